Context: an optimization exercise on an open-source flow, tuned for small area, a short achievable clock period and few clock cycles per item. The choices shown serve that exercise and are no tape-out recipe.
RTL that was checked went through simulation tests only; none was proved equivalent to the original.
The runs stand in the order in which they began. Some may have run side by side, so a run need not build on the results above it, and the first need not be the original design.
The series may have gaps, and a smaller design here may also do less where the tests do not look.
The RTL of runs 2 to 4 and 10 was laid out without a check of its function.
Power and IR drop assume default switching activity.

[design.v]
module m31_ext_mix16 #(
  parameter int T     = 16,
  parameter int TAG_W = 8
) (
  input  logic               clk,
  input  logic               rst_n,
  input  logic               in_valid,
  output logic               in_ready,
  input  logic [T*31-1:0]    in_state,
  input  logic [TAG_W-1:0]   in_tag,
  output logic               out_valid,
  input  logic               out_ready,
  output logic [T*31-1:0]    out_state,
  output logic [TAG_W-1:0]   out_tag
);
  localparam logic [30:0] P   = 31'h7FFF_FFFF;
  localparam int          BLK = T / 4;
  function automatic logic [30:0] madd(input logic [30:0] a, input logic [30:0] b);
    logic [31:0] sum;
    logic [30:0] r;
    sum = {1'b0, a} + {1'b0, b};
    r   = sum[30:0] + {30'd0, sum[31]};
    madd = (r == P) ? 31'd0 : r;
  endfunction
  logic                 vld_p1_q, vld_p1_d;
  logic                 vld_p2_q, vld_p2_d;
  logic [T*31-1:0]      x_p1_q,   x_p1_d;
  logic [3:0][30:0]     s_p1_q,   s_p1_d;
  logic [TAG_W-1:0]     tag_p1_q, tag_p1_d;
  logic [T*31-1:0]      y_p2_q,   y_p2_d;
  logic [TAG_W-1:0]     tag_p2_q, tag_p2_d;
  logic                 s1_load;
  logic                 s2_load;
  logic [3:0][30:0]     col_sum;
  logic [T*31-1:0]      y_mix;
  always_comb begin
    s2_load  = vld_p1_q && (!vld_p2_q || out_ready);
    in_ready = !vld_p1_q || s2_load;
    s1_load  = in_valid && in_ready;
  end
  always_comb begin
    col_sum = '0;
    for (int j = 0; j < 4; j++) begin
      for (int k = 0; k < BLK; k++) begin
        col_sum[j] = madd(col_sum[j], in_state[31*(4*k+j) +: 31]);
      end
    end
  end
  always_comb begin
    y_mix = '0;
    for (int i = 0; i < T; i++) begin
      y_mix[31*i +: 31] = madd(x_p1_q[31*i +: 31], s_p1_q[i % 4]);
    end
  end
  always_comb begin
    x_p1_d   = s1_load ? in_state : x_p1_q;
    s_p1_d   = s1_load ? col_sum  : s_p1_q;
    tag_p1_d = s1_load ? in_tag   : tag_p1_q;
    vld_p1_d = s1_load ? 1'b1 : (s2_load ? 1'b0 : vld_p1_q);
    y_p2_d   = s2_load ? y_mix    : y_p2_q;
    tag_p2_d = s2_load ? tag_p1_q : tag_p2_q;
    vld_p2_d = s2_load ? 1'b1 : (out_ready ? 1'b0 : vld_p2_q);
  end
  always_ff @(posedge clk) begin
    if (!rst_n) begin
      vld_p1_q <= 1'b0;
      vld_p2_q <= 1'b0;
      x_p1_q   <= '0;
      s_p1_q   <= '0;
      tag_p1_q <= '0;
      y_p2_q   <= '0;
      tag_p2_q <= '0;
    end else begin
      vld_p1_q <= vld_p1_d;
      x_p1_q   <= x_p1_d;
      s_p1_q   <= s_p1_d;
      tag_p1_q <= tag_p1_d;
      vld_p2_q <= vld_p2_d;
      y_p2_q   <= y_p2_d;
      tag_p2_q <= tag_p2_d;
    end
  end
  assign out_valid = vld_p2_q;
  assign out_state = y_p2_q;
  assign out_tag   = tag_p2_q;
endmodule
[run.sh]
#!/bin/bash
# synth_recipe.tcl (not shown) runs the flow's synth.tcl, then flattens the netlist and writes it again
# the make line also repeats each setting of config.mk as NAME=value (left out here)
make -C /OpenROAD-flow-scripts/flow DESIGN_CONFIG=/design/flow/config.mk WORK_HOME=/design/flow/orfs CLKGATE_MAP_FILE= SYNTH_SCRIPT=/design/flow/synth_recipe.tcl finish
[config.mk]
export PLATFORM = sky130hd
export DESIGN_NAME = m31_ext_mix16
export DESIGN_NICKNAME = m31_ext_mix16
export VERILOG_FILES = /design/flow/design.v
export SDC_FILE = /design/flow/constraint.sdc
export NUM_CORES = 4
export LEC_CHECK = 0
export CAP_MARGIN = 20
export CORE_MARGIN = 2
export CORE_UTILIZATION = 40
export SLEW_MARGIN = 20
[constraint.sdc]
create_clock -name core_clock -period 23.0 [get_ports {clk}]
set_input_delay 4.6000 -clock core_clock [delete_from_list [all_inputs] [get_ports {clk}]]
set_output_delay 4.6000 -clock core_clock [all_outputs]
set_load 0.01 [all_outputs]
==> results of run 1 <==
layer usage:
metal	up-vias	global-route usage (%)	wire length, um
li1	61700	-	-
met3	859	4.82	38700
met4	8	19.1	34200
met2	4850	50.1	219000
met1	60900	44.5	226000
met5	-	0	53
cell type report:
| cell class | count | area share (%) |
|---|---|---|
| Antenna cell | 12 | 0.0215 |
| Clock buffer | 192 | 2.98 |
| Clock inverter | 72 | 0.757 |
| Inverter | 290 | 0.785 |
| Multi-Input combinational cell | 13900 | 64.9 |
| Sequential cell | 1134 | 16.3 |
| Tap cell | 3900 | 3.49 |
| Timing Repair Buffer | 1658 | 10.8 |
logic make-up after synthesis:
| kind of cell | Yosys count | synth area share [%] |
|---|---|---|
| multiplexers | 87 | 0.763 |
| flip-flops | 1134 | 19.4 |
| buffers and inverters | 1073 | 3.53 |
| XOR/XNOR | 1414 | 10.6 |
| AO/OA/AOI/OAI | 4826 | 27.2 |
| AND/OR/NAND/NOR | 6669 | 28.2 |
| adder cells (fa/ha/maj) | 953 | 10.4 |
placed cells by master, fill, tap and decap left out, drive strengths merged, types with 71 or more instances in the layout:
cell type,count
nand2,2415
a21oi,1456
dfxtp,1134
nor2,1096
clkdlybuf4s50,1012
ha,924
xnor2,870
o21ai,844
buf,646
xor2,542
a21o,539
nand3,498
nor3,484
nand4,346
and2,317
inv,301
nor4,227
and3,220
a31oi,193
clkbuf,192
or3,166
o21a,160
a211oi,152
a22o,136
nor2b,134
o211ai,134
nand2b,126
o21bai,120
o31ai,120
a21boi,114
or2,100
nor3b,90
and4,85
or4,80
a2111oi,77
a211o,73
nor4b,71
sequential cells by signal (all words and copies together), names as in the netlist:
| signal | cells |
|---|---|
| s_p1_q | 124 |
| x_p1_q | 496 |
| vld_p1_q | 1 |
| y_p2_q | 496 |
| tag_p2_q | 8 |
| vld_p2_q | 1 |
| tag_p1_q | 8 |
power breakdown:
part | internal, mW | switching, mW
registers | 2.24 | 0.602
logic | 3.69 | 5.89
clock network | 1.51 | 1.02
total | 7.44 | 7.52
worst max-delay path: cells and delay by family:
family                   cells  cell delay, ns
AO/OA/AOI/OAI               31            6.25
XOR/XNOR                     3            0.47
adder cells (fa/ha/maj)      8            1.89
buffers and inverters        7            1.53
AND/OR/NAND/NOR             30            7.81
metrics by stage:
step / setup TNS (ns) / instance area [um^2]
after floorplan: 0 / 117000
after global placement: -0.0367 / 134000
after detailed placement: -3.22 / 134000
after CTS: 0 / 139000
after global routing: -0.861 / 140000
final: 0 / 140000
path summary, 6_finish.rpt:
path                       to  slack [ns]  depth (start not counted)   startpoint
setup / recovery    s_p1_q[9]        1.11                         79  in_state[4]
hold / removal    y_p2_q[436]        0.44                          2  y_p2_q[436]
setup reg to reg  y_p2_q[241]       14.99                         22   s_p1_q[96]
hold reg to reg   y_p2_q[436]        0.44                          2  y_p2_q[436]
timing repair:
action / in CTS / in global routing
setup endpoints to repair: 0 / 123
resized for setup: 0 / 35
setup buffers: 0 / 3
==> results.cfg, run 1 <==
[status]
outcome = timing/DRC/antenna clean

[global_routing]
grt.overflow.total = 0
grt_util_all_layers_pct = 33.1
grt_max_degree = 161
antenna_found_initial = 20
grt_pass1_wl_mm = 753
grt_pass1_vias = 116000

[critical_path]
timing.setup.critical_path_class = in -> reg
cp_capture_type = register
cp_slowest_cell = or4b_2
required_ns = 23.69
cpPeakStageDelay_ns = 0.64
worstSetupStartpointType = input port
timing.critical_path.arrival_ns = 22.57
critPathMostFrequentCell = ha_1
timing.critical_path.fanout_max = 29

[placement]
place.detailed.instances = 20900
post-dp-hpwl_mm = 420
finalWeightedCongestion = 1.01
port_buffers = 1013
dpl_worst_slack_ns = -0.172

[routing]
routed_wire_length_per_instance_um = 24.4
dr_total_vias = 128000
detail_route.first_pass.iterations = 7
route.detailed.vias_per_inst = 6.05
drt_first_iter_violations = 12700
drt_wl_total_mm = 517
detail_route.drc_violations = 0
drtAntennaViolNets = 0

[logic_synthesis]
synth-seq-area-share_pct = 19.4
synth-warning-count = 1
synth_net_count = 17600
syn-cell-area_um2 = 117000
synth-async-reset-ratio_pct = 0
synth_top_cell_area_share_pct = 19.4
netlist.top_cell.by_area = dfxtp_1
synth.lib_cells_used.distinct = 115
synth.most_common_cell = nand2_1
syn_area_per_cell_um2 = 7.25
postSynthCellCount = 16200
synth_enable_flop_cells = 0
ys_seq_elements = 1134
synth.top_cells.by_count = 2,414 x nand2_1, 1,453 x a21oi_1, 1,134 x dfxtp_1
top_area_cells_in_the_synthesized_netlist = dfxtp_1 19%, ha_1 9.9%, nand2_1 7.7%
synth_top_flop_cell = dfxtp_1

[finish]
fillerInstances = 29700
post_route_cells_drive_above_1_share_pct = 7.04
finalCoreUtilization_pct = 48.0
post_layout_nonfiller_instances = 21200
register_area_um2 = 22700
final_nets = 18600
area_growth_pct = 19.3
area_of_the_multi_input_gates_um2 = 90700

[sta]
finalCriticalPeriod_ns = 21.89
fmax_ghz = 0.0457
max_slew_margin_pct = 25.9
number_of_endpoints_failing_setup_at_the_final_stage = 0
post-route-period-util_pct = 95.2
worstMarginPinSlew_ns = 1.11
skew_ns = 0.0913
final-hold-violation-count = 0
setup_ws_ns = 1.11
fin_hold_ws_ns = 0.441
final_max_slew_viol_count = 0

[pwr]
leakagePower_nw = 55.6
fin_total_pwr_mw = 15.0
powerDensity_nw_per_um2 = 107
power.ir.vdd_worst_v = 0.0000614

[die]
starting_utilization_of_the_core_area_pct = 40.2
placement_rows = 198
design.portCount = 1014
chipWidth_um = 545
core_um2 = 291000
die_height_um = 545
die-area_um2 = 297000

[clocking]
register_clock_pin_slew_on_the_reported_worst_setup_and_hold_paths_ns = 0.06
cts-htree-levels = 4
cts_buffers = 148
tritoncts = built
post_cts_hold_buffer_count = 0
worst_skew_pair.late_latency_ns = 0.89
cts_buffer_depth = 4
cts-root-buf = clkbuf_16
cts.sinks = 1134

[hold_path]
worstHoldPathType = reg -> reg

[job]
maxCapViolCount = 0
Testbench counts, summed over its fixed seeds: cycles 4,816, items 4,800.
==> inputs of run 2 (changes only) <==
==> design.v (replaced) <==
module m31_ext_mix16 #(
  parameter int T     = 16,
  parameter int TAG_W = 8
) (
  input  logic               clk,
  input  logic               rst_n,
  input  logic               in_valid,
  output logic               in_ready,
  input  logic [T*31-1:0]    in_state,
  input  logic [TAG_W-1:0]   in_tag,
  output logic               out_valid,
  input  logic               out_ready,
  output logic [T*31-1:0]    out_state,
  output logic [TAG_W-1:0]   out_tag
);
  function automatic logic [61:0] csa(input logic [30:0] a, input logic [30:0] b,
                                      input logic [30:0] c);
    logic [30:0] s, m;
    s = a ^ b ^ c;
    m = (a & b) | (a & c) | (b & c);
    csa = {s, m[29:0], m[30]};
  endfunction
  function automatic logic [30:0] colsum(input logic [30:0] x0, input logic [30:0] x1,
                                         input logic [30:0] x2, input logic [30:0] x3);
    logic [61:0] u, v;
    logic [30:0] r;
    logic        z;
    u = csa(x0, x1, x2);
    v = csa(u[61:31], u[30:0], x3);
    z = &(v[61:31] & v[30:0]);
    r = cadd(v[61:31], v[30:0]);
    colsum = z ? 31'd0 : r;
  endfunction
  function automatic logic [30:0] cadd(input logic [30:0] a, input logic [30:0] b);
    logic [30:0] g, t, gg, pp, gn, pn, cin;
    logic c;
    g  = a & b;
    t  = a ^ b;
    gg = g;
    pp = t;
    gn = gg; pn = pp;
    gn[1] = gg[1] | (pp[1] & gg[0]); pn[1] = pp[1] & pp[0];
    gn[2] = gg[2] | (pp[2] & gg[1]); pn[2] = pp[2] & pp[1];
    gn[3] = gg[3] | (pp[3] & gg[2]); pn[3] = pp[3] & pp[2];
    gn[4] = gg[4] | (pp[4] & gg[3]); pn[4] = pp[4] & pp[3];
    gn[5] = gg[5] | (pp[5] & gg[4]); pn[5] = pp[5] & pp[4];
    gn[6] = gg[6] | (pp[6] & gg[5]); pn[6] = pp[6] & pp[5];
    gn[7] = gg[7] | (pp[7] & gg[6]); pn[7] = pp[7] & pp[6];
    gn[8] = gg[8] | (pp[8] & gg[7]); pn[8] = pp[8] & pp[7];
    gn[9] = gg[9] | (pp[9] & gg[8]); pn[9] = pp[9] & pp[8];
    gn[10] = gg[10] | (pp[10] & gg[9]); pn[10] = pp[10] & pp[9];
    gn[11] = gg[11] | (pp[11] & gg[10]); pn[11] = pp[11] & pp[10];
    gn[12] = gg[12] | (pp[12] & gg[11]); pn[12] = pp[12] & pp[11];
    gn[13] = gg[13] | (pp[13] & gg[12]); pn[13] = pp[13] & pp[12];
    gn[14] = gg[14] | (pp[14] & gg[13]); pn[14] = pp[14] & pp[13];
    gn[15] = gg[15] | (pp[15] & gg[14]); pn[15] = pp[15] & pp[14];
    gn[16] = gg[16] | (pp[16] & gg[15]); pn[16] = pp[16] & pp[15];
    gn[17] = gg[17] | (pp[17] & gg[16]); pn[17] = pp[17] & pp[16];
    gn[18] = gg[18] | (pp[18] & gg[17]); pn[18] = pp[18] & pp[17];
    gn[19] = gg[19] | (pp[19] & gg[18]); pn[19] = pp[19] & pp[18];
    gn[20] = gg[20] | (pp[20] & gg[19]); pn[20] = pp[20] & pp[19];
    gn[21] = gg[21] | (pp[21] & gg[20]); pn[21] = pp[21] & pp[20];
    gn[22] = gg[22] | (pp[22] & gg[21]); pn[22] = pp[22] & pp[21];
    gn[23] = gg[23] | (pp[23] & gg[22]); pn[23] = pp[23] & pp[22];
    gn[24] = gg[24] | (pp[24] & gg[23]); pn[24] = pp[24] & pp[23];
    gn[25] = gg[25] | (pp[25] & gg[24]); pn[25] = pp[25] & pp[24];
    gn[26] = gg[26] | (pp[26] & gg[25]); pn[26] = pp[26] & pp[25];
    gn[27] = gg[27] | (pp[27] & gg[26]); pn[27] = pp[27] & pp[26];
    gn[28] = gg[28] | (pp[28] & gg[27]); pn[28] = pp[28] & pp[27];
    gn[29] = gg[29] | (pp[29] & gg[28]); pn[29] = pp[29] & pp[28];
    gn[30] = gg[30] | (pp[30] & gg[29]); pn[30] = pp[30] & pp[29];
    gg = gn; pp = pn;
    gn = gg; pn = pp;
    gn[2] = gg[2] | (pp[2] & gg[0]); pn[2] = pp[2] & pp[0];
    gn[3] = gg[3] | (pp[3] & gg[1]); pn[3] = pp[3] & pp[1];
    gn[4] = gg[4] | (pp[4] & gg[2]); pn[4] = pp[4] & pp[2];
    gn[5] = gg[5] | (pp[5] & gg[3]); pn[5] = pp[5] & pp[3];
    gn[6] = gg[6] | (pp[6] & gg[4]); pn[6] = pp[6] & pp[4];
    gn[7] = gg[7] | (pp[7] & gg[5]); pn[7] = pp[7] & pp[5];
    gn[8] = gg[8] | (pp[8] & gg[6]); pn[8] = pp[8] & pp[6];
    gn[9] = gg[9] | (pp[9] & gg[7]); pn[9] = pp[9] & pp[7];
    gn[10] = gg[10] | (pp[10] & gg[8]); pn[10] = pp[10] & pp[8];
    gn[11] = gg[11] | (pp[11] & gg[9]); pn[11] = pp[11] & pp[9];
    gn[12] = gg[12] | (pp[12] & gg[10]); pn[12] = pp[12] & pp[10];
    gn[13] = gg[13] | (pp[13] & gg[11]); pn[13] = pp[13] & pp[11];
    gn[14] = gg[14] | (pp[14] & gg[12]); pn[14] = pp[14] & pp[12];
    gn[15] = gg[15] | (pp[15] & gg[13]); pn[15] = pp[15] & pp[13];
    gn[16] = gg[16] | (pp[16] & gg[14]); pn[16] = pp[16] & pp[14];
    gn[17] = gg[17] | (pp[17] & gg[15]); pn[17] = pp[17] & pp[15];
    gn[18] = gg[18] | (pp[18] & gg[16]); pn[18] = pp[18] & pp[16];
    gn[19] = gg[19] | (pp[19] & gg[17]); pn[19] = pp[19] & pp[17];
    gn[20] = gg[20] | (pp[20] & gg[18]); pn[20] = pp[20] & pp[18];
    gn[21] = gg[21] | (pp[21] & gg[19]); pn[21] = pp[21] & pp[19];
    gn[22] = gg[22] | (pp[22] & gg[20]); pn[22] = pp[22] & pp[20];
    gn[23] = gg[23] | (pp[23] & gg[21]); pn[23] = pp[23] & pp[21];
    gn[24] = gg[24] | (pp[24] & gg[22]); pn[24] = pp[24] & pp[22];
    gn[25] = gg[25] | (pp[25] & gg[23]); pn[25] = pp[25] & pp[23];
    gn[26] = gg[26] | (pp[26] & gg[24]); pn[26] = pp[26] & pp[24];
    gn[27] = gg[27] | (pp[27] & gg[25]); pn[27] = pp[27] & pp[25];
    gn[28] = gg[28] | (pp[28] & gg[26]); pn[28] = pp[28] & pp[26];
    gn[29] = gg[29] | (pp[29] & gg[27]); pn[29] = pp[29] & pp[27];
    gn[30] = gg[30] | (pp[30] & gg[28]); pn[30] = pp[30] & pp[28];
    gg = gn; pp = pn;
    gn = gg; pn = pp;
    gn[4] = gg[4] | (pp[4] & gg[0]); pn[4] = pp[4] & pp[0];
    gn[5] = gg[5] | (pp[5] & gg[1]); pn[5] = pp[5] & pp[1];
    gn[6] = gg[6] | (pp[6] & gg[2]); pn[6] = pp[6] & pp[2];
    gn[7] = gg[7] | (pp[7] & gg[3]); pn[7] = pp[7] & pp[3];
    gn[8] = gg[8] | (pp[8] & gg[4]); pn[8] = pp[8] & pp[4];
    gn[9] = gg[9] | (pp[9] & gg[5]); pn[9] = pp[9] & pp[5];
    gn[10] = gg[10] | (pp[10] & gg[6]); pn[10] = pp[10] & pp[6];
    gn[11] = gg[11] | (pp[11] & gg[7]); pn[11] = pp[11] & pp[7];
    gn[12] = gg[12] | (pp[12] & gg[8]); pn[12] = pp[12] & pp[8];
    gn[13] = gg[13] | (pp[13] & gg[9]); pn[13] = pp[13] & pp[9];
    gn[14] = gg[14] | (pp[14] & gg[10]); pn[14] = pp[14] & pp[10];
    gn[15] = gg[15] | (pp[15] & gg[11]); pn[15] = pp[15] & pp[11];
    gn[16] = gg[16] | (pp[16] & gg[12]); pn[16] = pp[16] & pp[12];
    gn[17] = gg[17] | (pp[17] & gg[13]); pn[17] = pp[17] & pp[13];
    gn[18] = gg[18] | (pp[18] & gg[14]); pn[18] = pp[18] & pp[14];
    gn[19] = gg[19] | (pp[19] & gg[15]); pn[19] = pp[19] & pp[15];
    gn[20] = gg[20] | (pp[20] & gg[16]); pn[20] = pp[20] & pp[16];
    gn[21] = gg[21] | (pp[21] & gg[17]); pn[21] = pp[21] & pp[17];
    gn[22] = gg[22] | (pp[22] & gg[18]); pn[22] = pp[22] & pp[18];
    gn[23] = gg[23] | (pp[23] & gg[19]); pn[23] = pp[23] & pp[19];
    gn[24] = gg[24] | (pp[24] & gg[20]); pn[24] = pp[24] & pp[20];
    gn[25] = gg[25] | (pp[25] & gg[21]); pn[25] = pp[25] & pp[21];
    gn[26] = gg[26] | (pp[26] & gg[22]); pn[26] = pp[26] & pp[22];
    gn[27] = gg[27] | (pp[27] & gg[23]); pn[27] = pp[27] & pp[23];
    gn[28] = gg[28] | (pp[28] & gg[24]); pn[28] = pp[28] & pp[24];
    gn[29] = gg[29] | (pp[29] & gg[25]); pn[29] = pp[29] & pp[25];
    gn[30] = gg[30] | (pp[30] & gg[26]); pn[30] = pp[30] & pp[26];
    gg = gn; pp = pn;
    gn = gg; pn = pp;
    gn[8] = gg[8] | (pp[8] & gg[0]); pn[8] = pp[8] & pp[0];
    gn[9] = gg[9] | (pp[9] & gg[1]); pn[9] = pp[9] & pp[1];
    gn[10] = gg[10] | (pp[10] & gg[2]); pn[10] = pp[10] & pp[2];
    gn[11] = gg[11] | (pp[11] & gg[3]); pn[11] = pp[11] & pp[3];
    gn[12] = gg[12] | (pp[12] & gg[4]); pn[12] = pp[12] & pp[4];
    gn[13] = gg[13] | (pp[13] & gg[5]); pn[13] = pp[13] & pp[5];
    gn[14] = gg[14] | (pp[14] & gg[6]); pn[14] = pp[14] & pp[6];
    gn[15] = gg[15] | (pp[15] & gg[7]); pn[15] = pp[15] & pp[7];
    gn[16] = gg[16] | (pp[16] & gg[8]); pn[16] = pp[16] & pp[8];
    gn[17] = gg[17] | (pp[17] & gg[9]); pn[17] = pp[17] & pp[9];
    gn[18] = gg[18] | (pp[18] & gg[10]); pn[18] = pp[18] & pp[10];
    gn[19] = gg[19] | (pp[19] & gg[11]); pn[19] = pp[19] & pp[11];
    gn[20] = gg[20] | (pp[20] & gg[12]); pn[20] = pp[20] & pp[12];
    gn[21] = gg[21] | (pp[21] & gg[13]); pn[21] = pp[21] & pp[13];
    gn[22] = gg[22] | (pp[22] & gg[14]); pn[22] = pp[22] & pp[14];
    gn[23] = gg[23] | (pp[23] & gg[15]); pn[23] = pp[23] & pp[15];
    gn[24] = gg[24] | (pp[24] & gg[16]); pn[24] = pp[24] & pp[16];
    gn[25] = gg[25] | (pp[25] & gg[17]); pn[25] = pp[25] & pp[17];
    gn[26] = gg[26] | (pp[26] & gg[18]); pn[26] = pp[26] & pp[18];
    gn[27] = gg[27] | (pp[27] & gg[19]); pn[27] = pp[27] & pp[19];
    gn[28] = gg[28] | (pp[28] & gg[20]); pn[28] = pp[28] & pp[20];
    gn[29] = gg[29] | (pp[29] & gg[21]); pn[29] = pp[29] & pp[21];
    gn[30] = gg[30] | (pp[30] & gg[22]); pn[30] = pp[30] & pp[22];
    gg = gn; pp = pn;
    gn = gg; pn = pp;
    gn[16] = gg[16] | (pp[16] & gg[0]); pn[16] = pp[16] & pp[0];
    gn[17] = gg[17] | (pp[17] & gg[1]); pn[17] = pp[17] & pp[1];
    gn[18] = gg[18] | (pp[18] & gg[2]); pn[18] = pp[18] & pp[2];
    gn[19] = gg[19] | (pp[19] & gg[3]); pn[19] = pp[19] & pp[3];
    gn[20] = gg[20] | (pp[20] & gg[4]); pn[20] = pp[20] & pp[4];
    gn[21] = gg[21] | (pp[21] & gg[5]); pn[21] = pp[21] & pp[5];
    gn[22] = gg[22] | (pp[22] & gg[6]); pn[22] = pp[22] & pp[6];
    gn[23] = gg[23] | (pp[23] & gg[7]); pn[23] = pp[23] & pp[7];
    gn[24] = gg[24] | (pp[24] & gg[8]); pn[24] = pp[24] & pp[8];
    gn[25] = gg[25] | (pp[25] & gg[9]); pn[25] = pp[25] & pp[9];
    gn[26] = gg[26] | (pp[26] & gg[10]); pn[26] = pp[26] & pp[10];
    gn[27] = gg[27] | (pp[27] & gg[11]); pn[27] = pp[27] & pp[11];
    gn[28] = gg[28] | (pp[28] & gg[12]); pn[28] = pp[28] & pp[12];
    gn[29] = gg[29] | (pp[29] & gg[13]); pn[29] = pp[29] & pp[13];
    gn[30] = gg[30] | (pp[30] & gg[14]); pn[30] = pp[30] & pp[14];
    gg = gn; pp = pn;
    c = gg[30] | pp[30];
    cin[0] = c;
    for (int i = 1; i < 31; i++) cin[i] = gg[i-1] | (pp[i-1] & c);
    cadd = t ^ cin;
  endfunction
  function automatic logic [30:0] ladd(input logic [30:0] a, input logic [30:0] b);
    logic [30:0] g, t, gg, pp, gn, pn, cin;
    logic c;
    g  = a & b;
    t  = a ^ b;
    gg = g;
    pp = t;
    gn = gg; pn = pp;
    gn[1] = gg[1] | (pp[1] & gg[0]); pn[1] = pp[1] & pp[0];
    gn[3] = gg[3] | (pp[3] & gg[2]); pn[3] = pp[3] & pp[2];
    gn[5] = gg[5] | (pp[5] & gg[4]); pn[5] = pp[5] & pp[4];
    gn[7] = gg[7] | (pp[7] & gg[6]); pn[7] = pp[7] & pp[6];
    gn[9] = gg[9] | (pp[9] & gg[8]); pn[9] = pp[9] & pp[8];
    gn[11] = gg[11] | (pp[11] & gg[10]); pn[11] = pp[11] & pp[10];
    gn[13] = gg[13] | (pp[13] & gg[12]); pn[13] = pp[13] & pp[12];
    gn[15] = gg[15] | (pp[15] & gg[14]); pn[15] = pp[15] & pp[14];
    gn[17] = gg[17] | (pp[17] & gg[16]); pn[17] = pp[17] & pp[16];
    gn[19] = gg[19] | (pp[19] & gg[18]); pn[19] = pp[19] & pp[18];
    gn[21] = gg[21] | (pp[21] & gg[20]); pn[21] = pp[21] & pp[20];
    gn[23] = gg[23] | (pp[23] & gg[22]); pn[23] = pp[23] & pp[22];
    gn[25] = gg[25] | (pp[25] & gg[24]); pn[25] = pp[25] & pp[24];
    gn[27] = gg[27] | (pp[27] & gg[26]); pn[27] = pp[27] & pp[26];
    gn[29] = gg[29] | (pp[29] & gg[28]); pn[29] = pp[29] & pp[28];
    gg = gn; pp = pn;
    gn = gg; pn = pp;
    gn[3] = gg[3] | (pp[3] & gg[1]); pn[3] = pp[3] & pp[1];
    gn[7] = gg[7] | (pp[7] & gg[5]); pn[7] = pp[7] & pp[5];
    gn[11] = gg[11] | (pp[11] & gg[9]); pn[11] = pp[11] & pp[9];
    gn[15] = gg[15] | (pp[15] & gg[13]); pn[15] = pp[15] & pp[13];
    gn[19] = gg[19] | (pp[19] & gg[17]); pn[19] = pp[19] & pp[17];
    gn[23] = gg[23] | (pp[23] & gg[21]); pn[23] = pp[23] & pp[21];
    gn[27] = gg[27] | (pp[27] & gg[25]); pn[27] = pp[27] & pp[25];
    gg = gn; pp = pn;
    gn = gg; pn = pp;
    gn[7] = gg[7] | (pp[7] & gg[3]); pn[7] = pp[7] & pp[3];
    gn[15] = gg[15] | (pp[15] & gg[11]); pn[15] = pp[15] & pp[11];
    gn[23] = gg[23] | (pp[23] & gg[19]); pn[23] = pp[23] & pp[19];
    gg = gn; pp = pn;
    gn = gg; pn = pp;
    gn[15] = gg[15] | (pp[15] & gg[7]); pn[15] = pp[15] & pp[7];
    gg = gn; pp = pn;
    gn = gg; pn = pp;
    gn[23] = gg[23] | (pp[23] & gg[15]); pn[23] = pp[23] & pp[15];
    gg = gn; pp = pn;
    gn = gg; pn = pp;
    gn[11] = gg[11] | (pp[11] & gg[7]); pn[11] = pp[11] & pp[7];
    gn[19] = gg[19] | (pp[19] & gg[15]); pn[19] = pp[19] & pp[15];
    gn[27] = gg[27] | (pp[27] & gg[23]); pn[27] = pp[27] & pp[23];
    gg = gn; pp = pn;
    gn = gg; pn = pp;
    gn[5] = gg[5] | (pp[5] & gg[3]); pn[5] = pp[5] & pp[3];
    gn[9] = gg[9] | (pp[9] & gg[7]); pn[9] = pp[9] & pp[7];
    gn[13] = gg[13] | (pp[13] & gg[11]); pn[13] = pp[13] & pp[11];
    gn[17] = gg[17] | (pp[17] & gg[15]); pn[17] = pp[17] & pp[15];
    gn[21] = gg[21] | (pp[21] & gg[19]); pn[21] = pp[21] & pp[19];
    gn[25] = gg[25] | (pp[25] & gg[23]); pn[25] = pp[25] & pp[23];
    gn[29] = gg[29] | (pp[29] & gg[27]); pn[29] = pp[29] & pp[27];
    gg = gn; pp = pn;
    gn = gg; pn = pp;
    gn[2] = gg[2] | (pp[2] & gg[1]); pn[2] = pp[2] & pp[1];
    gn[4] = gg[4] | (pp[4] & gg[3]); pn[4] = pp[4] & pp[3];
    gn[6] = gg[6] | (pp[6] & gg[5]); pn[6] = pp[6] & pp[5];
    gn[8] = gg[8] | (pp[8] & gg[7]); pn[8] = pp[8] & pp[7];
    gn[10] = gg[10] | (pp[10] & gg[9]); pn[10] = pp[10] & pp[9];
    gn[12] = gg[12] | (pp[12] & gg[11]); pn[12] = pp[12] & pp[11];
    gn[14] = gg[14] | (pp[14] & gg[13]); pn[14] = pp[14] & pp[13];
    gn[16] = gg[16] | (pp[16] & gg[15]); pn[16] = pp[16] & pp[15];
    gn[18] = gg[18] | (pp[18] & gg[17]); pn[18] = pp[18] & pp[17];
    gn[20] = gg[20] | (pp[20] & gg[19]); pn[20] = pp[20] & pp[19];
    gn[22] = gg[22] | (pp[22] & gg[21]); pn[22] = pp[22] & pp[21];
    gn[24] = gg[24] | (pp[24] & gg[23]); pn[24] = pp[24] & pp[23];
    gn[26] = gg[26] | (pp[26] & gg[25]); pn[26] = pp[26] & pp[25];
    gn[28] = gg[28] | (pp[28] & gg[27]); pn[28] = pp[28] & pp[27];
    gn[30] = gg[30] | (pp[30] & gg[29]); pn[30] = pp[30] & pp[29];
    gg = gn; pp = pn;
    c = gg[30] | pp[30];
    cin[0] = c;
    for (int i = 1; i < 31; i++) cin[i] = gg[i-1] | (pp[i-1] & c);
    ladd = t ^ cin;
  endfunction
  logic [3:0][30:0] col_in;
  always_comb begin
    for (int j = 0; j < 4; j++)
      col_in[j] = colsum(in_state[31*j +: 31], in_state[31*(4+j) +: 31],
                         in_state[31*(8+j) +: 31], in_state[31*(12+j) +: 31]);
  end
  logic               vld_q;
  logic [T*31-1:0]    x_q;
  logic [3:0][30:0]   s_q;
  logic [TAG_W-1:0]   tag_q;
  logic               load;
  assign in_ready = !vld_q || out_ready;
  assign load     = in_valid && in_ready;
  always_ff @(posedge clk) begin
    if (!rst_n) vld_q <= 1'b0;
    else        vld_q <= load || (vld_q && !out_ready);
  end
  always_ff @(posedge clk) begin
    if (in_ready) begin
      x_q   <= in_state;
      s_q   <= col_in;
      tag_q <= in_tag;
    end
  end
  always_comb begin
    for (int i = 0; i < T; i++)
      out_state[31*i +: 31] = ladd(x_q[31*i +: 31], s_q[i % 4]);
  end
  assign out_valid = vld_q;
  assign out_tag   = tag_q;
endmodule
==> results.cfg, run 2 <==
[routing]
routed-wl-met3_mm = 18.4
dr_total_vias = 46300
route.detailed.vias_per_inst = 5.85
drt_wl_total_mm = 224
routed_wire_length_per_instance_um = 28.3
topRoutingLayerUsed = met5
dr_wl_met2_mm = 105
drt-met1-wl_mm = 90.2
drt_first_iter_violations = 4084
drtAntennaViolNets = 0
detail_route.drc_violations = 0
detail_route.first_pass.iterations = 6

[sta]
worstMarginPinSlew_ns = 1.13
rsz_0062_raised_after_global_routing = false
number_of_endpoints_failing_setup_at_the_final_stage = 0
finalCriticalPeriod_ns = 10.86
post_route_setup_tns_ns = 0
skew_ns = 0.0192
fmax_ghz = 0.0921
max_slew_margin_pct = 24.4
final_max_slew_viol_count = 0
post-route-period-util_pct = 47.2
fin_hold_ws_ns = 1.08
final-hold-violation-count = 0

[die]
placement_rows = 134
design.portCount = 1014
chipWidth_um = 371
die-area_um2 = 138000
core_um2 = 134000
starting_utilization_of_the_core_area_pct = 40.3
die_height_um = 371

[clocking]
cts_repair_resize_count = 0
cts-htree-levels = 3
cts-root-buf = clkbuf_16
register_clock_pin_slew_on_the_reported_worst_setup_and_hold_paths_ns = 0.06
cts_buffers = 83
cts.sinks = 629
postCtsSetupRepairBufs = 0
worst_skew_pair.late_latency_ns = 0.69
cts_buffer_depth = 3
tritoncts = built
post_cts_hold_buffer_count = 0

[pwr]
powerDensity_nw_per_um2 = 170
leakagePower_nw = 28.0
power.ir.vdd_worst_v = 0.000110

[status]
outcome = timing/DRC/antenna clean

[logic_synthesis]
synth.lib_cells_used.distinct = 98
syn_area_per_cell_um2 = 10.8
synth_top_cell_area_share_pct = 35.0
postSynthCellCount = 4969
synth_enable_flop_cells = 628
synth_net_count = 6365
synth-async-reset-ratio_pct = 0
synth-warning-count = 1
synth-seq-area-share_pct = 35.1
top_area_cells_in_the_synthesized_netlist = edfxtp_1 35%, ha_1 14%, fa_1 10%
synth.most_common_cell = edfxtp_1
ys_seq_elements = 629
netlist.top_cell.by_area = edfxtp_1
syn-cell-area_um2 = 53900
synth_top_flop_cell = edfxtp_1
synth.top_cells.by_count = 628 x edfxtp_1, 620 x ha_1, 443 x a21oi_1

[global_routing]
grt.overflow.total = 0
antenna_found_initial = 54
grt_max_degree = 182
grt_pass1_wl_mm = 314
grt_util_all_layers_pct = 31.6
grt_pass1_vias = 44900

[critical_path]
reg_to_reg_end = x_q[358]
worst_flop_to_flop_path_startpoint = vld_q
reg2reg_depth = 4
timing.critical_path.fanout_max = 34
cp_capture_type = primary output
timing.critical_path.arrival_ns = 6.26
required_ns = 18.40
timing.setup.critical_path_class = in -> out
worstSetupStartpointType = input port
regToRegSetupSlack_ns = 19.11

[finish]
leading_cell_type_in_the_layout_fill_and_taps_excluded = clkdlybuf4s50_1
final_cell_mix = 1,013 x clkdlybuf4s50_1, 628 x edfxtp_1, 620 x ha_1
top_regs = x_q: 496 flops, s_q: 124 flops, tag_q: 8 flops
post_route_cells_drive_above_1_share_pct = 4.20
final_nets = 7444
area_growth_pct = 28.0
flip_flop_count_of_the_largest_register_all_copies_and_words_added = 496
top_reg_by_flops = x_q
fillerInstances = 12000

[hold_path]
holdPathStages = 1
hold_path.startpoint = vld_q
worstHoldPathType = reg -> reg
min_to = x_q[6]

[job]
maxCapViolCount = 0

[placement]
post-dp-hpwl_mm = 189
finalWeightedCongestion = 0.977
port_buffers = 1013
## run 2: cell types whose count changed after synthesis, moves of 597 or more
cell	change
nand2_1	-2206
dfxtp_1	-1133
a21oi_1	-1010
nor2_1	-775
clkbuf_1	-664
edfxtp_1	+628
o21ai_0	-597
## run 2: worst max path at each step
stage / start / endpoint / slack (ns)
after floorplan: out_ready / in_ready / 5.96
after global placement: out_ready / in_ready / 12.16
after detailed placement: out_ready / in_ready / 12.13
after CTS: out_ready / in_ready / 12.14
after global routing: out_ready / in_ready / 12.09
final: out_ready / in_ready / 12.14
## run 2: through the flow
| step | instance area (um^2) | power [mW] | setup WS [ns] | utilization, % | instances |
|---|---|---|---|---|---|
| 6_report | 68900 | 11.7 | 12.14 | 51.6 | 7913 |
| 5_1_grt | 68900 | 12.4 | 12.09 | 51.5 | 7897 |
| 4_1_cts | 68800 | 11.7 | 12.14 | 51.5 | 7884 |
| 3_5_place_dp | 66300 | 10.4 | 12.13 | 49.6 | 7731 |
| 3_3_place_gp | 66300 | 10.3 | 12.16 | 49.6 | 7731 |
| 2_1_floorplan | 53900 | 6.18 | 5.96 | - | 4969 |
## run 2: worst max-delay path, stage by stage
cell and delay (ns):
clkdlybuf4s50_1 0.46, nand2b_4 0.50, clkdlybuf4s50_1 0.66
## run 2: layout make-up
| type | count | area, um^2 | area share [%] |
|---|---|---|---|
| multi-input cells | 4152 | 34300 | 49.7 |
| flip-flops and latches | 629 | 18900 | 27.4 |
| repair buffers | 1043 | 10400 | 15.1 |
| clock buffers | 102 | 2210 | 3.21 |
| well taps | 1768 | 2210 | 3.21 |
| inverters | 139 | 522 | 0.757 |
| clock inverters | 51 | 363 | 0.527 |
| diodes | 29 | 72.6 | 0.105 |
## run 2: logic make-up after synthesis
logic type,share of synthesized area (%)
DFF,35.1
muxes,0.409
and+or+nand+nor,11.5
buffers and inverters,1.34
AOI/OAI and AO/OA,19.0
xor gates and xnor gates,8.29
adders and majority gates,24.4
## run 2: power breakdown
group	leakage (nW)	switching [mW]	total [mW]	internal, mW
combinational	20.2	4.69	8.65	3.97
clock	1.27	0.560	1.28	0.717
sequential	6.51	0.291	1.81	1.52
## run 2: metal layers
metal  vias up  global-route usage [%]
li1      21200                       -
met1     22700                    39.9
met2      1849                    51.7
met3       399                    7.40
met4        40                    13.4
met5         -                       0
==> inputs of run 3 (changes only) <==
--- a/design.v
+++ b/design.v
@@ -264,27 +264,27 @@
                          in_state[31*(8+j) +: 31], in_state[31*(12+j) +: 31]);
   end
   logic               vld_q;
-  logic [T*31-1:0]    x_q;
-  logic [3:0][30:0]   s_q;
+  logic [T*31-1:0]    y_q;
   logic [TAG_W-1:0]   tag_q;
   logic               load;
+  logic [T*31-1:0]    y_d;
   assign in_ready = !vld_q || out_ready;
   assign load     = in_valid && in_ready;
+  always_comb begin
+    for (int i = 0; i < T; i++)
+      y_d[31*i +: 31] = ladd(in_state[31*i +: 31], col_in[i % 4]);
+  end
   always_ff @(posedge clk) begin
     if (!rst_n) vld_q <= 1'b0;
     else        vld_q <= load || (vld_q && !out_ready);
   end
   always_ff @(posedge clk) begin
     if (in_ready) begin
-      x_q   <= in_state;
-      s_q   <= col_in;
+      y_q   <= y_d;
       tag_q <= in_tag;
     end
   end
-  always_comb begin
-    for (int i = 0; i < T; i++)
-      out_state[31*i +: 31] = ladd(x_q[31*i +: 31], s_q[i % 4]);
-  end
   assign out_valid = vld_q;
+  assign out_state = y_q;
   assign out_tag   = tag_q;
 endmodule
==> results.cfg, run 3 <==
[routing]
detail_route.drc_violations = 0
detail_route.first_pass.iterations = 6
route.detailed.vias_per_inst = 5.79
drt_wl_total_mm = 205
dr_total_vias = 43200
routed_wire_length_per_instance_um = 27.5
drtAntennaViolNets = 0
drt_first_iter_violations = 3390

[clocking]
postCtsSetupRepairBufs = 0
cts_buffer_depth = 3
cts_buffers = 66
cts.sinks = 505
cts-root-buf = clkbuf_16
post_cts_hold_buffer_count = 0
tritoncts = built
cts_repair_resize_count = 0
register_clock_pin_slew_on_the_reported_worst_setup_and_hold_paths_ns = 0.06
cts-htree-levels = 3
worst_skew_pair.late_latency_ns = 0.64

[die]
die_height_um = 354
die-area_um2 = 125000
placement_rows = 128
starting_utilization_of_the_core_area_pct = 40.3
chipWidth_um = 354
core_um2 = 122000
design.portCount = 1014

[pwr]
powerDensity_nw_per_um2 = 200
power_report.internal_total_mw = 6.50
power.ir.vdd_worst_v = 0.000104
p_clk_share_pct = 8.0
netSwitchingPower_mw = 6.14
fin_total_pwr_mw = 12.6
combPwrFrac_pct = 73.8
sequentialPowerShare_pct = 18.1
switching_share_pct = 48.5
leakagePower_nw = 26.0

[placement]
placement.cell_area_um2 = 61000
dpl_worst_slack_ns = 9.44
post-dp-hpwl_mm = 175
place.detailed.instances = 7316
finalWeightedCongestion = 1.01
port_buffers = 1013

[global_routing]
grt.overflow.total = 0
grt_max_degree = 68
grt_pass1_vias = 42500
grt_pass1_wl_mm = 291
antenna_found_initial = 55
grt_util_all_layers_pct = 31.7

[sta]
max_slew_margin_pct = 18.5
fmax_ghz = 0.0760
final-hold-violation-count = 0
worstMarginPinSlew_ns = 1.21
number_of_endpoints_failing_setup_at_the_final_stage = 0
post-route-period-util_pct = 57.2
final_max_slew_viol_count = 0
rsz_0062_raised_after_global_routing = false
finalCriticalPeriod_ns = 13.16
post_route_setup_tns_ns = 0
skew_ns = 0.0253
setup_ws_ns = 9.84

[critical_path]
timing.setup.critical_path_class = in -> reg
required_ns = 23.39
worstSetupStartpointType = input port
worstSetupStartpoint = in_state[93]
timing.critical_path.fanout_max = 6
worst_flop_to_flop_path_startpoint = vld_q
regToRegSetupSlack_ns = 18.79
cp_capture_type = register
timing.critical_path.arrival_ns = 13.55

[finish]
flip_flop_count_of_the_largest_register_all_copies_and_words_added = 496
final_cell_mix = 1,013 x clkdlybuf4s50_1, 620 x ha_1, 504 x edfxtp_1
post_layout_nonfiller_instances = 7462
leading_cell_type_in_the_layout_fill_and_taps_excluded = clkdlybuf4s50_1
post_route_design_area_um2 = 63200
top_regs = y_q: 496 flops, tag_q: 8 flops, vld_q: 1 flops
area_growth_pct = 29.1
final_nets = 7155
post_route_cells_drive_above_1_share_pct = 3.31
top_reg_by_flops = y_q

[logic_synthesis]
top_area_cells_in_the_synthesized_netlist = edfxtp_1 31%, ha_1 16%, fa_1 11%
netlist.top_cell.by_area = edfxtp_1
synth.most_common_cell = ha_1
postSynthCellCount = 4714
syn-cell-area_um2 = 48900
synth_net_count = 6110
ys_seq_elements = 505
synth_top_cell_area_share_pct = 30.9
syn_area_per_cell_um2 = 10.4
synth-async-reset-ratio_pct = 0
synth-warning-count = 1
synth-seq-area-share_pct = 31.0
synth_top_flop_cell = edfxtp_1
synth.lib_cells_used.distinct = 83
synth.top_cells.by_count = 620 x ha_1, 504 x edfxtp_1, 423 x a21oi_1
synth_enable_flop_cells = 504

[job]
maxCapViolCount = 0

[hold_path]
hold_path.startpoint = vld_q
worstHoldPathType = reg -> reg

[status]
outcome = timing/DRC/antenna clean
[run 3: cell count changes after synthesis, moves of 38 or more]
cell	before	now
o21ai_0	222	181
nor2_1	321	361
a21o_1	333	295
edfxtp_1	628	504
nand2b_1	87	36
[run 3: logic make-up (layout without fill, tap and decap cells)]
logic type	count (synthesis)	after routing	synth area share [%]
adders and majority gates	888	888	26.8
xor gates and xnor gates	524	524	9.38
DFF	505	505	31.0
other	0	31	0
AOI/OAI and AO/OA	1416	1416	19.2
buffers and inverters	184	1276	1.43
muxes	14	14	0.309
and+or+nand+nor	1183	1183	11.9
[run 3: layer usage]
layer | GRT usage [%] | up-vias | part of all wire (%)
li1 | - | 20000 | -
met1 | 38.5 | 20900 | 40
met2 | 52.1 | 1851 | 47
met3 | 8.49 | 395 | 8.6
met4 | 14.9 | 40 | 4.8
met5 | 0 | - | 0.13
[run 3: through the flow]
stage / utilization (%) / hold WS (ns)
after detailed placement: 50.2 / 1.01
after CTS: 51.9 / 1.01
after floorplan: - / 4.70
after global placement: 50.2 / 0.990
after global routing: 51.9 / 1.07
final: 52.0 / 0.971
[run 3: critical path, stage by stage]
cell,delay (ns)
clkdlybuf4s50_1,0.52
fa_1,0.66
fa_1,0.47
ha_1,0.30
o21a_1,0.19
or3_1,0.30
a21oi_1,0.29
o31ai_1,0.16
a2111oi_1,0.66
o31a_1,0.31
o21ai_1,0.14
a311oi_1,0.58
o21bai_1,0.19
xnor2_1,0.15
nor2_1,0.35
ha_1,0.35
a21o_1,0.21
a21o_1,0.17
a21oi_1,0.24
o21ai_0,0.25
a2111oi_0,0.39
o211ai_1,0.21
a21oi_1,0.75
o41ai_1,0.23
a2111oi_0,0.59
o31a_1,0.22
nor2_1,0.05
[run 3: final timing paths]
path              cells after the start        to
setup / recovery                     27  y_q[479]
hold / removal                        2     vld_q
setup reg to reg                      5   y_q[97]
hold reg to reg                       2     vld_q
[run 3: power groups by stage]
stage | combinational, mW | clock [mW] | sequential [mW]
floorplan | 5.66 | 0 | 2.48
detailed placement | 9.15 | 0 | 2.30
global placement | 9.13 | 0 | 2.30
finish | 9.33 | 1.02 | 2.29
global route | 10.1 | 1.07 | 2.33
CTS | 9.22 | 1.04 | 2.30
[run 3: final cells by class]
| type | instances | area (um^2) |
|---|---|---|
| multi-input cells | 4025 | 33100 |
| diodes | 31 | 77.6 |
| clock buffers | 75 | 1750 |
| fillers | 11000 | 58400 |
| repair buffers | 1032 | 10300 |
| clock inverters | 40 | 282 |
| inverters | 129 | 484 |
| well taps | 1625 | 2030 |
| flip-flops and latches | 505 | 15200 |
==> inputs of run 4 (changes only) <==
--- a/design.v
+++ b/design.v
@@ -264,27 +264,27 @@
                          in_state[31*(8+j) +: 31], in_state[31*(12+j) +: 31]);
   end
   logic               vld_q;
-  logic [T*31-1:0]    y_q;
+  logic [T*31-1:0]    x_q;
+  logic [3:0][30:0]   s_q;
   logic [TAG_W-1:0]   tag_q;
   logic               load;
-  logic [T*31-1:0]    y_d;
   assign in_ready = !vld_q || out_ready;
   assign load     = in_valid && in_ready;
-  always_comb begin
-    for (int i = 0; i < T; i++)
-      y_d[31*i +: 31] = ladd(in_state[31*i +: 31], col_in[i % 4]);
-  end
   always_ff @(posedge clk) begin
     if (!rst_n) vld_q <= 1'b0;
     else        vld_q <= load || (vld_q && !out_ready);
   end
   always_ff @(posedge clk) begin
     if (in_ready) begin
-      y_q   <= y_d;
+      x_q   <= in_state;
+      s_q   <= col_in;
       tag_q <= in_tag;
     end
   end
+  always_comb begin
+    for (int i = 0; i < T; i++)
+      out_state[31*i +: 31] = ladd(x_q[31*i +: 31], s_q[i % 4]);
+  end
   assign out_valid = vld_q;
-  assign out_state = y_q;
   assign out_tag   = tag_q;
 endmodule
==> flow/run.sh (new file) <==
#!/bin/bash
# Own layout flow: the standard ORFS flow with a few changes, chosen by the
# files beside this script:
#   env.sh      extra environment settings for ORFS (sourced first)
#   abc.script  if present, the ABC script used in place of ORFS's abc_speed.script
#               (the rest of the synthesis is the standard synthesis, unchanged)
set -euo pipefail
W=$(pwd)
F=$W/flow
if [[ -f $F/env.sh ]]; then
  source "$F/env.sh"
fi
if [[ -f $F/abc.script ]]; then
  sed "/source \$::env(SCRIPTS_DIR)\/synth_preamble.tcl/a set abc_args [lreplace \$abc_args 1 1 $F/abc.script]" \
    "$FLOW_HOME/scripts/synth.tcl" > "$W/synth_mod.tcl"
  sed "s|source \$::env(SCRIPTS_DIR)/synth.tcl|source $W/synth_mod.tcl|" \
    "$W/synth_recipe.tcl" > "$W/my_synth.tcl"
  sed "s|SYNTH_SCRIPT=[^ ]*|SYNTH_SCRIPT=$W/my_synth.tcl|" "$W/standard.sh" > "$W/my_standard.sh"
else
  cp "$W/standard.sh" "$W/my_standard.sh"
fi
bash "$W/my_standard.sh" > "$W/flow_make.log" 2>&1
==> flow/env.sh (new file) <==
# IO port buffers: the smallest buffer instead of ORFS's default pick
export BUFFER_PORTS_ARGS="-buffer_cell sky130_fd_sc_hd__buf_1"
# repair_timing after CTS and global routing aims for 13 ns of slack (a 10 ns period)
export SETUP_SLACK_MARGIN=13
==> standard.sh (new file) <==
#!/bin/bash
# synth_recipe.tcl (not shown) runs the flow's synth.tcl, then flattens the netlist and writes it again
# the make line also repeats each setting of config.mk as NAME=value (left out here)
make -C /OpenROAD-flow-scripts/flow DESIGN_CONFIG=/design/flow/config.mk WORK_HOME=/design/flow/orfs CLKGATE_MAP_FILE= SYNTH_SCRIPT=/design/flow/synth_recipe.tcl "${@:-finish}"
--- a/config.mk
+++ b/config.mk
@@ -7,5 +7,5 @@
 export LEC_CHECK = 0
 export CAP_MARGIN = 20
 export CORE_MARGIN = 2
-export CORE_UTILIZATION = 40
+export CORE_UTILIZATION = 50
 export SLEW_MARGIN = 20
removed: run.sh
==> results.cfg, run 4 <==
[status]
outcome = timing/DRC/antenna clean

[pwr]
netSwitchingPower_mw = 5.38
p_clk_share_pct = 12.1
combPwrFrac_pct = 70.0
powerDensity_nw_per_um2 = 164
power_report.internal_total_mw = 4.79
sequentialPowerShare_pct = 17.9
power.ir.vdd_worst_v = 0.0000947
switching_share_pct = 52.9
leakagePower_nw = 25.1

[critical_path]
required_ns = 18.40
timing.setup.critical_path_class = in -> out
reg_to_reg_end = x_q[163]
path_cells = buf_1 > nand2b_4 > buf_2
cp_slowest_cell = nand2b_4
worstSetupStartpointType = input port
cp_capture_type = primary output
worst_flop_to_flop_path_startpoint = vld_q
reg2reg_depth = 5
timing.critical_path.arrival_ns = 5.29
cpPeakStageDelay_ns = 0.23
regToRegSetupSlack_ns = 19.40
timing.critical_path.fanout_max = 3

[global_routing]
grt_util_all_layers_pct = 37.0
antenna_found_initial = 60
grt_pass1_wl_mm = 299
grt_pass1_vias = 44500
grt_max_degree = 157
grt.overflow.total = 0

[routing]
dr_wl_met2_mm = 95.5
route.detailed.vias_per_inst = 6.18
drtAntennaViolNets = 0
drt_wl_total_mm = 210
topRoutingLayerUsed = met5
routed_wire_length_per_instance_um = 27.9
drt-met1-wl_mm = 83.4
detail_route.drc_violations = 0
drt_first_iter_violations = 4545
routed-wl-met3_mm = 19.0
dr_total_vias = 46600
detail_route.first_pass.iterations = 5

[clocking]
worst_skew_pair.late_latency_ns = 0.67
cts_buffer_depth = 3
cts-htree-levels = 3
tritoncts = built
cts_buffers = 77
register_clock_pin_slew_on_the_reported_worst_setup_and_hold_paths_ns = 0.06
cts-root-buf = clkbuf_16
post_cts_hold_buffer_count = 0
cts.sinks = 629

[hold_path]
holdPathStages = 2
min_to = tag_q[0]
worstHoldPathType = reg -> reg
hold_path.startpoint = vld_q

[logic_synthesis]
synth-warning-count = 1
synth.lib_cells_used.distinct = 98
postSynthCellCount = 4969
netlist.top_cell.by_area = edfxtp_1
synth_enable_flop_cells = 628
syn_area_per_cell_um2 = 10.8
synth_top_cell_area_share_pct = 35.0
ys_seq_elements = 629
syn-cell-area_um2 = 53900
synth_top_flop_cell = edfxtp_1
synth-seq-area-share_pct = 35.1
synth-async-reset-ratio_pct = 0
synth_net_count = 6365
top_area_cells_in_the_synthesized_netlist = edfxtp_1 35%, ha_1 14%, fa_1 10%
synth.top_cells.by_count = 628 x edfxtp_1, 620 x ha_1, 443 x a21oi_1
synth.most_common_cell = edfxtp_1

[finish]
flip_flop_count_of_the_largest_register_all_copies_and_words_added = 496
area_of_the_multi_input_gates_um2 = 34300
register_area_um2 = 18900
post_route_cells_drive_above_1_share_pct = 3.98
top_regs = x_q: 496 flops, s_q: 124 flops, tag_q: 8 flops
final_cell_mix = 1,012 x buf_1, 628 x edfxtp_1, 620 x ha_1
top_reg_by_flops = x_q
area_growth_pct = 15.1
leading_cell_type_in_the_layout_fill_and_taps_excluded = buf_1
final_nets = 7440
fillerInstances = 9427

[die]
starting_utilization_of_the_core_area_pct = 50.4
die_height_um = 332
core_um2 = 107000
die-area_um2 = 110000
placement_rows = 120
design.portCount = 1014
chipWidth_um = 332

[sta]
final_max_slew_viol_count = 0
finalCriticalPeriod_ns = 9.89
final-hold-violation-count = 0
max_slew_margin_pct = 18.6
setup_ws_ns = 13.11
worstMarginPinSlew_ns = 1.20
skew_ns = 0.0177
rsz_0062_raised_after_global_routing = false
number_of_endpoints_failing_setup_at_the_final_stage = 0
fin_hold_ws_ns = 0.976
post-route-period-util_pct = 43.0
fmax_ghz = 0.101
post_route_setup_tns_ns = 0

[placement]
post-dp-hpwl_mm = 175
finalWeightedCongestion = 0.985
port_buffers = 1013
dpl_worst_slack_ns = 12.70

[job]
maxCapViolCount = 0
==> run 4: cell types whose count changed after synthesis, sizes merged, moves of 20 or more <==
cell and delta:
nand2 -35, a21o +38, nand2b +52, nor2b -35, o21ai +35, nand4 +20
nor2 -40, edfxtp +124, o311a +21
==> run 4: kinds of logic (layout without fill, tap and decap cells) <==
group                    Yosys count  in the layout  synth area share [%]
flip-flops                       629            629                  35.1
buffers and inverters            188           1319                  1.34
XOR/XNOR                         510            510                  8.29
adder cells (fa/ha/maj)          888            888                  24.4
AND/OR/NAND/NOR                 1201           1203                  11.5
AO/OA/AOI/OAI                   1533           1533                  19.0
multiplexers                      20             20                 0.409
other                              0             31                     0
==> run 4: layer usage <==
metal	up-vias	GRT usage, %
met5	-	0
met4	38	17.9
met3	475	8.27
met2	2238	59.1
met1	22700	47.5
li1	21200	-
==> run 4: worst max path at each step <==
stage,end,slack [ns],from,depth (start not counted)
finish,in_ready,13.11,out_ready,3
global route,out_state[476],13.11,s_q[93],12
CTS,in_ready,13.10,out_ready,3
detailed placement,in_ready,12.70,out_ready,3
global placement,in_ready,12.70,out_ready,3
floorplan,in_ready,9.50,out_ready,1
==> run 4: power by group through the flow <==
stage / clock network, mW / logic, mW / registers, mW
final: 1.24 / 7.12 / 1.82
after global routing: 1.29 / 7.64 / 1.83
after CTS: 1.25 / 7.01 / 1.81
after detailed placement: 0 / 6.96 / 1.83
after global placement: 0 / 6.94 / 1.83
after floorplan: 0 / 4.49 / 1.67
==> run 4: metrics by stage <==
stage	util, %	instance area [um^2]	std cells	power, mW
2_1_floorplan	-	53900	4969	6.17
3_3_place_gp	55.6	59400	7365	8.77
3_5_place_dp	55.6	59400	7365	8.79
4_1_cts	57.9	61900	7505	10.1
5_1_grt	57.9	61900	7527	10.8
6_report	58.0	62000	7536	10.2
==> run 4: what timing repair did <==
item / in CTS / in global routing
gates resized for setup: 1 / 0
setup buffers: 1 / 0
endpoints found under the setup margin: 1 / 0
==> run 4: area by class of cell <==
class	count	area share, %
multi-input cells	4154	55.3
inverters	139	0.842
clock inverters	40	0.565
well taps	1403	2.83
flip-flops and latches	629	30.5
diodes	31	0.125
clock buffers	97	3.33
repair buffers	1043	6.52
==> run 4: worst max-delay path, delay by kind of cell <==
| family | cells | cell delay (ns) |
|---|---|---|
| AND/OR/NAND/NOR | 1 | 0.23 |
| buffers and inverters | 2 | 0.45 |
==> inputs of run 5 (changes only) <==
==> design.v (replaced) <==
module m31_ext_mix16 #(
  parameter int T     = 16,
  parameter int TAG_W = 8
) (
  input  logic               clk,
  input  logic               rst_n,
  input  logic               in_valid,
  output logic               in_ready,
  input  logic [T*31-1:0]    in_state,
  input  logic [TAG_W-1:0]   in_tag,
  output logic               out_valid,
  input  logic               out_ready,
  output logic [T*31-1:0]    out_state,
  output logic [TAG_W-1:0]   out_tag
);
  function automatic logic [61:0] csa(input logic [30:0] a, input logic [30:0] b,
                                      input logic [30:0] c);
    logic [30:0] s, m;
    s = a ^ b ^ c;
    m = (a & b) | (a & c) | (b & c);
    csa = {s, m[29:0], m[30]};
  endfunction
  function automatic logic [30:0] colsum(input logic [30:0] x0, input logic [30:0] x1,
                                         input logic [30:0] x2, input logic [30:0] x3);
    logic [61:0] u, v;
    logic [30:0] r;
    logic        z;
    u = csa(x0, x1, x2);
    v = csa(u[61:31], u[30:0], x3);
    z = &(v[61:31] & v[30:0]);
    r = cadd(v[61:31], v[30:0]);
    colsum = z ? 31'd0 : r;
  endfunction
  function automatic logic [30:0] cadd(input logic [30:0] a, input logic [30:0] b);
    logic [30:0] g, t, gg, pp, gn, pn, cin;
    logic c;
    g  = a & b;
    t  = a ^ b;
    gg = g;
    pp = t;
    gn = gg; pn = pp;
    gn[1] = gg[1] | (pp[1] & gg[0]); pn[1] = pp[1] & pp[0];
    gn[3] = gg[3] | (pp[3] & gg[2]); pn[3] = pp[3] & pp[2];
    gn[5] = gg[5] | (pp[5] & gg[4]); pn[5] = pp[5] & pp[4];
    gn[7] = gg[7] | (pp[7] & gg[6]); pn[7] = pp[7] & pp[6];
    gn[9] = gg[9] | (pp[9] & gg[8]); pn[9] = pp[9] & pp[8];
    gn[11] = gg[11] | (pp[11] & gg[10]); pn[11] = pp[11] & pp[10];
    gn[13] = gg[13] | (pp[13] & gg[12]); pn[13] = pp[13] & pp[12];
    gn[15] = gg[15] | (pp[15] & gg[14]); pn[15] = pp[15] & pp[14];
    gn[17] = gg[17] | (pp[17] & gg[16]); pn[17] = pp[17] & pp[16];
    gn[19] = gg[19] | (pp[19] & gg[18]); pn[19] = pp[19] & pp[18];
    gn[21] = gg[21] | (pp[21] & gg[20]); pn[21] = pp[21] & pp[20];
    gn[23] = gg[23] | (pp[23] & gg[22]); pn[23] = pp[23] & pp[22];
    gn[25] = gg[25] | (pp[25] & gg[24]); pn[25] = pp[25] & pp[24];
    gn[27] = gg[27] | (pp[27] & gg[26]); pn[27] = pp[27] & pp[26];
    gn[29] = gg[29] | (pp[29] & gg[28]); pn[29] = pp[29] & pp[28];
    gg = gn; pp = pn;
    gn = gg; pn = pp;
    gn[3] = gg[3] | (pp[3] & gg[1]); pn[3] = pp[3] & pp[1];
    gn[7] = gg[7] | (pp[7] & gg[5]); pn[7] = pp[7] & pp[5];
    gn[11] = gg[11] | (pp[11] & gg[9]); pn[11] = pp[11] & pp[9];
    gn[15] = gg[15] | (pp[15] & gg[13]); pn[15] = pp[15] & pp[13];
    gn[19] = gg[19] | (pp[19] & gg[17]); pn[19] = pp[19] & pp[17];
    gn[23] = gg[23] | (pp[23] & gg[21]); pn[23] = pp[23] & pp[21];
    gn[27] = gg[27] | (pp[27] & gg[25]); pn[27] = pp[27] & pp[25];
    gg = gn; pp = pn;
    gn = gg; pn = pp;
    gn[7] = gg[7] | (pp[7] & gg[3]); pn[7] = pp[7] & pp[3];
    gn[15] = gg[15] | (pp[15] & gg[11]); pn[15] = pp[15] & pp[11];
    gn[23] = gg[23] | (pp[23] & gg[19]); pn[23] = pp[23] & pp[19];
    gg = gn; pp = pn;
    gn = gg; pn = pp;
    gn[15] = gg[15] | (pp[15] & gg[7]); pn[15] = pp[15] & pp[7];
    gg = gn; pp = pn;
    gn = gg; pn = pp;
    gn[23] = gg[23] | (pp[23] & gg[15]); pn[23] = pp[23] & pp[15];
    gg = gn; pp = pn;
    gn = gg; pn = pp;
    gn[11] = gg[11] | (pp[11] & gg[7]); pn[11] = pp[11] & pp[7];
    gn[19] = gg[19] | (pp[19] & gg[15]); pn[19] = pp[19] & pp[15];
    gn[27] = gg[27] | (pp[27] & gg[23]); pn[27] = pp[27] & pp[23];
    gg = gn; pp = pn;
    gn = gg; pn = pp;
    gn[5] = gg[5] | (pp[5] & gg[3]); pn[5] = pp[5] & pp[3];
    gn[9] = gg[9] | (pp[9] & gg[7]); pn[9] = pp[9] & pp[7];
    gn[13] = gg[13] | (pp[13] & gg[11]); pn[13] = pp[13] & pp[11];
    gn[17] = gg[17] | (pp[17] & gg[15]); pn[17] = pp[17] & pp[15];
    gn[21] = gg[21] | (pp[21] & gg[19]); pn[21] = pp[21] & pp[19];
    gn[25] = gg[25] | (pp[25] & gg[23]); pn[25] = pp[25] & pp[23];
    gn[29] = gg[29] | (pp[29] & gg[27]); pn[29] = pp[29] & pp[27];
    gg = gn; pp = pn;
    gn = gg; pn = pp;
    gn[2] = gg[2] | (pp[2] & gg[1]); pn[2] = pp[2] & pp[1];
    gn[4] = gg[4] | (pp[4] & gg[3]); pn[4] = pp[4] & pp[3];
    gn[6] = gg[6] | (pp[6] & gg[5]); pn[6] = pp[6] & pp[5];
    gn[8] = gg[8] | (pp[8] & gg[7]); pn[8] = pp[8] & pp[7];
    gn[10] = gg[10] | (pp[10] & gg[9]); pn[10] = pp[10] & pp[9];
    gn[12] = gg[12] | (pp[12] & gg[11]); pn[12] = pp[12] & pp[11];
    gn[14] = gg[14] | (pp[14] & gg[13]); pn[14] = pp[14] & pp[13];
    gn[16] = gg[16] | (pp[16] & gg[15]); pn[16] = pp[16] & pp[15];
    gn[18] = gg[18] | (pp[18] & gg[17]); pn[18] = pp[18] & pp[17];
    gn[20] = gg[20] | (pp[20] & gg[19]); pn[20] = pp[20] & pp[19];
    gn[22] = gg[22] | (pp[22] & gg[21]); pn[22] = pp[22] & pp[21];
    gn[24] = gg[24] | (pp[24] & gg[23]); pn[24] = pp[24] & pp[23];
    gn[26] = gg[26] | (pp[26] & gg[25]); pn[26] = pp[26] & pp[25];
    gn[28] = gg[28] | (pp[28] & gg[27]); pn[28] = pp[28] & pp[27];
    gn[30] = gg[30] | (pp[30] & gg[29]); pn[30] = pp[30] & pp[29];
    gg = gn; pp = pn;
    c = gg[30] | pp[30];
    cin[0] = c;
    for (int i = 1; i < 31; i++) cin[i] = gg[i-1] | (pp[i-1] & c);
    cadd = t ^ cin;
  endfunction
  function automatic logic [30:0] ladd(input logic [30:0] a, input logic [30:0] b);
    logic [30:0] g, t, gg, pp, gn, pn, cin;
    logic c;
    g  = a & b;
    t  = a ^ b;
    gg = g;
    pp = t;
    gn = gg; pn = pp;
    gn[1] = gg[1] | (pp[1] & gg[0]); pn[1] = pp[1] & pp[0];
    gn[3] = gg[3] | (pp[3] & gg[2]); pn[3] = pp[3] & pp[2];
    gn[5] = gg[5] | (pp[5] & gg[4]); pn[5] = pp[5] & pp[4];
    gn[7] = gg[7] | (pp[7] & gg[6]); pn[7] = pp[7] & pp[6];
    gn[9] = gg[9] | (pp[9] & gg[8]); pn[9] = pp[9] & pp[8];
    gn[11] = gg[11] | (pp[11] & gg[10]); pn[11] = pp[11] & pp[10];
    gn[13] = gg[13] | (pp[13] & gg[12]); pn[13] = pp[13] & pp[12];
    gn[15] = gg[15] | (pp[15] & gg[14]); pn[15] = pp[15] & pp[14];
    gn[17] = gg[17] | (pp[17] & gg[16]); pn[17] = pp[17] & pp[16];
    gn[19] = gg[19] | (pp[19] & gg[18]); pn[19] = pp[19] & pp[18];
    gn[21] = gg[21] | (pp[21] & gg[20]); pn[21] = pp[21] & pp[20];
    gn[23] = gg[23] | (pp[23] & gg[22]); pn[23] = pp[23] & pp[22];
    gn[25] = gg[25] | (pp[25] & gg[24]); pn[25] = pp[25] & pp[24];
    gn[27] = gg[27] | (pp[27] & gg[26]); pn[27] = pp[27] & pp[26];
    gn[29] = gg[29] | (pp[29] & gg[28]); pn[29] = pp[29] & pp[28];
    gg = gn; pp = pn;
    gn = gg; pn = pp;
    gn[3] = gg[3] | (pp[3] & gg[1]); pn[3] = pp[3] & pp[1];
    gn[7] = gg[7] | (pp[7] & gg[5]); pn[7] = pp[7] & pp[5];
    gn[11] = gg[11] | (pp[11] & gg[9]); pn[11] = pp[11] & pp[9];
    gn[15] = gg[15] | (pp[15] & gg[13]); pn[15] = pp[15] & pp[13];
    gn[19] = gg[19] | (pp[19] & gg[17]); pn[19] = pp[19] & pp[17];
    gn[23] = gg[23] | (pp[23] & gg[21]); pn[23] = pp[23] & pp[21];
    gn[27] = gg[27] | (pp[27] & gg[25]); pn[27] = pp[27] & pp[25];
    gg = gn; pp = pn;
    gn = gg; pn = pp;
    gn[7] = gg[7] | (pp[7] & gg[3]); pn[7] = pp[7] & pp[3];
    gn[15] = gg[15] | (pp[15] & gg[11]); pn[15] = pp[15] & pp[11];
    gn[23] = gg[23] | (pp[23] & gg[19]); pn[23] = pp[23] & pp[19];
    gg = gn; pp = pn;
    gn = gg; pn = pp;
    gn[15] = gg[15] | (pp[15] & gg[7]); pn[15] = pp[15] & pp[7];
    gg = gn; pp = pn;
    gn = gg; pn = pp;
    gn[23] = gg[23] | (pp[23] & gg[15]); pn[23] = pp[23] & pp[15];
    gg = gn; pp = pn;
    gn = gg; pn = pp;
    gn[11] = gg[11] | (pp[11] & gg[7]); pn[11] = pp[11] & pp[7];
    gn[19] = gg[19] | (pp[19] & gg[15]); pn[19] = pp[19] & pp[15];
    gn[27] = gg[27] | (pp[27] & gg[23]); pn[27] = pp[27] & pp[23];
    gg = gn; pp = pn;
    gn = gg; pn = pp;
    gn[5] = gg[5] | (pp[5] & gg[3]); pn[5] = pp[5] & pp[3];
    gn[9] = gg[9] | (pp[9] & gg[7]); pn[9] = pp[9] & pp[7];
    gn[13] = gg[13] | (pp[13] & gg[11]); pn[13] = pp[13] & pp[11];
    gn[17] = gg[17] | (pp[17] & gg[15]); pn[17] = pp[17] & pp[15];
    gn[21] = gg[21] | (pp[21] & gg[19]); pn[21] = pp[21] & pp[19];
    gn[25] = gg[25] | (pp[25] & gg[23]); pn[25] = pp[25] & pp[23];
    gn[29] = gg[29] | (pp[29] & gg[27]); pn[29] = pp[29] & pp[27];
    gg = gn; pp = pn;
    gn = gg; pn = pp;
    gn[2] = gg[2] | (pp[2] & gg[1]); pn[2] = pp[2] & pp[1];
    gn[4] = gg[4] | (pp[4] & gg[3]); pn[4] = pp[4] & pp[3];
    gn[6] = gg[6] | (pp[6] & gg[5]); pn[6] = pp[6] & pp[5];
    gn[8] = gg[8] | (pp[8] & gg[7]); pn[8] = pp[8] & pp[7];
    gn[10] = gg[10] | (pp[10] & gg[9]); pn[10] = pp[10] & pp[9];
    gn[12] = gg[12] | (pp[12] & gg[11]); pn[12] = pp[12] & pp[11];
    gn[14] = gg[14] | (pp[14] & gg[13]); pn[14] = pp[14] & pp[13];
    gn[16] = gg[16] | (pp[16] & gg[15]); pn[16] = pp[16] & pp[15];
    gn[18] = gg[18] | (pp[18] & gg[17]); pn[18] = pp[18] & pp[17];
    gn[20] = gg[20] | (pp[20] & gg[19]); pn[20] = pp[20] & pp[19];
    gn[22] = gg[22] | (pp[22] & gg[21]); pn[22] = pp[22] & pp[21];
    gn[24] = gg[24] | (pp[24] & gg[23]); pn[24] = pp[24] & pp[23];
    gn[26] = gg[26] | (pp[26] & gg[25]); pn[26] = pp[26] & pp[25];
    gn[28] = gg[28] | (pp[28] & gg[27]); pn[28] = pp[28] & pp[27];
    gn[30] = gg[30] | (pp[30] & gg[29]); pn[30] = pp[30] & pp[29];
    gg = gn; pp = pn;
    c = gg[30] | pp[30];
    cin[0] = c;
    for (int i = 1; i < 31; i++) cin[i] = gg[i-1] | (pp[i-1] & c);
    ladd = t ^ cin;
  endfunction
  logic [3:0][30:0] col_in;
  always_comb begin
    for (int j = 0; j < 4; j++)
      col_in[j] = colsum(in_state[31*j +: 31], in_state[31*(4+j) +: 31],
                         in_state[31*(8+j) +: 31], in_state[31*(12+j) +: 31]);
  end
  logic               vld_q;
  logic [T*31-1:0]    x_q;
  logic [3:0][30:0]   s_q;
  logic [TAG_W-1:0]   tag_q;
  logic               load;
  assign in_ready = !vld_q || out_ready;
  assign load     = in_valid && in_ready;
  always_ff @(posedge clk) begin
    if (!rst_n) vld_q <= 1'b0;
    else        vld_q <= load || (vld_q && !out_ready);
  end
  always_ff @(posedge clk) begin
    if (in_ready) begin
      x_q   <= in_state;
      s_q   <= col_in;
      tag_q <= in_tag;
    end
  end
  always_comb begin
    for (int i = 0; i < T; i++)
      out_state[31*i +: 31] = ladd(x_q[31*i +: 31], s_q[i % 4]);
  end
  assign out_valid = vld_q;
  assign out_tag   = tag_q;
endmodule
==> flow/env.sh (replaced) <==
# IO port buffers: the smallest buffer instead of ORFS's default pick
export BUFFER_PORTS_ARGS="-buffer_cell sky130_fd_sc_hd__buf_1"
# repair_timing after CTS and global routing aims for a 9.5 ns period
export SETUP_SLACK_MARGIN=13.5
# keep out_ready and in_ready (joined by one gate) next to each other on the edge
export PRE_IO_PLACEMENT_TCL=$F/io.tcl
==> flow/io.tcl (new file) <==
set_io_pin_constraint -group -order -pin_names {out_ready in_ready}
--- a/config.mk
+++ b/config.mk
@@ -7,5 +7,6 @@
 export LEC_CHECK = 0
 export CAP_MARGIN = 20
 export CORE_MARGIN = 2
-export CORE_UTILIZATION = 50
+export CORE_UTILIZATION = 55
+export CTS_BUF_LIST = sky130_fd_sc_hd__clkbuf_4 sky130_fd_sc_hd__clkbuf_8
 export SLEW_MARGIN = 20
==> results.cfg, run 5 <==
[die]
chipWidth_um = 310
starting_utilization_of_the_core_area_pct = 55.3
die-area_um2 = 95800
core_um2 = 92900
die_height_um = 310
placement_rows = 112
design.portCount = 1014

[critical_path]
cp.buffers_inverters = 2
timing.setup.critical_path_class = in -> out
crit_family = buffers and inverters
reg_to_reg_end = x_q[313]
required_ns = 18.40
timing.critical_path.arrival_ns = 4.96
total_number_of_cells_along_the_worst_setup_path = 3
worst_flop_to_flop_path_startpoint = vld_q
timing.critical_path.fanout_max = 2
regToRegSetupSlack_ns = 18.57
worstSetupStartpoint = out_ready
critPathCapture = in_ready
cpPeakStageDelay_ns = 0.13
worstSetupStartpointType = input port
reg2reg_depth = 6
cp_capture_type = primary output
cp_slowest_cell = nand2b_4
path_cells = buf_8 > nand2b_4 > buf_6

[clocking]
cts.sinks = 629
cts_buffer_depth = 3
worst_skew_pair.late_latency_ns = 0.83
post_cts_hold_buffer_count = 0
register_clock_pin_slew_on_the_reported_worst_setup_and_hold_paths_ns = 0.06
cts-htree-levels = 3
cts_buffers = 116
cts-root-buf = clkbuf_8
tritoncts = built

[logic_synthesis]
synth_net_count = 6072
synth_top_cell_area_share_pct = 36.7
synth-seq-area-share_pct = 36.8
postSynthCellCount = 4680
synth.most_common_cell = edfxtp_1
ys_seq_elements = 629
netlist.top_cell.by_area = edfxtp_1
syn-cell-area_um2 = 51300
synth_enable_flop_cells = 628
synth-warning-count = 1
top_area_cells_in_the_synthesized_netlist = edfxtp_1 37%, ha_1 15%, fa_1 10%
synth_top_flop_cell = edfxtp_1
syn_area_per_cell_um2 = 11.0
synth.lib_cells_used.distinct = 92
synth.top_cells.by_count = 628 x edfxtp_1, 620 x ha_1, 506 x a21oi_1
synth-async-reset-ratio_pct = 0

[job]
maxCapViolCount = 0

[hold_path]
worstHoldPathType = reg -> reg
holdPathStages = 2

[finish]
area_growth_pct = 16.6
final_nets = 7215
top_reg_by_flops = x_q
post_route_cells_drive_above_1_share_pct = 5.90
final_cell_mix = 1,008 x buf_1, 628 x edfxtp_1, 620 x ha_1
fillerInstances = 7823
top_regs = x_q: 496 flops, s_q: 124 flops, tag_q: 8 flops
leading_cell_type_in_the_layout_fill_and_taps_excluded = buf_1
flip_flop_count_of_the_largest_register_all_copies_and_words_added = 496

[sta]
finalCriticalPeriod_ns = 9.56
post_route_setup_tns_ns = 0
max_slew_margin_pct = 30.1
rsz_0062_raised_after_global_routing = true
fmax_ghz = 0.105
final-hold-violation-count = 0
worstMarginPinSlew_ns = 1.05
number_of_endpoints_failing_setup_at_the_final_stage = 0
final_max_slew_viol_count = 0
skew_ns = 0.0392
post-route-period-util_pct = 41.6

[global_routing]
grt_max_degree = 136
grt.overflow.total = 0
grt_pass1_wl_mm = 274
grt_pass1_vias = 42200
antenna_found_initial = 82
grt_util_all_layers_pct = 39.7

[routing]
drt_first_iter_violations = 4455
detail_route.drc_violations = 0
dr_total_vias = 44500
drt_wl_total_mm = 196
detail_route.first_pass.iterations = 6
route.detailed.vias_per_inst = 6.15
drtAntennaViolNets = 0
routed_wire_length_per_instance_um = 27.0

[placement]
port_buffers = 1013
post-dp-hpwl_mm = 165
finalWeightedCongestion = 1.20

[pwr]
fin_total_pwr_mw = 9.91
leakagePower_nw = 23.8
power.ir.vdd_worst_v = 0.000166
powerDensity_nw_per_um2 = 166

[status]
outcome = timing/DRC/antenna clean
run 5: cell count changes in the layout (fill, tap and decap cells not counted), sizes merged, moves of 32 or more:
cell | previous run | this run
a21o | 333 | 167
a21oi | 443 | 512
clkbuf | 97 | 143
diode | 31 | 63
nand2 | 208 | 283
nand2b | 90 | 46
nand4 | 160 | 122
o21a | 82 | 48
run 5: report_power, final:
group / total, mW / switching (mW) / internal [mW]
clock: 1.18 / 0.539 / 0.642
sequential: 1.80 / 0.276 / 1.52
combinational: 6.93 / 4.48 / 2.45
run 5: worst min-delay path by stage:
stage          start  endpoint  slack (ns)
2_1_floorplan  vld_q    s_q[0]        4.40
3_3_place_gp   vld_q     vld_q        1.21
3_5_place_dp   vld_q     vld_q        1.24
4_1_cts        vld_q  x_q[293]        1.01
5_1_grt        vld_q   s_q[49]        1.06
6_report       vld_q  x_q[294]        1.06
run 5: logic make-up after synthesis:
kind of cell / Yosys count / share of synthesized area, %
xor gates and xnor gates: 519 / 8.85
and+or+nand+nor: 1137 / 10.9
DFF: 629 / 36.8
AOI/OAI and AO/OA: 1325 / 16.5
muxes: 15 / 0.322
adders and majority gates: 884 / 25.4
buffers and inverters: 171 / 1.27
run 5: worst reg2reg max path, stage by stage (launching register included):
cell      delay, ns
dfxtp_1        0.46
nand2b_4       0.15
buf_4          0.27
buf_4          0.71
buf_12         0.53
buf_4          1.08
buf_4          0.80
run 5: cell type report:
| cell class | count | area [um^2] | share of cell area (%) |
|---|---|---|---|
| diodes | 63 | 158 | 0.263 |
| clock buffers | 141 | 1810 | 3.02 |
| clock inverters | 74 | 621 | 1.04 |
| inverters | 153 | 574 | 0.960 |
| multi-input cells | 3882 | 32200 | 53.8 |
| flip-flops and latches | 629 | 18900 | 31.5 |
| well taps | 1254 | 1570 | 2.62 |
| repair buffers | 1041 | 4050 | 6.76 |
run 5: timing repair:
item | CTS | global route
endpoints found under the hold margin | 0 | 0
pin swaps | 2 | 6
setup endpoints to repair | 118 | 88
gates resized for setup | 39 | 53
setup buffers | 7 | 2
cloned | 2 | 0
run 5: metrics by stage:
stage	utilization (%)	setup slack [ns]	hold slack [ns]	cells	area [um^2]
finish	64.4	13.44	1.06	7237	59800
global route	64.4	13.39	1.06	7222	59800
CTS	64.0	13.36	1.01	7172	59500
detailed placement	61.1	12.89	1.24	6948	56800
global placement	61.1	12.92	1.21	6948	56800
floorplan	-	9.50	4.40	4680	51300
run 5: per-layer routing:
layer | part of all wire, % | vias up | global-route usage, %
met5 | 0.16 | - | 0
met4 | 7.1 | 48 | 24.5
met3 | 11 | 588 | 11.5
met2 | 44 | 2371 | 60.0
met1 | 38 | 21400 | 50.3
li1 | - | 20100 | -
Testbench counts for the RTL of run 5, summed over its fixed seeds: cycles 4,808, items 4,800.
==> inputs of run 6 (changes only) <==
--- a/config.mk
+++ b/config.mk
@@ -8,5 +8,4 @@
 export CAP_MARGIN = 20
 export CORE_MARGIN = 2
 export CORE_UTILIZATION = 55
-export CTS_BUF_LIST = sky130_fd_sc_hd__clkbuf_4 sky130_fd_sc_hd__clkbuf_8
 export SLEW_MARGIN = 20
==> results.cfg, run 6 <==
[status]
outcome = timing/DRC/antenna clean

[placement]
finalWeightedCongestion = 1.20
dpl_worst_slack_ns = 12.89
placement.cell_area_um2 = 56800
port_buffers = 1013
post-dp-hpwl_mm = 165

[routing]
detail_route.drc_violations = 0
drtAntennaViolNets = 0
detail_route.first_pass.iterations = 8
drt_first_iter_violations = 4636
route.detailed.vias_per_inst = 6.18
dr_total_vias = 44300
routed_wire_length_per_instance_um = 27.2
drt_wl_total_mm = 195

[pwr]
powerDensity_nw_per_um2 = 166
power.ir.vdd_worst_v = 0.000181
leakagePower_nw = 23.7

[sta]
post-route-period-util_pct = 41.6
setup_ws_ns = 13.42
finalCriticalPeriod_ns = 9.58
number_of_endpoints_failing_setup_at_the_final_stage = 0
rsz_0062_raised_after_global_routing = true
worstMarginPinSlew_ns = 1.08
final-hold-violation-count = 0
max_slew_margin_pct = 27.4
final_max_slew_viol_count = 0
skew_ns = 0.0137
post_route_setup_tns_ns = 0
fmax_ghz = 0.104

[clocking]
cts.sinks = 629
cts_buffer_depth = 3
register_clock_pin_slew_on_the_reported_worst_setup_and_hold_paths_ns = 0.06
cts-htree-levels = 3
cts-root-buf = clkbuf_16
post_cts_hold_buffer_count = 0
worst_skew_pair.late_latency_ns = 0.66
tritoncts = built
cts_buffers = 76

[die]
starting_utilization_of_the_core_area_pct = 55.3
die-area_um2 = 95800
design.portCount = 1014
die_height_um = 310
placement_rows = 112
chipWidth_um = 310
core_um2 = 92900

[logic_synthesis]
synth_top_cell_area_share_pct = 36.7
synth-seq-area-share_pct = 36.8
synth.lib_cells_used.distinct = 92
synth.top_cells.by_count = 628 x edfxtp_1, 620 x ha_1, 506 x a21oi_1
netlist.top_cell.by_area = edfxtp_1
synth-async-reset-ratio_pct = 0
syn_area_per_cell_um2 = 11.0
postSynthCellCount = 4680
ys_seq_elements = 629
synth_enable_flop_cells = 628
synth_top_flop_cell = edfxtp_1
top_area_cells_in_the_synthesized_netlist = edfxtp_1 37%, ha_1 15%, fa_1 10%
synth_net_count = 6072
synth-warning-count = 1
synth.most_common_cell = edfxtp_1
syn-cell-area_um2 = 51300

[global_routing]
grt_max_degree = 136
grt.overflow.total = 0
grt_pass1_vias = 41800
antenna_found_initial = 77
grt_util_all_layers_pct = 39.5
grt_pass1_wl_mm = 273

[finish]
flip_flop_count_of_the_largest_register_all_copies_and_words_added = 496
top_regs = x_q: 496 flops, s_q: 124 flops, tag_q: 8 flops
area_growth_pct = 16.3
top_reg_by_flops = x_q
final_nets = 7177
post_route_cells_drive_above_1_share_pct = 4.26
final_cell_mix = 1,011 x buf_1, 628 x edfxtp_1, 620 x ha_1
post_route_design_area_um2 = 59700
leading_cell_type_in_the_layout_fill_and_taps_excluded = buf_1

[critical_path]
worstSetupStartpointType = register
cp_capture_type = primary output
timing.setup.critical_path_class = reg -> out
timing.critical_path.arrival_ns = 4.98
required_ns = 18.40
timing.critical_path.fanout_max = 7

[hold_path]
worstHoldPathType = reg -> reg

[job]
maxCapViolCount = 0
## run 6: where the power goes
part	total, mW	leakage [nW]	internal (mW)	switching [mW]
Combinational	6.89	16.0	2.43	4.46
Clock	1.23	1.19	0.713	0.514
Sequential	1.80	6.51	1.52	0.278
Total	9.92	23.7	4.67	5.25
## run 6: area by class of cell
class | instances | area [um^2]
fillers | 7823 | 33200
diodes | 63 | 158
clock inverters | 35 | 327
multi-input cells | 3882 | 32000
inverters | 153 | 574
repair buffers | 1043 | 4060
well taps | 1254 | 1570
clock buffers | 104 | 2120
flip-flops and latches | 629 | 18900
## run 6: final timing paths
| check | depth (start not counted) | to | slack [ns] | startpoint |
|---|---|---|---|---|
| worst min register to register | 1 | tag_q[3] | 0.97 | vld_q |
| worst max-delay path | 12 | out_state[333] | 13.42 | s_q[65] |
| worst min-delay path | 1 | tag_q[3] | 0.97 | vld_q |
| worst max register to register | 6 | x_q[189] | 18.64 | vld_q |
## run 6: cell families (layout without fill, tap and decap cells)
kind of cell             after synthesis  after routing  synth area share (%)
AO/OA/AOI/OAI                       1325           1325                  16.5
AND/OR/NAND/NOR                     1137           1139                  10.9
adder cells (fa/ha/maj)              884            884                  25.4
flip-flops                           629            629                  36.8
XOR/XNOR                             519            519                  8.85
buffers and inverters                171           1335                  1.27
multiplexers                          15             15                 0.322
other                                  0             63                     0
## run 6: through the flow
stage | std cells | hold slack (ns) | total power [mW] | util [%]
after floorplan | 4680 | 4.40 | 5.93 | -
after global placement | 6948 | 1.21 | 8.41 | 61.1
after CTS | 7091 | 0.972 | 9.74 | 63.9
after detailed placement | 6948 | 1.24 | 8.46 | 61.1
after global routing | 7145 | 1.00 | 10.5 | 64.2
final | 7163 | 0.973 | 9.92 | 64.3
## run 6: repair_timing
action                                  CTS  global route
endpoints found under the setup margin   58            72
resized for setup                        15            42
pin swaps                                 1             0
setup buffers                             2             9
gates cloned                              2             0
## run 6: critical path, stage by stage (launching register included)
cell	delay [ns]
edfxtp_1	0.47
ha_1	0.43
nand2_1	0.14
o21ai_1	0.40
a221oi_1	0.20
o21bai_1	0.45
a21oi_1	0.21
a211oi_2	0.46
nor2_1	0.14
o21ai_1	0.41
a211oi_1	0.16
a311oi_2	0.63
buf_1	0.22
## run 6: layer usage
layer	track usage, %	share of wire [%]	vias up
met1	50.3	38	21400
met5	0	0.14	-
met2	60.0	44	2274
li1	-	-	20000
met4	23.8	6.7	40
met3	11.2	11	519
==> inputs of run 7 (changes only) <==
==> flow/env.sh (replaced) <==
# IO port buffers: the smallest buffer instead of ORFS's default pick
export BUFFER_PORTS_ARGS="-buffer_cell sky130_fd_sc_hd__buf_1"
# repair_timing after CTS and global routing aims for a 9.2 ns period
export SETUP_SLACK_MARGIN=13.8
# keep out_ready and in_ready (joined by one gate) next to each other on the edge
export PRE_IO_PLACEMENT_TCL=$F/io.tcl
--- a/config.mk
+++ b/config.mk
@@ -7,5 +7,5 @@
 export LEC_CHECK = 0
 export CAP_MARGIN = 20
 export CORE_MARGIN = 2
-export CORE_UTILIZATION = 55
+export CORE_UTILIZATION = 68
 export SLEW_MARGIN = 20
==> results.cfg, run 7 <==
[logic_synthesis]
synth-warning-count = 1
synth_enable_flop_cells = 628
synth-seq-area-share_pct = 36.8
syn_area_per_cell_um2 = 11.0
synth-async-reset-ratio_pct = 0
synth_top_cell_area_share_pct = 36.7
syn-cell-area_um2 = 51300
synth_net_count = 6072
synth.top_cells.by_count = 628 x edfxtp_1, 620 x ha_1, 506 x a21oi_1
top_area_cells_in_the_synthesized_netlist = edfxtp_1 37%, ha_1 15%, fa_1 10%
postSynthCellCount = 4680
ys_seq_elements = 629
netlist.top_cell.by_area = edfxtp_1
synth_top_flop_cell = edfxtp_1
synth.most_common_cell = edfxtp_1
synth.lib_cells_used.distinct = 92

[status]
toolErrorMsg = [ERROR PPL-0024] Number of IO pins (1014) exceeds maximum number of available positions (1004). Increase the die perimeter from 1115.10um to 1379.04um.
outcome = stopped before the end
failed_stage = I/O pin placement (3_2_place_iop)

[die]
placement_rows = 100
die_height_um = 279
starting_utilization_of_the_core_area_pct = 68.8
chipWidth_um = 279
run 7: kinds of logic after synthesis:
| kind of cell | after synthesis | synth area share [%] |
|---|---|---|
| mux | 15 | 0.322 |
| flops | 629 | 36.8 |
| buf+inv | 171 | 1.27 |
| simple gates | 1137 | 10.9 |
| xor+xnor | 519 | 8.85 |
| fa+ha+maj | 884 | 25.4 |
| compound gates | 1325 | 16.5 |
==> inputs of run 8 (changes only) <==
==> flow/env.sh (replaced) <==
# IO port buffers: the smallest buffer instead of ORFS's default pick
export BUFFER_PORTS_ARGS="-buffer_cell sky130_fd_sc_hd__buf_1"
# repair_timing after CTS and global routing aims for a 9.5 ns period
export SETUP_SLACK_MARGIN=13.5
# keep out_ready and in_ready (joined by one gate) next to each other on the edge
export PRE_IO_PLACEMENT_TCL=$F/io.tcl
--- a/config.mk
+++ b/config.mk
@@ -7,5 +7,8 @@
 export LEC_CHECK = 0
 export CAP_MARGIN = 20
 export CORE_MARGIN = 2
-export CORE_UTILIZATION = 68
+export CORE_UTILIZATION = 55
+export CTS_BUF_LIST = sky130_fd_sc_hd__clkbuf_8 sky130_fd_sc_hd__clkbuf_16
+export CTS_CLUSTER_DIAMETER = 80
+export CTS_CLUSTER_SIZE = 24
 export SLEW_MARGIN = 20
==> results.cfg, run 8 <==
[status]
outcome = timing/DRC/antenna clean

[logic_synthesis]
yosys.area_share.xor_xnor_pct = 8.85
synth_top_flop_cell = edfxtp_1
synth-compound-area-share_pct = 16.5
post_synth_and_or_nand_nor_area_fraction_pct = 10.9
synth_top_cell_area_share_pct = 36.7
fraction_of_synthesized_area_in_multiplexers_pct = 0.322
top_area_cells_in_the_synthesized_netlist = edfxtp_1 37%, ha_1 15%, fa_1 10%
ys_seq_elements = 629
synth-seq-area-share_pct = 36.8
syn_area_per_cell_um2 = 11.0
largest_family_of_logic_cells_by_synthesized_area = adder cells
synth.top_cells.by_count = 628 x edfxtp_1, 620 x ha_1, 506 x a21oi_1
synth_net_count = 6072
synth-async-reset-ratio_pct = 0
synth-warning-count = 1
syn-cell-area_um2 = 51300
netlist.top_cell.by_area = edfxtp_1
synth.most_common_cell = edfxtp_1
synth_enable_flop_cells = 628
synth.lib_cells_used.distinct = 92
postSynthCellCount = 4680
synth-adder-area-share_pct = 25.4

[critical_path]
worstSetupStartpointType = input port
total_number_of_cells_along_the_worst_setup_path = 3
cp_slowest_cell = nand2b_4
worst_flop_to_flop_path_startpoint = vld_q
cpPeakStageDelay_ns = 0.13
cp_capture_type = primary output
reg_to_reg_end = x_q[312]
crit_family = buffers and inverters
required_ns = 18.40
cp.buffers_inverters = 2
regToRegSetupSlack_ns = 18.59
timing.critical_path.arrival_ns = 4.96
path_cells = buf_12 > nand2b_4 > buf_6
timing.critical_path.fanout_max = 2
timing.setup.critical_path_class = in -> out
reg2reg_depth = 6

[sta]
fin_hold_ws_ns = 1.07
final_max_slew_viol_count = 0
post_route_setup_tns_ns = 0
final-hold-violation-count = 0
number_of_endpoints_failing_setup_at_the_final_stage = 0
rsz_0062_raised_after_global_routing = true
post-route-period-util_pct = 41.6
fmax_ghz = 0.105
finalCriticalPeriod_ns = 9.56
worstMarginPinSlew_ns = 1.04
max_slew_margin_pct = 30.7
skew_ns = 0.0287

[finish]
fillerInstances = 7909
top_reg_by_flops = x_q
area_growth_pct = 14.7
leading_cell_type_in_the_layout_fill_and_taps_excluded = buf_1
post_layout_nonfiller_instances = 7105
finalCoreUtilization_pct = 63.4
final_nets = 7150
flip_flop_count_of_the_largest_register_all_copies_and_words_added = 496
post_route_cells_drive_above_1_share_pct = 3.97
final_cell_mix = 1,010 x buf_1, 628 x edfxtp_1, 620 x ha_1
top_regs = x_q: 496 flops, s_q: 124 flops, tag_q: 8 flops

[die]
die-area_um2 = 95800
design.portCount = 1014
chipWidth_um = 310
placement_rows = 112
core_um2 = 92900
die_height_um = 310
starting_utilization_of_the_core_area_pct = 55.3

[clocking]
cts_buffers = 45
cts-htree-levels = 2
post_cts_hold_buffer_count = 0
tritoncts = built
cts.sinks = 629
register_clock_pin_slew_on_the_reported_worst_setup_and_hold_paths_ns = 0.10
cts-root-buf = clkbuf_16
worst_skew_pair.late_latency_ns = 0.66
cts_buffer_depth = 3

[hold_path]
hold_path.startpoint = vld_q
worstHoldPathType = reg -> reg
holdPathStages = 2
min_to = s_q[54]

[pwr]
power.ir.vdd_worst_v = 0.000148
powerDensity_nw_per_um2 = 163
leakagePower_nw = 23.3

[job]
maxCapViolCount = 0

[routing]
routed_wire_length_per_instance_um = 27.3
detail_route.first_pass.iterations = 8
drt_first_iter_violations = 4258
detail_route.drc_violations = 0
dr_total_vias = 44100
drt_wl_total_mm = 194
route.detailed.vias_per_inst = 6.20
drtAntennaViolNets = 0

[global_routing]
grt_pass1_vias = 41400
grt_max_degree = 136
antenna_found_initial = 76
grt_util_all_layers_pct = 39.2
grt.overflow.total = 0
grt_pass1_wl_mm = 271

[placement]
finalWeightedCongestion = 1.20
place.detailed.instances = 6948
port_buffers = 1013
post-dp-hpwl_mm = 165
-- run 8: cell counts after synthesis --
No cell type changed its count.
-- run 8: metrics by stage --
| stage | setup slack (ns) | area, um^2 | total power [mW] |
|---|---|---|---|
| after floorplan | 9.50 | 51300 | 5.93 |
| after global placement | 12.92 | 56800 | 8.41 |
| after detailed placement | 12.89 | 56800 | 8.46 |
| after CTS | 13.32 | 58500 | 9.43 |
| after global routing | 13.43 | 58900 | 10.2 |
| final | 13.44 | 58900 | 9.61 |
-- run 8: timing repair --
| action | CTS | global route |
|---|---|---|
| setup buffers | 2 | 13 |
| gates resized for setup | 20 | 39 |
| setup endpoints to repair | 63 | 56 |
| cloned | 2 | 0 |
| pin swaps | 1 | 4 |
-- run 8: how the worst max path moves through the flow --
stage	from	end	slack, ns
after detailed placement	out_ready	in_ready	12.89
final	out_ready	in_ready	13.44
after CTS	out_ready	in_ready	13.32
after floorplan	out_ready	in_ready	9.50
after global routing	out_ready	in_ready	13.43
after global placement	out_ready	in_ready	12.92
-- run 8: logic make-up (layout without fill, tap and decap cells) --
kind of cell,Yosys count,in the layout
AO/OA/AOI/OAI,1325,1325
AND/OR/NAND/NOR,1137,1139
adder cells (fa/ha/maj),884,884
flip-flops,629,629
XOR/XNOR,519,519
buffers and inverters,171,1282
multiplexers,15,15
other,0,58
-- run 8: area by class of cell --
cell class                 count  area [um^2]  share of cell area, %
multi-input combinational   3882        32000                   54.4
sequential                   629        18900                   32.1
timing repair buffer        1047         4100                   6.95
tap                         1254         1570                   2.66
clock buffer                  47         1180                   2.00
inverter                     153          574                  0.975
clock inverter                35          430                  0.731
antenna                       58          145                  0.246
-- run 8: report_power, final --
group | leakage, nW | switching, mW | internal, mW
clock network | 0.785 | 0.492 | 0.430
logic | 16.0 | 4.46 | 2.43
registers | 6.51 | 0.276 | 1.52
-- run 8: metal layers --
metal	part of all wire [%]	global-route usage (%)	up-vias
met4	6.7	23.4	34
met3	10	10.2	487
met5	0.12	0	-
met2	44	59.8	2216
li1	-	-	19900
met1	39	50.3	21400
-- run 8: worst reg2reg max path, stage by stage, from the launching register on --
cell and delay, ns:
dfxtp_1 0.47, nand2b_4 0.15, buf_4 0.27, buf_4 0.72, buf_12 0.57, buf_4 1.01, buf_4 0.79
==> inputs of run 9 (changes only) <==
==> flow/env.sh (replaced) <==
# IO port buffers: the smallest buffer instead of ORFS's default pick
export BUFFER_PORTS_ARGS="-buffer_cell sky130_fd_sc_hd__buf_1"
# repair_timing after CTS and global routing aims for a 9.7 ns period
export SETUP_SLACK_MARGIN=13.3
# keep out_ready and in_ready (joined by one gate) next to each other on the edge
export PRE_IO_PLACEMENT_TCL=$F/io.tcl
==> results.cfg, run 9 <==
[placement]
dpl_worst_slack_ns = 12.93
finalWeightedCongestion = 1.06
post-dp-hpwl_mm = 167
placement.cell_area_um2 = 56800
port_buffers = 1013

[critical_path]
regToRegSetupSlack_ns = 18.28
timing.setup.critical_path_class = in -> out
cp_capture_type = primary output
timing.critical_path.arrival_ns = 5.07
required_ns = 18.40
reg2reg_depth = 6
worst_flop_to_flop_path_startpoint = vld_q
worstSetupStartpointType = input port
reg_to_reg_end = x_q[327]
timing.critical_path.fanout_max = 3

[pwr]
combPwrFrac_pct = 71.8
powerDensity_nw_per_um2 = 164
power_report.internal_total_mw = 4.37
fin_total_pwr_mw = 9.63
power.ir.vdd_worst_v = 0.000127
p_clk_share_pct = 9.6
sequentialPowerShare_pct = 18.7
netSwitchingPower_mw = 5.26
switching_share_pct = 54.6
leakagePower_nw = 23.1

[die]
die_height_um = 310
core_um2 = 92900
chipWidth_um = 310
starting_utilization_of_the_core_area_pct = 55.3
design.portCount = 1014
placement_rows = 112
die-area_um2 = 95800

[global_routing]
grt_pass1_wl_mm = 274
grt_pass1_vias = 41000
antenna_found_initial = 62
grt_max_degree = 169
grt.overflow.total = 0
grt_util_all_layers_pct = 39.7

[routing]
drt_wl_total_mm = 196
route.detailed.vias_per_inst = 6.21
drt_first_iter_violations = 4598
dr_total_vias = 44000
detail_route.drc_violations = 0
drtAntennaViolNets = 0
detail_route.first_pass.iterations = 5
routed_wire_length_per_instance_um = 27.7

[clocking]
cts_buffer_depth = 3
cts.sinks = 629
cts_buffers = 44
cts-htree-levels = 2
worst_skew_pair.late_latency_ns = 0.65
cts-root-buf = clkbuf_16
register_clock_pin_slew_on_the_reported_worst_setup_and_hold_paths_ns = 0.10
tritoncts = built

[hold_path]
worstHoldPathType = reg -> reg
holdPathStages = 1
hold_path.startpoint = vld_q
min_to = x_q[301]

[finish]
post_route_cells_drive_above_1_share_pct = 3.36
top_reg_by_flops = x_q
register_area_um2 = 18900
leading_cell_type_in_the_layout_fill_and_taps_excluded = buf_1
final_cell_mix = 1,012 x buf_1, 628 x edfxtp_1, 620 x ha_1
fillerInstances = 7979
area_growth_pct = 14.2
top_regs = x_q: 496 flops, s_q: 124 flops, tag_q: 8 flops
post_route_design_area_um2 = 58600
final_nets = 7135
area_of_the_multi_input_gates_um2 = 31900
flip_flop_count_of_the_largest_register_all_copies_and_words_added = 496

[logic_synthesis]
synth_top_flop_cell = edfxtp_1
synth-async-reset-ratio_pct = 0
synth_net_count = 6072
postSynthCellCount = 4680
synth.top_cells.by_count = 628 x edfxtp_1, 620 x ha_1, 506 x a21oi_1
synth.lib_cells_used.distinct = 92
syn_area_per_cell_um2 = 11.0
synth_top_cell_area_share_pct = 36.7
synth.most_common_cell = edfxtp_1
syn-cell-area_um2 = 51300
ys_seq_elements = 629
synth_enable_flop_cells = 628
synth-warning-count = 1
top_area_cells_in_the_synthesized_netlist = edfxtp_1 37%, ha_1 15%, fa_1 10%
netlist.top_cell.by_area = edfxtp_1
synth-seq-area-share_pct = 36.8

[sta]
setup_ws_ns = 13.33
fmax_ghz = 0.103
number_of_endpoints_failing_setup_at_the_final_stage = 0
post_route_setup_tns_ns = 0
max_slew_margin_pct = 28.8
final_max_slew_viol_count = 0
skew_ns = 0.0210
finalCriticalPeriod_ns = 9.67
post-route-period-util_pct = 42.0
rsz_0062_raised_after_global_routing = true
worstMarginPinSlew_ns = 1.06
final-hold-violation-count = 0

[status]
outcome = timing/DRC/antenna clean

[job]
maxCapViolCount = 0
[run 9: area by class of cell]
cell class | count | area share, %
diodes | 49 | 0.209
clock buffers | 45 | 1.92
clock inverters | 35 | 0.773
inverters | 153 | 0.980
multi-input cells | 3882 | 54.5
flip-flops and latches | 629 | 32.2
well taps | 1254 | 2.68
repair buffers | 1033 | 6.77
[run 9: per-layer routing]
metal	GRT usage [%]	routed length, um	vias up
li1	-	-	19900
met1	51.4	75500	21300
met2	60.8	87000	2263
met3	10.5	21300	458
met4	22.1	12100	32
met5	0	195	-
[run 9: per-stage QoR]
| step | hold WS, ns | std cells | util [%] |
|---|---|---|---|
| 5_1_grt | 1.01 | 7071 | 63.1 |
| 4_1_cts | 0.978 | 7030 | 62.9 |
| 6_report | 0.995 | 7080 | 63.1 |
| 2_1_floorplan | 4.40 | 4680 | - |
| 3_3_place_gp | 1.17 | 6947 | 61.1 |
| 3_5_place_dp | 1.17 | 6947 | 61.1 |
[run 9: worst max-delay path by stage]
stage / startpoint / end
after floorplan: out_ready / in_ready
after global placement: out_ready / in_ready
after detailed placement: out_ready / in_ready
after CTS: out_ready / in_ready
after global routing: s_q[31] / out_state[286]
final: out_ready / in_ready
[run 9: timing repair]
item | in CTS | in global routing
hold buffers | 0 | 0
endpoints found under the setup margin | 10 | 52
gates cloned | 2 | 0
resized for setup | 6 | 18
pin swaps | 0 | 2
setup buffers | 1 | 1
[run 9: critical path, cell delays in order]
cell	delay [ns]
clkbuf_2	0.16
nand2b_4	0.15
buf_1	0.16
[run 9: cells by family (layout without fill, tap and decap cells)]
family                   after synthesis  in the layout  synth area share (%)
AND/OR/NAND/NOR                     1137           1139                  10.9
buffers and inverters                171           1266                  1.27
other                                  0             49                     0
XOR/XNOR                             519            519                  8.85
adder cells (fa/ha/maj)              884            884                  25.4
flip-flops                           629            629                  36.8
AO/OA/AOI/OAI                       1325           1325                  16.5
multiplexers                          15             15                 0.322
[run 9: power by group through the flow]
stage	Combinational, mW	Clock (mW)	Sequential (mW)
3_3_place_gp	6.67	0	1.81
6_report	6.91	0.920	1.80
4_1_cts	6.76	0.926	1.79
2_1_floorplan	4.26	0	1.67
3_5_place_dp	6.71	0	1.81
5_1_grt	7.40	0.962	1.81
==> inputs of run 10 (changes only) <==
--- a/design.v
+++ b/design.v
@@ -202,7 +202,7 @@
   logic [3:0][30:0]   s_q;
   logic [TAG_W-1:0]   tag_q;
   logic               load;
-  assign in_ready = !vld_q || out_ready;
+  assign in_ready = out_ready;
   assign load     = in_valid && in_ready;
   always_ff @(posedge clk) begin
     if (!rst_n) vld_q <= 1'b0;
==> flow/env.sh (replaced) <==
# IO port buffers: the smallest buffer instead of ORFS's default pick
export BUFFER_PORTS_ARGS="-buffer_cell sky130_fd_sc_hd__buf_1"
# repair_timing after CTS and global routing aims for a 9.5 ns period
export SETUP_SLACK_MARGIN=13.5
# keep out_ready and in_ready (in_ready is out_ready) next to each other on the edge
export PRE_IO_PLACEMENT_TCL=$F/io.tcl
==> results.cfg, run 10 <==
[routing]
route.detailed.vias_per_inst = 6.37
detail_route.drc_violations = 0
drt_first_iter_violations = 5396
drt_wl_total_mm = 205
dr_total_vias = 47700
drtAntennaViolNets = 0
routed_wire_length_per_instance_um = 27.4
detail_route.first_pass.iterations = 7

[sta]
fmax_ghz = 0.105
worstMarginPinSlew_ns = 1.06
rsz_0062_raised_after_global_routing = true
number_of_endpoints_failing_setup_at_the_final_stage = 0
setup_ws_ns = 13.50
skew_ns = 0
post-route-period-util_pct = 41.3
finalCriticalPeriod_ns = 9.50
final_max_slew_viol_count = 0
max_slew_margin_pct = 28.5
final-hold-violation-count = 0
post_route_setup_tns_ns = 0

[placement]
post-dp-hpwl_mm = 173
dpl_worst_slack_ns = 13.29
placement.cell_area_um2 = 59000
port_buffers = 1013
place.detailed.instances = 7346
finalWeightedCongestion = 1.05

[clocking]
cts-root-buf = clkbuf_16
cts_buffers = 47
postCtsSetupRepairBufs = 0
post_cts_hold_buffer_count = 0
cts_buffer_depth = 3
worst_skew_pair.late_latency_ns = 0.66
cts.sinks = 629
register_clock_pin_slew_on_the_reported_worst_setup_and_hold_paths_ns = 0.09
tritoncts = built
cts-htree-levels = 2

[logic_synthesis]
synth_enable_flop_cells = 628
synth_top_cell_area_share_pct = 35.2
synth-warning-count = 1
syn-cell-area_um2 = 53600
post_synth_and_or_nand_nor_area_fraction_pct = 13.4
synth.lib_cells_used.distinct = 103
ys_seq_elements = 629
yosys.area_share.xor_xnor_pct = 6.88
postSynthCellCount = 5059
fraction_of_synthesized_area_in_multiplexers_pct = 0.906
synth-seq-area-share_pct = 35.2
synth.top_cells.by_count = 628 x edfxtp_1, 620 x ha_1, 512 x a21oi_1
synth_net_count = 6451
largest_family_of_logic_cells_by_synthesized_area = adder cells
syn_area_per_cell_um2 = 10.6
synth-compound-area-share_pct = 17.6
synth-adder-area-share_pct = 24.4
netlist.top_cell.by_area = edfxtp_1
synth_top_flop_cell = edfxtp_1
top_area_cells_in_the_synthesized_netlist = edfxtp_1 35%, ha_1 14%, fa_1 9.9%
synth-async-reset-ratio_pct = 0
synth.most_common_cell = edfxtp_1

[finish]
final_cell_mix = 1,011 x buf_1, 628 x edfxtp_1, 620 x ha_1
top_reg_by_flops = x_q
finalCoreUtilization_pct = 63.1
final_nets = 7511
flip_flop_count_of_the_largest_register_all_copies_and_words_added = 496
area_growth_pct = 13.8
post_layout_nonfiller_instances = 7490
top_regs = x_q: 496 flops, s_q: 124 flops, tag_q: 8 flops
post_route_design_area_um2 = 61000
post_route_cells_drive_above_1_share_pct = 3.80
leading_cell_type_in_the_layout_fill_and_taps_excluded = buf_1

[die]
placement_rows = 114
die_height_um = 316
design.portCount = 1014
die-area_um2 = 99900
starting_utilization_of_the_core_area_pct = 55.5
core_um2 = 96600
chipWidth_um = 316

[global_routing]
antenna_found_initial = 62
grt_pass1_wl_mm = 287
grt.met1_usage_pct = 50.0
globalRouteMet3Util_pct = 9.06
most_used_routing_layer_in_global_routing = met2
global_route_met2_utilization_pct = 62.9
grt.overflow.total = 0
grt_pass1_vias = 44100
grt_max_degree = 78
grt_util_all_layers_pct = 39.5

[pwr]
p_clk_share_pct = 9.9
combPwrFrac_pct = 71.1
powerDensity_nw_per_um2 = 153
switching_share_pct = 54.1
netSwitchingPower_mw = 5.04
power.ir.vdd_worst_v = 0.000121
power_report.internal_total_mw = 4.27
sequentialPowerShare_pct = 19.0
leakagePower_nw = 23.6

[job]
maxCapViolCount = 0

[critical_path]
timing.critical_path.fanout_max = 8
timing.critical_path.arrival_ns = 4.90
required_ns = 18.40
timing.setup.critical_path_class = reg -> out
worstSetupStartpointType = register
cp_capture_type = primary output

[status]
outcome = timing/DRC/antenna clean

[hold_path]
worstHoldPathType = reg -> reg
-- run 10: changes by cell type after synthesis, moves of 26 or more --
| cell | before | now |
|---|---|---|
| o21ai_0 | 203 | 172 |
| xor2_1 | 214 | 173 |
| and3_1 | 21 | 47 |
| nor2_1 | 340 | 383 |
| o21a_1 | 48 | 79 |
| nor3_1 | 72 | 150 |
| xnor2_1 | 305 | 248 |
| inv_1 | 152 | 197 |
| nor2b_1 | 29 | 63 |
-- run 10: routing by layer --
metal / share of wire [%] / vias to the layer above
met3: 10 / 471
met5: 0.053 / -
li1: - / 21600
met1: 38 / 23100
met2: 46 / 2602
met4: 6.1 / 18
-- run 10: through the flow --
stage	power, mW	hold WS, ns
finish	9.31	0.533
global route	9.83	0.589
CTS	9.15	0.528
detailed placement	8.19	0.511
global placement	8.13	0.510
floorplan	5.78	0.538
-- run 10: final cells by class --
cell class              instances  area, um^2
inverters                     198         743
diodes                         58         145
well taps                    1276        1600
multi-input cells            4206       34000
clock inverters                37         372
fillers                      8356       35600
repair buffers               1037        4010
clock buffers                  49        1230
flip-flops and latches        629       18900
-- run 10: power by group through the flow --
stage	Combinational [mW]	Clock [mW]	Sequential, mW
floorplan	4.13	0	1.65
global placement	6.34	0	1.79
detailed placement	6.40	0	1.79
CTS	6.46	0.928	1.76
global route	7.09	0.960	1.78
finish	6.62	0.920	1.77
-- run 10: logic make-up after synthesis --
logic type / count (synthesis)
compound gates: 1428
fa+ha+maj: 884
buf+inv: 224
mux: 45
xor+xnor: 421
simple gates: 1428
flops: 629
-- run 10: critical path, stage by stage, from the launching register on --
cell,delay [ns]
edfxtp_1,0.61
ha_1,0.40
nand4_1,0.28
nor4_2,0.57
and3_1,0.30
nor4_1,0.07
a221oi_2,0.26
nor2_1,0.22
o21ai_0,0.32
o41ai_1,0.12
xnor2_1,0.83
buf_1,0.23
-- run 10: what timing repair did --
action	4_1_cts	5_1_grt
resized for setup	14	28
gates cloned	0	0
endpoints found under the hold margin	0	0
setup endpoints to repair	28	51
-- run 10: final timing paths --
path         cells after the start      from  slack, ns             end
min reg2reg                      2  register       0.53        register
max reg2reg                      2  register      22.41        register
max                             11   s_q[62]      13.50  out_state[337]
min                              2  register       0.53        register
==> inputs of run 11 (changes only) <==
--- a/design.v
+++ b/design.v
@@ -202,7 +202,7 @@
   logic [3:0][30:0]   s_q;
   logic [TAG_W-1:0]   tag_q;
   logic               load;
-  assign in_ready = out_ready;
+  assign in_ready = !vld_q || out_ready;
   assign load     = in_valid && in_ready;
   always_ff @(posedge clk) begin
     if (!rst_n) vld_q <= 1'b0;
==> flow/env.sh (replaced) <==
# IO port buffers: the smallest buffer instead of ORFS's default pick
export BUFFER_PORTS_ARGS="-buffer_cell sky130_fd_sc_hd__buf_1"
# repair_timing after CTS and global routing aims for a 9.5 ns period
export SETUP_SLACK_MARGIN=13.5
# keep out_ready and in_ready (joined by one gate) next to each other on the edge
export PRE_IO_PLACEMENT_TCL=$F/io.tcl
--- a/config.mk
+++ b/config.mk
@@ -11,4 +11,5 @@
 export CTS_BUF_LIST = sky130_fd_sc_hd__clkbuf_8 sky130_fd_sc_hd__clkbuf_16
 export CTS_CLUSTER_DIAMETER = 80
 export CTS_CLUSTER_SIZE = 24
+export PLACE_DENSITY = 0.8
 export SLEW_MARGIN = 20
==> results.cfg, run 11 <==
[sta]
setup_ws_ns = 13.38
final-hold-violation-count = 0
post-route-period-util_pct = 41.8
rsz_0062_raised_after_global_routing = true
post_route_setup_tns_ns = 0
finalCriticalPeriod_ns = 9.62
fin_hold_ws_ns = 1.01
number_of_endpoints_failing_setup_at_the_final_stage = 0
skew_ns = 0.0193
final_max_slew_viol_count = 0
max_slew_margin_pct = 17.0
worstMarginPinSlew_ns = 1.25
fmax_ghz = 0.104

[pwr]
p_clk_share_pct = 8.7
powerDensity_nw_per_um2 = 163
combPwrFrac_pct = 72.4
power_report.internal_total_mw = 4.31
power.ir.vdd_worst_v = 0.000149
leakagePower_nw = 23.1
sequentialPowerShare_pct = 18.8
netSwitchingPower_mw = 5.22
switching_share_pct = 54.8

[die]
core_um2 = 92900
starting_utilization_of_the_core_area_pct = 55.3
placement_rows = 112
design.portCount = 1014
die-area_um2 = 95800
die_height_um = 310
chipWidth_um = 310

[critical_path]
timing.critical_path.arrival_ns = 5.02
required_ns = 18.40
timing.critical_path.fanout_max = 6
timing.setup.critical_path_class = reg -> out
worstSetupStartpointType = register
cp_capture_type = primary output

[hold_path]
worstHoldPathType = reg -> reg

[logic_synthesis]
synth.most_common_cell = edfxtp_1
synth-seq-area-share_pct = 36.8
synth.lib_cells_used.distinct = 92
ys_seq_elements = 629
syn-cell-area_um2 = 51300
synth_net_count = 6072
synth_top_flop_cell = edfxtp_1
synth-warning-count = 1
syn_area_per_cell_um2 = 11.0
synth-async-reset-ratio_pct = 0
synth_enable_flop_cells = 628
postSynthCellCount = 4680
top_area_cells_in_the_synthesized_netlist = edfxtp_1 37%, ha_1 15%, fa_1 10%
synth_top_cell_area_share_pct = 36.7
synth.top_cells.by_count = 628 x edfxtp_1, 620 x ha_1, 506 x a21oi_1
netlist.top_cell.by_area = edfxtp_1

[routing]
drtAntennaViolNets = 0
routed_wire_length_per_instance_um = 26.3
route.detailed.vias_per_inst = 6.32
drt_first_iter_violations = 4766
detail_route.drc_violations = 0
detail_route.first_pass.iterations = 7
dr_total_vias = 44800
drt_wl_total_mm = 187

[finish]
final_nets = 7133
post_route_cells_drive_above_1_share_pct = 3.45
fillerInstances = 7555
flip_flop_count_of_the_largest_register_all_copies_and_words_added = 496
leading_cell_type_in_the_layout_fill_and_taps_excluded = buf_1
post_layout_nonfiller_instances = 7086
finalCoreUtilization_pct = 63.0
area_growth_pct = 14.0
final_cell_mix = 1,010 x buf_1, 628 x edfxtp_1, 620 x ha_1
top_regs = x_q: 496 flops, s_q: 124 flops, tag_q: 8 flops
top_reg_by_flops = x_q

[clocking]
worst_skew_pair.late_latency_ns = 0.61
cts-htree-levels = 2
cts_buffers = 41
cts.sinks = 629
cts-root-buf = clkbuf_16
cts_buffer_depth = 3
register_clock_pin_slew_on_the_reported_worst_setup_and_hold_paths_ns = 0.09
tritoncts = built

[job]
maxCapViolCount = 0

[global_routing]
grt.overflow.total = 0
grt_pass1_wl_mm = 265
grt_util_all_layers_pct = 37.4
grt_max_degree = 178
grt_pass1_vias = 42500
antenna_found_initial = 64

[placement]
dpl_worst_slack_ns = 12.96
place.detailed.instances = 6943
port_buffers = 1013
finalWeightedCongestion = 1.04
post-dp-hpwl_mm = 156

[status]
outcome = timing/DRC/antenna clean
-- run 11: cell count changes in the layout (fill, tap and decap cells not counted), sizes merged, moves of 31 or more --
cell,before,now
nor2,384,340
inv,209,170
o21ai,179,210
nor3,151,72
nor2b,63,29
o21a,80,48
xor2,173,214
xnor2,248,305
-- run 11: stage by stage --
step                total power [mW]  instance area, um^2
CTS                             9.30                58200
floorplan                       5.93                51300
global route                    10.0                58500
detailed placement              8.43                56800
global placement                8.32                56800
finish                          9.53                58600
-- run 11: what timing repair did --
| item | in CTS | in global routing |
|---|---|---|
| hold buffers | 0 | 0 |
| setup buffers | 1 | 6 |
| resized for setup | 15 | 33 |
| hold endpoints to repair | 0 | 0 |
| pin swaps | 0 | 3 |
| endpoints found under the setup margin | 35 | 129 |
| cloned | 2 | 0 |
-- run 11: layer usage --
metal / track usage (%) / vias to the layer above / wire [um] / part of all wire, %
li1: - / 19900 / - / -
met1: 46.4 / 21400 / 68000 / 36
met2: 57.8 / 2785 / 82900 / 44
met3: 10.2 / 636 / 21500 / 11
met4: 24.3 / 26 / 14100 / 7.6
met5: 0 / - / 182 / 0.097
-- run 11: worst paths after layout --
path	startpoint	end	slack (ns)	cells past startpoint
worst max register to register	vld_q	x_q[217]	17.41	7
worst max-delay path	s_q[70]	out_state[195]	13.38	12
worst min-delay path	vld_q	x_q[156]	1.01	2
worst min register to register	vld_q	x_q[156]	1.01	2
-- run 11: worst max-delay path, stage by stage, from the launching register on --
cell and delay [ns]:
edfxtp_1 0.51, ha_1 0.45, nand4_1 0.38, or2_2 0.43, o221ai_1 0.38, a21o_1 0.36
a2111oi_4 0.14, nor2_1 0.24, a21boi_0 0.26, o21ai_2 0.36, a21oi_1 0.14, xnor2_1 0.54
buf_1 0.22
-- run 11: layout make-up --
cell class	instances	area, um^2	area share [%]
multi-input combinational	3882	32000	54.7
sequential	629	18900	32.2
timing repair buffer	1034	4000	6.83
tap	1254	1570	2.68
clock buffer	43	1080	1.84
inverter	153	574	0.981
clock inverter	32	307	0.524
antenna	59	148	0.252
-- run 11: kinds of logic after synthesis --
family / synth area share [%]
and+or+nand+nor: 10.9
adders and majority gates: 25.4
AOI/OAI and AO/OA: 16.5
buffers and inverters: 1.27
xor gates and xnor gates: 8.85
DFF: 36.8
muxes: 0.322
-- run 11: power by group through the flow --
stage	clock (mW)	sequential (mW)	combinational [mW]
floorplan	0	1.67	4.26
global placement	0	1.80	6.52
detailed placement	0	1.80	6.63
CTS	0.834	1.78	6.69
global route	0.868	1.80	7.37
finish	0.833	1.79	6.90
Testbench counts for the RTL of run 11, summed over its fixed seeds: cycles 4,808, items 4,800.
==> inputs of run 12 (changes only) <==
--- a/config.mk
+++ b/config.mk
@@ -7,9 +7,8 @@
 export LEC_CHECK = 0
 export CAP_MARGIN = 20
 export CORE_MARGIN = 2
-export CORE_UTILIZATION = 55
+export CORE_UTILIZATION = 58
 export CTS_BUF_LIST = sky130_fd_sc_hd__clkbuf_8 sky130_fd_sc_hd__clkbuf_16
 export CTS_CLUSTER_DIAMETER = 80
 export CTS_CLUSTER_SIZE = 24
-export PLACE_DENSITY = 0.8
 export SLEW_MARGIN = 20
==> results.cfg, run 12 <==
[die]
design.portCount = 1014
die-area_um2 = 90900
chipWidth_um = 302
placement_rows = 109
starting_utilization_of_the_core_area_pct = 58.3
die_height_um = 302
core_um2 = 88100

[routing]
detail_route.drc_violations = 0
drtAntennaViolNets = 0
detail_route.first_pass.iterations = 6
drt_wl_total_mm = 194
dr_total_vias = 44300
routed_wire_length_per_instance_um = 27.6
route.detailed.vias_per_inst = 6.30
drt_first_iter_violations = 4591

[sta]
fin_hold_ws_ns = 1.03
final-hold-violation-count = 0
skew_ns = 0.0193
rsz_0062_raised_after_global_routing = true
number_of_endpoints_failing_setup_at_the_final_stage = 0
max_slew_margin_pct = 18.6
finalCriticalPeriod_ns = 9.55
post-route-period-util_pct = 41.5
setup_ws_ns = 13.45
post_route_setup_tns_ns = 0
worstMarginPinSlew_ns = 1.21
fmax_ghz = 0.105
final_max_slew_viol_count = 0

[clocking]
worst_skew_pair.late_latency_ns = 0.65
cts_buffer_depth = 3
cts-root-buf = clkbuf_16
cts_buffers = 45
tritoncts = built
register_clock_pin_slew_on_the_reported_worst_setup_and_hold_paths_ns = 0.10
cts-htree-levels = 2
cts.sinks = 629

[pwr]
leakagePower_nw = 23.2
fin_total_pwr_mw = 9.69
power.ir.vdd_worst_v = 0.000158
powerDensity_nw_per_um2 = 165

[finish]
final_nets = 7142
area_growth_pct = 14.4
post_layout_nonfiller_instances = 7022
top_reg_by_flops = x_q
finalCoreUtilization_pct = 66.7
flip_flop_count_of_the_largest_register_all_copies_and_words_added = 496
final_cell_mix = 1,011 x buf_1, 628 x edfxtp_1, 620 x ha_1
top_regs = x_q: 496 flops, s_q: 124 flops, tag_q: 8 flops
post_route_cells_drive_above_1_share_pct = 3.86
leading_cell_type_in_the_layout_fill_and_taps_excluded = buf_1
post_route_design_area_um2 = 58700

[logic_synthesis]
synth_top_flop_cell = edfxtp_1
synth.lib_cells_used.distinct = 92
synth.most_common_cell = edfxtp_1
ys_seq_elements = 629
synth-async-reset-ratio_pct = 0
top_area_cells_in_the_synthesized_netlist = edfxtp_1 37%, ha_1 15%, fa_1 10%
postSynthCellCount = 4680
netlist.top_cell.by_area = edfxtp_1
syn-cell-area_um2 = 51300
synth.top_cells.by_count = 628 x edfxtp_1, 620 x ha_1, 506 x a21oi_1
synth-warning-count = 1
synth_top_cell_area_share_pct = 36.7
syn_area_per_cell_um2 = 11.0
synth_net_count = 6072
synth_enable_flop_cells = 628
synth-seq-area-share_pct = 36.8

[global_routing]
antenna_found_initial = 76
grt_util_all_layers_pct = 41.4
grt_pass1_wl_mm = 272
grt_max_degree = 78
grt_pass1_vias = 41700
grt.overflow.total = 0

[hold_path]
holdPathStages = 2
min_to = x_q[308]
worstHoldPathType = reg -> reg
hold_path.startpoint = vld_q

[critical_path]
timing.critical_path.fanout_max = 2
worstSetupStartpointType = input port
reg_to_reg_end = x_q[191]
regToRegSetupSlack_ns = 19.27
timing.setup.critical_path_class = in -> out
worstSetupStartpoint = out_ready
cp_capture_type = primary output
worst_flop_to_flop_path_startpoint = vld_q
required_ns = 18.40
reg2reg_depth = 5
timing.critical_path.arrival_ns = 4.95

[placement]
post-dp-hpwl_mm = 163
dpl_worst_slack_ns = 12.82
placement.cell_area_um2 = 56700
place.detailed.instances = 6860
finalWeightedCongestion = 1.07
port_buffers = 1013

[job]
maxCapViolCount = 0

[status]
outcome = timing/DRC/antenna clean
## run 12: cell counts after synthesis
Identical to the previous run, type by type.
## run 12: kinds of logic after synthesis
family	Yosys count	share of synthesized area, %
XOR/XNOR	519	8.85
AND/OR/NAND/NOR	1137	10.9
AO/OA/AOI/OAI	1325	16.5
multiplexers	15	0.322
adder cells (fa/ha/maj)	884	25.4
flip-flops	629	36.8
buffers and inverters	171	1.27
## run 12: worst max path at each step
stage	end
6_report	in_ready
5_1_grt	in_ready
4_1_cts	in_ready
3_5_place_dp	in_ready
3_3_place_gp	in_ready
2_1_floorplan	in_ready
## run 12: report_power, final
part           switching [mW]  internal, mW
logic                    4.55          2.43
registers               0.273          1.52
clock network           0.505         0.402
## run 12: worst max-delay path, cell delays in order
cell and delay [ns]:
buf_8 0.09, nand2b_4 0.13, buf_6 0.12
## run 12: cell type report
| class | count | area (um^2) |
|---|---|---|
| timing repair buffer | 1039 | 4020 |
| tap | 1165 | 1460 |
| antenna | 74 | 185 |
| multi-input combinational | 3882 | 32100 |
| inverter | 153 | 574 |
| fill | 7271 | 29400 |
| sequential | 629 | 18900 |
| clock inverter | 35 | 432 |
| clock buffer | 45 | 1130 |
## run 12: timing repair
action / CTS / global route
hold buffers: 0 / 0
gates resized for setup: 25 / 34
pin swaps: 1 / 2
setup endpoints to repair: 62 / 60
gates cloned: 2 / 0
setup buffers: 3 / 3
## run 12: routing by layer
layer  wire [um]  track usage (%)
met3       23300             11.9
met5         138                0
met2       84900             61.6
met1       71500             52.6
met4       14200             27.3

## separate check: timing with driven ports
The flow's constraints put no driver on any port. The routed layouts listed below were extracted and timed again, unchanged, in two steps. Step 1: set_driving_cell puts a clkbuf_16 on clk and a buf_2 on each other input, an assumption about the parent block. Step 2 adds t to the input delays and takes it off the output delays; t is the mean of the earliest and latest rising clock arrival at the registers after step 1. Input paths then give back, and output paths get back, about the clock's delay inside the block. a / b / c = ideal / step 1 / step 2; a / b = the first two.
run	t (ns)	setup slack, ns	worst setup path at the end	worst register clock-pin slew, ns	pins driven straight from the clock port
run 1	0.952	1.111 / 1.191 / 0.239	input to register	0.07 / 0.07	1
run 2	0.768	12.137 / 12.115 / 12.115	input to output	0.06 / 0.06	1
run 3	0.714	9.836 / 9.887 / 9.172	input to register	0.07 / 0.07	1
run 4	0.742	13.110 / 13.080 / 13.080	input to output	0.07 / 0.07	1
run 5	0.876	13.440 / 13.397 / 13.397	input to output	0.07 / 0.07	1
run 6	0.728	13.424 / 13.341 / 13.401	input to output	0.06 / 0.06	1
run 8	0.726	13.436 / 13.385 / 13.385	input to output	0.10 / 0.10	1
run 9	0.729	13.332 / 13.254 / 13.306	input to output	0.10 / 0.10	1
run 10	0.740	13.505 / 13.426 / 13.445	input to output	0.10 / 0.10	1
run 11	0.680	13.379 / 13.308 / 13.199	input to register	0.10 / 0.10	1
run 12	0.708	13.453 / 13.410 / 13.410	input to output	0.10 / 0.10	1
After both steps setup and hold are still met in every run listed. The setup slack of run 1, which loses most, moves by +0.080 ns with the drivers and by -0.872 ns with both steps.
